From an optimization exercise on the open Yosys and OpenROAD flow, aimed at a short achievable clock period and few clock cycles; shortcuts taken in it are not production practice.
Where RTL was checked, it was by simulation tests only, not by an equivalence proof against the original.
The runs stand in the order in which they began. Some may have run side by side, so a run need not build on the results above it, and the first need not be the original design.
Some runs may be left out. An edit can pass the tests and still lose a function that they never use.
Function not checked in run 2: the RTL went through the layout flow alone.
The clock port is modelled as an ideal driver; clocking choices that lean on that would not hold on a real chip.

===== flow/run.sh =====
#!/bin/bash
# synth_recipe.tcl (not shown) runs the flow's synth.tcl, then flattens the netlist and writes it again
# the make line also repeats each setting of config.mk as NAME=value (left out here)
make -C /OpenROAD-flow-scripts/flow DESIGN_CONFIG=/design/flow/config.mk WORK_HOME=/design/flow/orfs CLKGATE_MAP_FILE= SYNTH_SCRIPT=/design/flow/synth_recipe.tcl finish

===== flow/config.mk =====
export PLATFORM = sky130hd
export DESIGN_NAME = cpuCore
export DESIGN_NICKNAME = cpuCore
export VERILOG_FILES = /design/flow/design.v
export SDC_FILE = /design/flow/constraint.sdc
export NUM_CORES = 4
export LEC_CHECK = 0
export CAP_MARGIN = 20
export CORE_MARGIN = 2
export CORE_UTILIZATION = 30
export SLEW_MARGIN = 20

===== flow/constraint.sdc =====
create_clock -name core_clock -period 14.0 [get_ports {clock}]
set_input_delay 2.8000 -clock core_clock [delete_from_list [all_inputs] [get_ports {clock}]]
set_output_delay 2.8000 -clock core_clock [all_outputs]
set_load 0.01 [all_outputs]

===== flow/design.v =====
package cpuPkg;
    localparam int DATA_W      = 32;
    localparam int REG_ADDR_W  = 5;
    localparam int NUM_REGS    = 2 ** REG_ADDR_W;
    localparam int PC_W        = 12;           
    localparam int OPCODE_W    = 5;
    localparam int SHAMT_W     = 5;
    localparam int IMM_W       = 17;           
    localparam int QUEUE_DEPTH = 4;
    localparam int QPTR_W      = $clog2(QUEUE_DEPTH);
    localparam logic [REG_ADDR_W-1:0] STATUS_REG = 5'd30;
    localparam logic [DATA_W-1:0] EXC_ADD  = 32'd1;
    localparam logic [DATA_W-1:0] EXC_ADDI = 32'd2;
    localparam logic [DATA_W-1:0] EXC_SUB  = 32'd3;
    typedef enum logic [OPCODE_W-1:0] {
        ALU_R = 5'd0,
        J     = 5'd1,
        BNE   = 5'd2,
        ADDI  = 5'd5,
        BLT   = 5'd6,
        SW    = 5'd7,
        LW    = 5'd8
    } opcode_e;
    typedef enum logic [4:0] {
        ADD = 5'd0,
        SUB = 5'd1,
        AND = 5'd2,
        OR  = 5'd3,
        SLL = 5'd4,
        SRA = 5'd5
    } aluOp_e;
    typedef enum logic {
        EXEC,
        LOAD_WAIT           
    } execState_e;
    typedef struct packed {
        logic [PC_W-1:0]   pc;
        logic [DATA_W-1:0] instr;
    } fetchEntry_t;
    typedef struct packed {
        logic                  en;
        logic [REG_ADDR_W-1:0] addr;
        logic [DATA_W-1:0]     data;
    } regWrite_t;
    typedef struct packed {
        logic              we;
        logic [DATA_W-1:0] addr;
        logic [DATA_W-1:0] data;
    } storeReq_t;
    typedef struct packed {
        logic neq;
        logic lt;         
        logic overflow;   
    } aluFlags_t;
endpackage
module fetchUnit (
    input  logic                       clock,
    input  logic                       rst,
    input  logic                       hasSpace,
    input  logic                       redirectValid,
    input  logic [cpuPkg::PC_W-1:0]    redirectPc,
    input  logic [cpuPkg::DATA_W-1:0]  imemData,
    output logic [cpuPkg::PC_W-1:0]    imemAddr,
    output logic                       pushValid,
    output cpuPkg::fetchEntry_t        pushEntry
);
    logic [cpuPkg::PC_W-1:0] pc;
    logic [cpuPkg::PC_W-1:0] inFlightPc;   
    logic                    inFlight;
    logic                    issue;
    assign issue    = hasSpace && !redirectValid;
    assign imemAddr = pc;
    always_ff @(posedge clock) begin
        if (rst) begin
            pc       <= '0;    
            inFlight <= 1'b0;
        end else begin
            inFlight <= issue;   
            if (redirectValid) begin
                pc <= redirectPc;
            end else if (issue) begin
                pc <= pc + 1'b1;
            end
        end
    end
    always_ff @(posedge clock) begin
        inFlightPc <= pc;
    end
    assign pushValid       = inFlight;
    assign pushEntry.pc    = inFlightPc;
    assign pushEntry.instr = imemData;
endmodule
module fetchQueue (
    input  logic                 clock,
    input  logic                 rst,
    input  logic                 pushValid,
    input  cpuPkg::fetchEntry_t  pushEntry,
    input  logic                 popReady,
    input  logic                 flush,
    output logic                 hasSpace,
    output logic                 headValid,
    output cpuPkg::fetchEntry_t  headEntry
);
    logic [cpuPkg::PC_W+cpuPkg::DATA_W-1:0] mem [cpuPkg::QUEUE_DEPTH];   
    logic [cpuPkg::QPTR_W-1:0]   wrPtr;
    logic [cpuPkg::QPTR_W-1:0]   rdPtr;
    logic [cpuPkg::QPTR_W:0]     count;    
    logic                        pop;
    assign pop = headValid && popReady;
    always_ff @(posedge clock) begin
        if (rst || flush) begin
            wrPtr <= '0;   
            rdPtr <= '0;
            count <= '0;
        end else begin
            if (pushValid) begin
                wrPtr <= wrPtr + 1'b1;   
            end
            if (pop) begin
                rdPtr <= rdPtr + 1'b1;
            end
            case ({pushValid, pop})
                2'b10:   count <= count + 1'b1;
                2'b01:   count <= count - 1'b1;
                default: count <= count;   
            endcase
        end
    end
    always_ff @(posedge clock) begin
        if (pushValid) begin
            mem[wrPtr] <= pushEntry;
        end
    end
    assign headValid = (count != '0);
    assign headEntry = mem[rdPtr];
    assign hasSpace  = (count <= (cpuPkg::QUEUE_DEPTH - 2));
endmodule
module regFile (
    input  logic                          clock,
    input  logic                          rst,
    input  logic [cpuPkg::REG_ADDR_W-1:0] rdAddrA,
    input  logic [cpuPkg::REG_ADDR_W-1:0] rdAddrB,
    input  cpuPkg::regWrite_t             wr,
    output logic [cpuPkg::DATA_W-1:0]     rdDataA,
    output logic [cpuPkg::DATA_W-1:0]     rdDataB
);
    logic [cpuPkg::DATA_W-1:0] regs [cpuPkg::NUM_REGS];
    always_ff @(posedge clock) begin
        if (rst) begin
            for (int i = 0; i < cpuPkg::NUM_REGS; i++) begin
                regs[i] <= '0;
            end
        end else if (wr.en && (wr.addr != '0)) begin
            regs[wr.addr] <= wr.data;
        end
    end
    assign rdDataA = (rdAddrA == '0) ? '0 : regs[rdAddrA];
    assign rdDataB = (rdAddrB == '0) ? '0 : regs[rdAddrB];
endmodule
module aluUnit (
    input  logic [cpuPkg::DATA_W-1:0]  opA,
    input  logic [cpuPkg::DATA_W-1:0]  opB,
    input  cpuPkg::aluOp_e             op,
    input  logic [cpuPkg::SHAMT_W-1:0] shamt,
    output logic [cpuPkg::DATA_W-1:0]  result,
    output cpuPkg::aluFlags_t          flags
);
    logic [cpuPkg::DATA_W-1:0] sum;
    logic [cpuPkg::DATA_W-1:0] diff;
    logic                      addOvf;
    logic                      subOvf;
    localparam int MSB = cpuPkg::DATA_W - 1;
    assign sum  = opA + opB;
    assign diff = opA - opB;
    assign addOvf = (opA[MSB] == opB[MSB]) && (sum[MSB] != opA[MSB]);
    assign subOvf = (opA[MSB] != opB[MSB]) && (diff[MSB] != opA[MSB]);
    always_comb begin
        case (op)
            cpuPkg::ADD: result = sum;
            cpuPkg::SUB: result = diff;
            cpuPkg::AND: result = opA & opB;
            cpuPkg::OR:  result = opA | opB;
            cpuPkg::SLL: result = opA << shamt;
            cpuPkg::SRA: result = $signed(opA) >>> shamt;   
            default:     result = '0;
        endcase
    end
    assign flags.neq      = (opA != opB);
    assign flags.lt       = ($signed(opA) < $signed(opB));
    assign flags.overflow = ((op == cpuPkg::ADD) && addOvf) ||
                            ((op == cpuPkg::SUB) && subOvf);
endmodule
module executeUnit (
    input  logic                          clock,
    input  logic                          rst,
    input  logic                          headValid,
    input  cpuPkg::fetchEntry_t           headEntry,
    input  logic [cpuPkg::DATA_W-1:0]     rdDataA,
    input  logic [cpuPkg::DATA_W-1:0]     rdDataB,
    input  logic [cpuPkg::DATA_W-1:0]     aluResult,
    input  cpuPkg::aluFlags_t             aluFlags,
    input  logic [cpuPkg::DATA_W-1:0]     dmemRdData,
    output logic                          popReady,
    output logic                          redirectValid,
    output logic [cpuPkg::PC_W-1:0]       redirectPc,
    output logic [cpuPkg::REG_ADDR_W-1:0] rdAddrA,
    output logic [cpuPkg::REG_ADDR_W-1:0] rdAddrB,
    output logic [cpuPkg::DATA_W-1:0]     aluA,
    output logic [cpuPkg::DATA_W-1:0]     aluB,
    output cpuPkg::aluOp_e                aluOp,
    output logic [cpuPkg::SHAMT_W-1:0]    shamt,
    output cpuPkg::regWrite_t             regWrite,
    output cpuPkg::storeReq_t             dmemReq
);
    localparam int DW = cpuPkg::DATA_W;
    localparam int IW = cpuPkg::IMM_W;
    cpuPkg::opcode_e               opcode;
    cpuPkg::execState_e            state;
    logic [cpuPkg::REG_ADDR_W-1:0] rd;
    logic [cpuPkg::REG_ADDR_W-1:0] rs;
    logic [cpuPkg::REG_ADDR_W-1:0] rt;
    logic [DW-1:0]                 imm;
    logic [cpuPkg::PC_W-1:0]       branchTarget;
    logic [cpuPkg::PC_W-1:0]       jumpTarget;
    logic                          execCycle;   
    logic                          wbEn;
    logic [cpuPkg::REG_ADDR_W-1:0] wbAddr;
    logic [DW-1:0]                 wbData;
    assign opcode = cpuPkg::opcode_e'(headEntry.instr[31:27]);
    assign rd     = headEntry.instr[26:22];
    assign rs     = headEntry.instr[21:17];
    assign rt     = headEntry.instr[16:12];
    assign shamt  = headEntry.instr[11:7];
    assign imm    = {{(DW - IW){headEntry.instr[IW-1]}}, headEntry.instr[IW-1:0]};
    assign jumpTarget   = headEntry.instr[cpuPkg::PC_W-1:0];   
    assign branchTarget = headEntry.pc + 1'b1 + imm[cpuPkg::PC_W-1:0];
    assign execCycle = headValid && (state == cpuPkg::EXEC);
    always_comb begin
        rdAddrA = rs;
        rdAddrB = rt;
        aluA    = rdDataA;
        aluB    = rdDataB;
        aluOp   = cpuPkg::ADD;   
        case (opcode)
            cpuPkg::ALU_R: aluOp = cpuPkg::aluOp_e'(headEntry.instr[6:2]);
            cpuPkg::ADDI,
            cpuPkg::LW:    aluB = imm;
            cpuPkg::SW: begin
                rdAddrB = rd;    
                aluB    = imm;
            end
            cpuPkg::BNE,
            cpuPkg::BLT: begin
                rdAddrA = rd;    
                rdAddrB = rs;
                aluOp   = cpuPkg::SUB;
            end
            default: ;
        endcase
    end
    always_comb begin
        wbEn   = 1'b0;
        wbAddr = rd;
        wbData = aluResult;
        case (opcode)
            cpuPkg::ALU_R: begin
                wbEn = execCycle;
                if (aluFlags.overflow) begin   
                    wbAddr = cpuPkg::STATUS_REG;
                    wbData = (aluOp == cpuPkg::SUB) ? cpuPkg::EXC_SUB : cpuPkg::EXC_ADD;
                end
            end
            cpuPkg::ADDI: begin
                wbEn = execCycle;
                if (aluFlags.overflow) begin
                    wbAddr = cpuPkg::STATUS_REG;
                    wbData = cpuPkg::EXC_ADDI;
                end
            end
            cpuPkg::LW: begin
                wbEn   = headValid && (state == cpuPkg::LOAD_WAIT);
                wbData = dmemRdData;
            end
            default: ;
        endcase
    end
    assign regWrite.en   = wbEn;
    assign regWrite.addr = wbAddr;
    assign regWrite.data = (wbAddr == '0) ? '0 : wbData;
    assign dmemReq.we   = execCycle && (opcode == cpuPkg::SW);
    assign dmemReq.addr = aluResult;   
    assign dmemReq.data = rdDataB;
    assign redirectValid = execCycle && ((opcode == cpuPkg::J) ||
                           ((opcode == cpuPkg::BNE) && aluFlags.neq) ||
                           ((opcode == cpuPkg::BLT) && aluFlags.lt));
    assign redirectPc    = (opcode == cpuPkg::J) ? jumpTarget : branchTarget;
    assign popReady = (state == cpuPkg::LOAD_WAIT) || (opcode != cpuPkg::LW);
    always_ff @(posedge clock) begin
        if (rst) begin
            state <= cpuPkg::EXEC;
        end else begin
            case (state)
                cpuPkg::EXEC: begin
                    if (headValid && (opcode == cpuPkg::LW)) begin
                        state <= cpuPkg::LOAD_WAIT;
                    end
                end
                cpuPkg::LOAD_WAIT: state <= cpuPkg::EXEC;   
                default:           state <= cpuPkg::EXEC;
            endcase
        end
    end
endmodule
module cpuCore (
    input  logic                       clock,
    input  logic                       rst,
    input  logic [cpuPkg::DATA_W-1:0]  imemData,
    input  logic [cpuPkg::DATA_W-1:0]  dmemRdData,
    output logic [cpuPkg::PC_W-1:0]    imemAddr,
    output cpuPkg::storeReq_t          dmemReq,
    output cpuPkg::regWrite_t          regWrite
);
    logic                          hasSpace;
    logic                          pushValid;
    cpuPkg::fetchEntry_t           pushEntry;
    logic                          headValid;
    logic                          popReady;
    cpuPkg::fetchEntry_t           headEntry;
    logic                          redirectValid;
    logic [cpuPkg::PC_W-1:0]       redirectPc;
    logic [cpuPkg::REG_ADDR_W-1:0] rdAddrA;
    logic [cpuPkg::REG_ADDR_W-1:0] rdAddrB;
    logic [cpuPkg::DATA_W-1:0]     rdDataA;
    logic [cpuPkg::DATA_W-1:0]     rdDataB;
    logic [cpuPkg::DATA_W-1:0]     aluA;
    logic [cpuPkg::DATA_W-1:0]     aluB;
    cpuPkg::aluOp_e                aluOp;
    logic [cpuPkg::SHAMT_W-1:0]    shamt;
    logic [cpuPkg::DATA_W-1:0]     aluResult;
    cpuPkg::aluFlags_t             aluFlags;
    fetchUnit fetchUnit_i (
        .clock(clock), .rst(rst), .hasSpace(hasSpace),
        .redirectValid(redirectValid), .redirectPc(redirectPc), .imemData(imemData),
        .imemAddr(imemAddr), .pushValid(pushValid), .pushEntry(pushEntry)
    );
    fetchQueue fetchQueue_i (
        .clock(clock), .rst(rst), .pushValid(pushValid), .pushEntry(pushEntry),
        .popReady(popReady), .flush(redirectValid), .hasSpace(hasSpace),
        .headValid(headValid), .headEntry(headEntry)
    );
    executeUnit executeUnit_i (
        .clock(clock), .rst(rst), .headValid(headValid), .headEntry(headEntry),
        .rdDataA(rdDataA), .rdDataB(rdDataB), .aluResult(aluResult),
        .aluFlags(aluFlags), .dmemRdData(dmemRdData), .popReady(popReady),
        .redirectValid(redirectValid), .redirectPc(redirectPc),
        .rdAddrA(rdAddrA), .rdAddrB(rdAddrB), .aluA(aluA), .aluB(aluB),
        .aluOp(aluOp), .shamt(shamt), .regWrite(regWrite), .dmemReq(dmemReq)
    );
    regFile regFile_i (
        .clock(clock), .rst(rst), .rdAddrA(rdAddrA), .rdAddrB(rdAddrB),
        .wr(regWrite), .rdDataA(rdDataA), .rdDataB(rdDataB)
    );
    aluUnit aluUnit_i (
        .opA(aluA), .opB(aluB), .op(aluOp), .shamt(shamt),
        .result(aluResult), .flags(aluFlags)
    );
endmodule

==> metrics.md, run 1 <==
| Metric | Value |
|---|---|
| Status | `timing/DRC/antenna clean` |
| R2R setup slack | `2.39 ns` |
| Top_reg_cell synth | `edfxtp_1` |
| Crit path DAT | `10.90 ns` |
| Final wirelength | `387800 um` |
| Register bit total from synthesis | `1235` |
| Slew @ Worst Pin | `1.257 ns` |
| CTS buffer count | `141` |
| HP Start | `fetchUnit_i.pc[11]` |
| Sequential fraction of the synthesis area | `49.71%` |
| Setup TNS Final | `0 ns` |
| Die Area | `250300 sq um` |
| # rows | `182` |
| Final slew viol count | `0` |
| Gpl congestion | `1.042` |
| WL per Instance | `34.32 um` |
| Number of flops mapped to enable cells by yosys | `1200` |
| Hpwl dp | `261300 um` |
| RSZ-0062 raised after global routing | `false` |
| Largest net degree at the start of global routing | `135` |
| GRT Total Usage | `29.85%` |
| H-tree levels | `4` |
| Required @ worst endpoint | `11.20 ns` |
| Area Growth Syn to Fin | `16.10%` |
| Vias/cell | `6.128` |
| Asr flop ratio synth | `0%` |
| Synth warn | `5` |
| Final setup viols | `0` |
| Compound-Gate Fraction of Synth Area | `13.37%` |
| First-iteration detailed-routing DRC count | `11100` |
| CP most frequent cell | `a21oi_1` |
| Worst Hold Class | `flop to flop` |
| Initial antenna violation count | `34` |
| Startpoint Class | `flop` |
| Clk root buf | `clkbuf_16` |
| DRT antenna net count | `0` |
| Final net count | `8138` |
| Hold endpoint | `fetchUnit_i.inFlightPc[11]` |
| Max-cap viol count | `0` |
| Reg2Reg Depth | `33` |
| DR vias | `69230` |
| Final Skew | `0.07992 ns` |
| I/O pins | `181` |
| Mapped Area | `73900 sq um` |
| DIE WIDTH | `500.3 um` |
| DRC errors left | `0` |
| Worst-path clk slew | `0.06 ns` |
| Worst path max stage delay | `0.76 ns` |
| Slew headroom | `15.83%` |
| Grt ovf | `0` |
| Avg Cell Area, Syn | `9.330 sq um` |
| Commonest cells after routing, fill and taps aside | `nand2_1, edfxtp_1, nor2_1` |
| Fill cells | `24510` |
| Clock Latency Late Sink | `0.84 ns` |
| Core ar. | `245500 sq um` |
| Final hold viol count | `0` |
| Buffers on Ports | `180` |
| Slowest cell on crit path | `or4_1` |
| Post-synthesis adder-cell area fraction | `2.055%` |
| First-pass GRT wire length | `526200 um` |
| FF-to-FF End | `regFile_i.regs[14][11]` |
| DR pass1 iterations | `8` |
| CTS tree | `done` |
| Period utilization | `97.88%` |
| Post-synthesis xor/xnor area fraction | `0.6044%` |
| Mux share of post-synthesis cell area | `7.500%` |
| Crit path max fanout | `40` |
| Largest family of logic cells by synthesized area | `simple AND/OR/NAND/NOR gates` |
| Cells after synthesis | `7921` |
| Synth unique cells | `89` |
| Commonest non-fill, non-tap cell in the layout | `nand2_1` |
| Share of layout cells above drive strength 1 | `11.04%` |
| WHS Path Cells | `0` |
| Max Fclk | `72.98 MHz` |
| Vias in the first global route | `64220` |
| Hold_buf cts | `0` |
| Simple-gate share of the synthesized area | `21.90%` |
| Crit end category | `output port` |
| Initial Utilization | `30.10%` |
| Die Y | `500.3 um` |
| Fin crit period | `13.70 ns` |
| CTS Buffer Depth | `3` |
| # clock sinks | `1235` |
| Crit path kind | `flop to output port` |
-- through the flow --
step	utilization, %	area, sq um	hold slack (ns)	cells	worst slack, ns
after floorplan	-	74020	0.4036	7952	2.637
after global placement	33.02	81070	0.4249	11030	0.8021
after detailed placement	33.04	81110	0.4171	11030	0.7829
after CTS	34.87	85610	0.4103	11280	0.01419
after global routing	34.94	85780	0.4216	11290	0.06503
final	34.95	85800	0.4144	11300	0.2969
-- cell families (layout without fill, tap and decap cells) --
| family | Yosys count | in the layout |
|---|---|---|
| flops | 1235 | 1235 |
| mux | 482 | 482 |
| fa+ha+maj | 119 | 119 |
| simple gates | 3729 | 3730 |
| buf+inv | 887 | 994 |
| xor+xnor | 51 | 51 |
| other cells | 1 | 50 |
| compound gates | 1417 | 1417 |
-- cell type report --
class,instances,area [sq um],share of cell area [%]
flip-flops and latches,1235,36740,42.82
diodes,18,45.04,0.05250
well taps,3220,4029,4.696
repair buffers,599,5438,6.338
inverters,145,544.3,0.6344
clock buffers,178,3771,4.395
multi-input cells,5831,34530,40.25
clock inverters,72,699.4,0.8152
-- what timing repair did --
action	CTS	global route
setup buffers	1	1
gates cloned	0	1
pin swaps	3	2
setup endpoints to repair	12	44
resized for setup	5	21
-- Yosys cell counts (all sizes together) (29+ instances only) --
library cell / instances / area (sq um)
a311oi: 219 / 1918
and3: 141 / 882.1
clkbuf: 550 / 2064
xnor2: 35 / 306.5
a211oi: 204 / 1531
nor3: 56 / 290.3
ha: 115 / 1439
mux2i: 406 / 4068
a21oi: 317 / 1587
o22ai: 55 / 369.1
nor2: 1038 / 3899
dfxtp: 35 / 700.7
a31oi: 159 / 994.7
nor2b: 204 / 1276
a21o: 29 / 217.7
nand2: 1567 / 5882
mux4: 55 / 1239
inv: 143 / 536.8
edfxtp: 1200 / 36030
o21ai: 143 / 715.7
nand3: 509 / 2547
nand2b: 92 / 575.6
o211ai: 33 / 247.7
buf: 192 / 980.9
a22oi: 36 / 309.0
nand4: 42 / 262.8
o221ai: 35 / 306.5
-- flip-flops by register name, summed over array words and instances, names as in the netlist, named ones only --
register                flops
fetchUnit_i.inFlightPc     12
fetchQueue_i.mem          176
fetchUnit_i.pc             12
fetchUnit_i.inFlight        1
fetchQueue_i.rdPtr          2
fetchQueue_i.wrPtr          2
fetchQueue_i.count          3
regFile_i.regs           1024
executeUnit_i.state         1
-- critical path, delay by kind of cell, from the launching register on --
family,cells,cell delay (ns)
AOI/OAI and AO/OA,14,3.66
DFF,1,0.66
muxes,1,0.46
buffers and inverters,5,1.48
adders and majority gates,1,0.51
and+or+nand+nor,8,3.23
-- how the worst max path moves through the flow --
| stage | slack (ns) | to |
|---|---|---|
| after floorplan | 2.64 | regWrite[4] |
| after global placement | 0.80 | regWrite[28] |
| after detailed placement | 0.78 | regWrite[18] |
| after CTS | 0.01 | regWrite[29] |
| after global routing | 0.07 | regWrite[28] |
| final | 0.30 | regWrite[28] |
-- per-layer routing --
metal | wire [um] | up-vias | GRT usage (%) | share of wire, %
met5 | 103 | - | 0 | 0.027
met4 | 37820 | 16 | 23.72 | 9.8
met3 | 50900 | 1241 | 9.059 | 13
met2 | 158200 | 5492 | 42.48 | 41
met1 | 140800 | 33840 | 37.39 | 36
li1 | - | 28640 | - | -
Testbench counts, summed over its fixed seeds: cycles 184,338.
Power of run 1 is left out: the tool's default activity adds up to more than one toggle a clock period on the data nets, which glitch-free logic cannot reach.
==> run 2: changes to the inputs <==
==> flow/design.v (replaced) <==
package cpuPkg;
    localparam int DATA_W      = 32;
    localparam int REG_ADDR_W  = 5;
    localparam int NUM_REGS    = 2 ** REG_ADDR_W;
    localparam int PC_W        = 12;           
    localparam int OPCODE_W    = 5;
    localparam int SHAMT_W     = 5;
    localparam int IMM_W       = 17;           
    localparam int QUEUE_DEPTH = 4;
    localparam int QPTR_W      = $clog2(QUEUE_DEPTH);
    localparam logic [REG_ADDR_W-1:0] STATUS_REG = 5'd30;
    localparam logic [DATA_W-1:0] EXC_ADD  = 32'd1;
    localparam logic [DATA_W-1:0] EXC_ADDI = 32'd2;
    localparam logic [DATA_W-1:0] EXC_SUB  = 32'd3;
    typedef enum logic [OPCODE_W-1:0] {
        ALU_R = 5'd0,
        J     = 5'd1,
        BNE   = 5'd2,
        ADDI  = 5'd5,
        BLT   = 5'd6,
        SW    = 5'd7,
        LW    = 5'd8
    } opcode_e;
    typedef enum logic [4:0] {
        ADD = 5'd0,
        SUB = 5'd1,
        AND = 5'd2,
        OR  = 5'd3,
        SLL = 5'd4,
        SRA = 5'd5
    } aluOp_e;
    typedef enum logic {
        EXEC,
        LOAD_WAIT           
    } execState_e;
    typedef struct packed {
        logic [PC_W-1:0]   pc;
        logic [DATA_W-1:0] instr;
    } fetchEntry_t;
    typedef struct packed {
        logic                  en;
        logic [REG_ADDR_W-1:0] addr;
        logic [DATA_W-1:0]     data;
    } regWrite_t;
    typedef struct packed {
        logic              we;
        logic [DATA_W-1:0] addr;
        logic [DATA_W-1:0] data;
    } storeReq_t;
    typedef struct packed {
        logic neq;
        logic lt;         
        logic overflow;   
    } aluFlags_t;
endpackage
module regFile (
    input  logic                          clock,
    input  logic                          rst,
    input  logic [cpuPkg::REG_ADDR_W-1:0] rdAddrA,
    input  logic [cpuPkg::REG_ADDR_W-1:0] rdAddrB,
    input  logic [cpuPkg::REG_ADDR_W-1:0] rdAddrC,
    input  logic                          wrEn,
    input  logic [cpuPkg::REG_ADDR_W-1:0] wrAddr,
    input  logic [cpuPkg::DATA_W-1:0]     wrData,
    output logic [cpuPkg::DATA_W-1:0]     rdDataA,
    output logic [cpuPkg::DATA_W-1:0]     rdDataB,
    output logic [cpuPkg::DATA_W-1:0]     rdDataC
);
    logic [cpuPkg::DATA_W-1:0] regs [cpuPkg::NUM_REGS];
    always_ff @(posedge clock) begin
        if (rst) begin
            for (int i = 0; i < cpuPkg::NUM_REGS; i++) begin
                regs[i] <= '0;
            end
        end else if (wrEn && (wrAddr != '0)) begin
            regs[wrAddr] <= wrData;
        end
    end
    assign rdDataA = (rdAddrA == '0) ? '0 : regs[rdAddrA];
    assign rdDataB = (rdAddrB == '0) ? '0 : regs[rdAddrB];
    assign rdDataC = (rdAddrC == '0) ? '0 : regs[rdAddrC];
endmodule
module cpuCore (
    input  logic                       clock,
    input  logic                       rst,
    input  logic [cpuPkg::DATA_W-1:0]  imemData,
    input  logic [cpuPkg::DATA_W-1:0]  dmemRdData,
    output logic [cpuPkg::PC_W-1:0]    imemAddr,
    output cpuPkg::storeReq_t          dmemReq,
    output cpuPkg::regWrite_t          regWrite
);
    localparam int DW = cpuPkg::DATA_W;
    localparam int PW = cpuPkg::PC_W;
    localparam int AW = cpuPkg::REG_ADDR_W;
    logic [PW-1:0] pc;
    logic          dValid;      
    logic [PW-1:0] dPc;
    logic [PW-1:0] dPcPlus1;
    assign imemAddr = pc;
    logic [DW-1:0] ins;
    logic [4:0]    dOp;
    logic [AW-1:0] dRd, dRs, dRt;
    logic [4:0]    dFunct;
    logic [PW-1:0] dOff;
    logic [PW-1:0] dBrTarget;
    logic          dIsAlu, dIsAddi, dIsLw, dIsSw, dIsBne, dIsBlt, dIsJ, dIsBr;
    logic          dUseRs, dUseRt, dUseRd;
    logic          dWen;
    logic          dPredTaken;
    logic          dStall;
    assign ins     = imemData;
    assign dOp     = ins[31:27];
    assign dRd     = ins[26:22];
    assign dRs     = ins[21:17];
    assign dRt     = ins[16:12];
    assign dFunct  = ins[6:2];
    assign dOff    = ins[PW-1:0];
    assign dIsAlu  = (dOp == 5'd0);
    assign dIsJ    = (dOp == 5'd1);
    assign dIsBne  = (dOp == 5'd2);
    assign dIsAddi = (dOp == 5'd5);
    assign dIsBlt  = (dOp == 5'd6);
    assign dIsSw   = (dOp == 5'd7);
    assign dIsLw   = (dOp == 5'd8);
    assign dIsBr   = dIsBne || dIsBlt;
    assign dUseRs  = dIsAlu || dIsAddi || dIsLw || dIsSw || dIsBr;
    assign dUseRt  = dIsAlu && (dFunct[4:2] == 3'b000);    
    assign dUseRd  = dIsSw || dIsBr;
    assign dWen    = dIsAlu || dIsAddi || dIsLw;
    assign dBrTarget  = dPcPlus1 + dOff;
    assign dPredTaken = dIsBr && (dOff != '0) && (dOff[PW-1] || dIsBne);
    logic          eValid;
    logic [PW-1:0] ePcPlus1;
    logic [PW-1:0] eBrTarget;
    logic [AW-1:0] eRd;
    logic          eWen, eIsLw, eIsSw, eIsBne, eIsBlt, eIsAddi, ePredTaken, eOffNz;
    logic          eAdd, eSub, eAnd, eOr, eSll, eSra;    
    logic          eSum;                                 
    logic [4:0]    eShamt;
    logic [DW-1:0] eImm;
    logic [DW-1:0] eRegA, eRegB, eRegC;
    logic [2:0]    eFwdA, eFwdB, eFwdC;                  
    logic          eUseImm;
    logic          mValid, mWen, mIsLw;
    logic [AW-1:0] mDest;
    logic [DW-1:0] mVal;
    logic          wValid, wWen, wIsLw;
    logic [AW-1:0] wDest;
    logic [DW-1:0] wVal;
    logic          rwEn;
    logic [AW-1:0] rwAddr;
    logic [DW-1:0] rwData;
    logic          dmWe;
    logic [DW-1:0] dmAddr;
    logic [DW-1:0] dmData;
    logic [DW-1:0] rfA, rfB, rfC;
    logic          wrEn;
    logic [DW-1:0] wrData;
    assign wrEn   = wValid && wWen;
    assign wrData = (wDest == '0) ? '0 : (wIsLw ? dmemRdData : wVal);
    regFile regFile_i (
        .clock(clock), .rst(rst),
        .rdAddrA(dRs), .rdAddrB(dRt), .rdAddrC(dRd),
        .wrEn(wrEn), .wrAddr(wDest), .wrData(wrData),
        .rdDataA(rfA), .rdDataB(rfB), .rdDataC(rfC)
    );
    function automatic logic [2:0] fwdSel(input logic [AW-1:0] src);
        logic h1, h2, h3;
        h1 = eValid && eWen && (eRd == src);
        h2 = mValid && mWen && (mDest == src);
        h3 = wValid && wWen && (wDest == src);
        if (src == '0)  fwdSel = 3'b000;
        else if (h1)    fwdSel = 3'b100;
        else if (h2)    fwdSel = 3'b010;
        else if (h3)    fwdSel = 3'b001;
        else            fwdSel = 3'b000;
    endfunction
    function automatic logic loadHazard(input logic [AW-1:0] src);
        loadHazard = (src != '0) &&
               ((eValid && eIsLw && (eRd == src)) ||
                (mValid && mIsLw && (mDest == src)));
    endfunction
    assign dStall = dValid && ((dUseRs && loadHazard(dRs)) ||
                               (dUseRt && loadHazard(dRt)) ||
                               (dUseRd && loadHazard(dRd)));
    logic [DW-1:0] fA, fB, fC, opB;
    logic [DW-1:0] sum, diff, shl, sra, result;
    logic          ovfAdd, ovfSub, ovf;
    logic          neq, lt, taken, mispredict, eRedirect;
    logic [PW-1:0] eTarget;
    function automatic logic [DW-1:0] fwd(input logic [2:0] sel, input logic [DW-1:0] rf);
        case (sel)
            3'b100:  fwd = mVal;
            3'b010:  fwd = wVal;
            3'b001:  fwd = rwData;
            default: fwd = rf;
        endcase
    endfunction
    assign fA  = fwd(eFwdA, eRegA);
    assign fB  = fwd(eFwdB, eRegB);
    assign fC  = fwd(eFwdC, eRegC);
    assign opB = eUseImm ? eImm : fB;
    assign sum  = fA + opB;
    assign diff = fA - opB;
    assign shl  = fA << eShamt;
    assign sra  = $signed(fA) >>> eShamt;
    always_comb begin
        result = '0;
        if (eAdd || eSum) result = sum;
        if (eSub)         result = diff;
        if (eAnd)         result = fA & opB;
        if (eOr)          result = fA | opB;
        if (eSll)         result = shl;
        if (eSra)         result = sra;
    end
    assign ovfAdd = (fA[DW-1] == opB[DW-1]) && (sum[DW-1] != fA[DW-1]);
    assign ovfSub = (fA[DW-1] != opB[DW-1]) && (diff[DW-1] != fA[DW-1]);
    assign ovf    = ((eAdd || eIsAddi) && ovfAdd) || (eSub && ovfSub);
    assign neq        = (fC != fA);
    assign lt         = ($signed(fC) < $signed(fA));
    assign taken      = (eIsBne && neq) || (eIsBlt && lt);
    assign mispredict = eValid && eOffNz && (eIsBne || eIsBlt) && (taken != ePredTaken);
    assign eRedirect  = mispredict || (eValid && ovf);
    assign eTarget    = (mispredict && taken) ? eBrTarget : ePcPlus1;
    always_ff @(posedge clock) begin
        if (rst) begin
            pc     <= '0;
            dValid <= 1'b0;
            eValid <= 1'b0;
        end else if (eRedirect) begin
            pc     <= eTarget;
            dValid <= 1'b0;
            eValid <= 1'b0;
        end else if (dValid && dStall) begin
            pc     <= dPc;        
            dValid <= 1'b0;
            eValid <= 1'b0;
        end else if (dValid && (dIsJ || dPredTaken)) begin
            pc     <= dIsJ ? dOff : dBrTarget;
            dValid <= 1'b0;
            eValid <= 1'b1;
        end else begin
            pc     <= pc + 1'b1;
            dValid <= 1'b1;
            eValid <= dValid;
        end
    end
    always_ff @(posedge clock) begin
        dPc      <= pc;
        dPcPlus1 <= pc + 1'b1;
    end
    always_ff @(posedge clock) begin
        ePcPlus1   <= dPcPlus1;
        eBrTarget  <= dBrTarget;
        eRd        <= dRd;
        eWen       <= dWen;
        eIsLw      <= dIsLw;
        eIsSw      <= dIsSw;
        eIsBne     <= dIsBne;
        eIsBlt     <= dIsBlt;
        eIsAddi    <= dIsAddi;
        ePredTaken <= dPredTaken;
        eOffNz     <= (dOff != '0);
        eAdd       <= dIsAlu && (dFunct == 5'd0);
        eSub       <= dIsAlu && (dFunct == 5'd1);
        eAnd       <= dIsAlu && (dFunct == 5'd2);
        eOr        <= dIsAlu && (dFunct == 5'd3);
        eSll       <= dIsAlu && (dFunct == 5'd4);
        eSra       <= dIsAlu && (dFunct == 5'd5);
        eSum       <= dIsAddi || dIsLw || dIsSw;
        eShamt     <= ins[11:7];
        eImm       <= {{(DW - cpuPkg::IMM_W){ins[cpuPkg::IMM_W-1]}}, ins[cpuPkg::IMM_W-1:0]};
        eUseImm    <= dIsAddi || dIsLw || dIsSw;
        eRegA      <= rfA;
        eRegB      <= rfB;
        eRegC      <= rfC;
        eFwdA      <= fwdSel(dRs);
        eFwdB      <= fwdSel(dRt);
        eFwdC      <= fwdSel(dRd);
    end
    always_ff @(posedge clock) begin
        if (rst) begin
            mValid <= 1'b0;
            wValid <= 1'b0;
            rwEn   <= 1'b0;
            dmWe   <= 1'b0;
        end else begin
            mValid <= eValid;
            wValid <= mValid;
            rwEn   <= wValid && wWen;
            dmWe   <= eValid && eIsSw;
        end
    end
    always_ff @(posedge clock) begin
        mWen   <= eWen;
        mIsLw  <= eIsLw;
        mDest  <= ovf ? cpuPkg::STATUS_REG : eRd;
        mVal   <= !ovf ? result :
                  eIsAddi ? cpuPkg::EXC_ADDI :
                  eSub ? cpuPkg::EXC_SUB : cpuPkg::EXC_ADD;
        dmAddr <= sum;
        dmData <= fC;
        wWen   <= mWen;
        wIsLw  <= mIsLw;
        wDest  <= mDest;
        wVal   <= mVal;
        rwAddr <= wDest;
        rwData <= wrData;
    end
    assign dmemReq.we   = dmWe;
    assign dmemReq.addr = dmAddr;
    assign dmemReq.data = dmData;
    assign regWrite.en   = rwEn;
    assign regWrite.addr = rwAddr;
    assign regWrite.data = rwData;
endmodule
==> run 2 against run 1 <==
  * Global-route usage shrank 6.2 points
  * Synthesized cell count shrank 19%
  * Count of clock-buffer cells in the layout rose by 41
  * Setup slack better by 6.8 ns
  * Sequential share of layout area down 2.0 points
  * Routed wire length down 12%
  * Via count decreased by 9.7%
  * Critical path depth decreased by 13
  * Critical path type is now flop to flop
  * Highest routed layer unchanged
==> metrics.md, run 2 <==
| Metric | Value |
|---|---|
| GRT Total Usage | `23.66%` |
| Synth unique cells | `95` |
| Clk root buf | `clkbuf_16` |
| Share of layout cells above drive strength 1 | `25.78%` |
| Max Fclk | `144.7 MHz` |
| # rows | `193` |
| Most common cell in the netlist | `nor2_1` |
| Number of flops mapped to enable cells by yosys | `1024` |
| WHS Path Cells | `0` |
| Die Area | `282000 sq um` |
| Largest cells by area after synthesis | `edfxtp_1, mux4_2, dfxtp_1, nor2_1, mux2i_1` |
| Fin crit period | `6.911 ns` |
| Hpwl dp | `219100 um` |
| Reg2Reg Depth | `16` |
| Status | `timing/DRC/antenna clean` |
| Register bit total from synthesis | `1411` |
| Hold_buf cts | `0` |
| R2R setup slack | `7.09 ns` |
| Initial Utilization | `30.14%` |
| Sequential fraction of the synthesis area | `46.20%` |
| Setup TNS Final | `0 ns` |
| DR vias | `62540` |
| Synth warn | `2` |
| WL per Instance | `33.63 um` |
| I/O pins | `181` |
| FF-to-FF End | `pc[1]` |
| Required @ worst endpoint | `14.71 ns` |
| First-pass GRT wire length | `473200 um` |
| Reg-to-Reg Start | `eFwdC[1]` |
| Slew @ Worst Pin | `1.182 ns` |
| Asr flop ratio synth | `0%` |
| First-iteration detailed-routing DRC count | `11000` |
| Buffers on Ports | `180` |
| Worst Hold Class | `flop to flop` |
| Largest net degree at the start of global routing | `132` |
| Startpoint Class | `flop` |
| Crit end category | `flop` |
| CTS tree | `done` |
| DRC errors left | `0` |
| Clock Latency Late Sink | `0.83 ns` |
| Period utilization | `49.37%` |
| Fill cells | `26680` |
| Vias in the first global route | `60330` |
| Die Y | `531.0 um` |
| Crit path kind | `flop to flop` |
| Final net count | `6529` |
| Mapped Area | `83320 sq um` |
| Final slew viol count | `0` |
| Area Growth Syn to Fin | `13.25%` |
| Placed Cells | `9865` |
| Crit path DAT | `7.62 ns` |
| Post-synth top area cell | `edfxtp_1` |
| Final setup viols | `0` |
| Slew headroom | `20.20%` |
| Vias/cell | `6.161` |
| Gpl congestion | `0.9655` |
| Yosys top cell area share | `36.90%` |
| Post-CTS setup buffer count | `0` |
| Initial antenna violation count | `25` |
| CTS resizes | `0` |
| Hold endpoint | `wIsLw` |
| Commonest non-fill, non-tap cell in the layout | `nor2_1` |
| Final Skew | `0.03388 ns` |
| H-tree levels | `4` |
| Commonest cells after routing, fill and taps aside | `nor2_1, edfxtp_1, mux4_2` |
| DIE WIDTH | `531.0 um` |
| # clock sinks | `1411` |
| Avg Cell Area, Syn | `13.02 sq um` |
| Grt ovf | `0` |
| CTS buffer count | `154` |
| Final wirelength | `341300 um` |
| Crit path max fanout | `35` |
| Most flops, register | `regFile_i.regs` |
| Layout Cells excl Fill | `10150` |
| Pre-CTS WS | `7.227 ns` |
| CTS Buffer Depth | `3` |
| Final hold viol count | `0` |
| Min setup slack post-route | `7.089 ns` |
| DR pass1 iterations | `8` |
| Cells after synthesis | `6400` |
| Max FFs per register | `1024` |
| Top_reg_cell synth | `edfxtp_1` |
| HP Start | `mIsLw` |
| Worst-path clk slew | `0.06 ns` |
| Core ar. | `276500 sq um` |
| DRT antenna net count | `0` |
| Max-cap viol count | `0` |
| RSZ-0062 raised after global routing | `false` |
| Most frequent cells after synthesis | `nor2_1, edfxtp_1, mux4_2, clkbuf_1, dfxtp_1` |
## run 2: worst max-delay path by stage
stage	from	to	slack [ns]	depth (start not counted)
global placement	eFwdC[1]	pc[1]	7.02	16
finish	eFwdC[1]	pc[1]	7.09	16
CTS	eFwdA[2]	pc[11]	7.17	14
global route	eFwdA[2]	pc[2]	6.79	14
detailed placement	eFwdA[2]	pc[11]	7.23	14
floorplan	imemData[17]	eRegA[0]	8.61	7
## run 2: cell type report
| class | instances | area, sq um | area share, % |
|---|---|---|---|
| tap | 3705 | 4636 | 4.913 |
| clock inverter | 60 | 723.2 | 0.7664 |
| sequential | 1411 | 38510 | 40.81 |
| inverter | 150 | 563.0 | 0.5967 |
| timing repair buffer | 364 | 3282 | 3.478 |
| clock buffer | 219 | 4350 | 4.610 |
| antenna | 7 | 17.52 | 0.01856 |
| multi-input combinational | 4235 | 42280 | 44.81 |
## run 2: metal layers
layer	part of all wire, %	up-vias	wire (um)	GRT usage [%]
met3	15	886	50330	8.267
met2	44	5157	149500	35.42
met5	0.033	-	111	0
met1	37	31930	125100	31.10
li1	-	24550	-	-
met4	4.8	16	16320	9.734
## run 2: kinds of logic after synthesis
kind of cell | after synthesis | share of synthesized area, %
AO/OA/AOI/OAI | 765 | 6.645
XOR/XNOR | 104 | 1.093
adder cells (fa/ha/maj) | 148 | 2.248
buffers and inverters | 785 | 3.640
flip-flops | 1411 | 46.20
multiplexers | 1262 | 30.35
other | 1 | 0.004501
AND/OR/NAND/NOR | 1924 | 9.813
## run 2: metrics by stage
stage	area [sq um]	util, %	hold WS, ns
2_1_floorplan	83440	-	0.3290
3_3_place_gp	89160	32.25	0.3364
3_5_place_dp	89250	32.28	0.3385
4_1_cts	94320	34.11	0.3464
5_1_grt	94340	34.12	0.3497
6_report	94360	34.13	0.3457
## run 2: critical path: stages (launching register included)
cell      delay [ns]
dfxtp_1         0.30
buf_4           0.26
nor3b_2         0.22
buf_4           0.27
nor2_2          0.83
buf_4           0.38
a221o_1         0.40
ha_1            0.46
nand4_1         0.18
nor3_1          0.76
nand2_1         0.11
a21oi_1         0.52
nor4_1          0.26
o21ai_0         0.23
nand3b_1        0.31
a41oi_4         0.85
mux2_2          0.41
Power of run 2 is not shown: the default activity estimate is doubtful for this run.
==> run 3: changes to the inputs <==
==> flow/design.v (replaced) <==
package cpuPkg;
    localparam int DATA_W      = 32;
    localparam int REG_ADDR_W  = 5;
    localparam int NUM_REGS    = 2 ** REG_ADDR_W;
    localparam int PC_W        = 12;           
    localparam int OPCODE_W    = 5;
    localparam int SHAMT_W     = 5;
    localparam int IMM_W       = 17;           
    localparam int QUEUE_DEPTH = 4;
    localparam int QPTR_W      = $clog2(QUEUE_DEPTH);
    localparam logic [REG_ADDR_W-1:0] STATUS_REG = 5'd30;
    localparam logic [DATA_W-1:0] EXC_ADD  = 32'd1;
    localparam logic [DATA_W-1:0] EXC_ADDI = 32'd2;
    localparam logic [DATA_W-1:0] EXC_SUB  = 32'd3;
    typedef enum logic [OPCODE_W-1:0] {
        ALU_R = 5'd0,
        J     = 5'd1,
        BNE   = 5'd2,
        ADDI  = 5'd5,
        BLT   = 5'd6,
        SW    = 5'd7,
        LW    = 5'd8
    } opcode_e;
    typedef enum logic [4:0] {
        ADD = 5'd0,
        SUB = 5'd1,
        AND = 5'd2,
        OR  = 5'd3,
        SLL = 5'd4,
        SRA = 5'd5
    } aluOp_e;
    typedef enum logic {
        EXEC,
        LOAD_WAIT           
    } execState_e;
    typedef struct packed {
        logic [PC_W-1:0]   pc;
        logic [DATA_W-1:0] instr;
    } fetchEntry_t;
    typedef struct packed {
        logic                  en;
        logic [REG_ADDR_W-1:0] addr;
        logic [DATA_W-1:0]     data;
    } regWrite_t;
    typedef struct packed {
        logic              we;
        logic [DATA_W-1:0] addr;
        logic [DATA_W-1:0] data;
    } storeReq_t;
    typedef struct packed {
        logic neq;
        logic lt;         
        logic overflow;   
    } aluFlags_t;
endpackage
module regFile (
    input  logic                          clock,
    input  logic                          rstQ,
    input  logic [cpuPkg::NUM_REGS-1:0]   selA,
    input  logic [cpuPkg::NUM_REGS-1:0]   selB,
    input  logic [cpuPkg::NUM_REGS-1:0]   wrSel,
    input  logic [cpuPkg::DATA_W-1:0]     wrData,
    output logic [cpuPkg::DATA_W-1:0]     rdDataA,
    output logic [cpuPkg::DATA_W-1:0]     rdDataB
);
    logic [cpuPkg::DATA_W-1:0] regs [cpuPkg::NUM_REGS];
    always_ff @(posedge clock) begin
        for (int i = 0; i < cpuPkg::NUM_REGS; i++) begin
            if (rstQ || (i == 0)) begin
                regs[i] <= '0;
            end else if (wrSel[i]) begin
                regs[i] <= wrData;
            end
        end
    end
    always_comb begin
        rdDataA = '0;
        rdDataB = '0;
        for (int i = 1; i < cpuPkg::NUM_REGS; i++) begin
            rdDataA = rdDataA | (selA[i] ? regs[i] : '0);
            rdDataB = rdDataB | (selB[i] ? regs[i] : '0);
        end
    end
endmodule
module ksAdder #(
    parameter int W = 32
) (
    input  logic [W-1:0] a,
    input  logic [W-1:0] b,
    input  logic         cin,
    output logic [W-1:0] sum,
    output logic         cout
);
    localparam int N = W + 1;            
    localparam int L = $clog2(N);
    logic [(L+1)*N-1:0] g;
    logic [(L+1)*N-1:0] p;
    assign g[N-1:0] = {a & b, cin};
    assign p[N-1:0] = {a ^ b, 1'b0};
    for (genvar l = 0; l < L; l++) begin : lvl
        localparam int D = 1 << l;
        for (genvar k = 0; k < N; k++) begin : bitk
            if (k >= D) begin : comb
                assign g[(l+1)*N+k] = g[l*N+k] | (p[l*N+k] & g[l*N+k-D]);
                assign p[(l+1)*N+k] = p[l*N+k] & p[l*N+k-D];
            end else begin : pass
                assign g[(l+1)*N+k] = g[l*N+k];
                assign p[(l+1)*N+k] = p[l*N+k];
            end
        end
    end
    assign sum  = p[N-1:1] ^ g[L*N +: W];
    assign cout = g[L*N+N-1];
endmodule
module cpuCore (
    input  logic                       clock,
    input  logic                       rst,
    input  logic [cpuPkg::DATA_W-1:0]  imemData,
    input  logic [cpuPkg::DATA_W-1:0]  dmemRdData,
    output logic [cpuPkg::PC_W-1:0]    imemAddr,
    output cpuPkg::storeReq_t          dmemReq,
    output cpuPkg::regWrite_t          regWrite
);
    localparam int DW = cpuPkg::DATA_W;
    localparam int PW = cpuPkg::PC_W;
    localparam int AW = cpuPkg::REG_ADDR_W;
    localparam int NR = cpuPkg::NUM_REGS;
    function automatic logic [NR-1:0] oneHot(input logic [AW-1:0] r);
        oneHot = '0;
        oneHot[r] = 1'b1;
    endfunction
    logic [PW-1:0] pc;
    logic [PW-1:0] pcNext;
    logic [PW-1:0] pcOutN;
    assign imemAddr = ~pcOutN;
    localparam int BTB_N  = 4;
    localparam int BTB_IW = $clog2(BTB_N);
    logic              btbValid [BTB_N];
    logic [PW-1:0]     btbTag   [BTB_N];
    logic [PW-1:0]     btbTgt   [BTB_N];
    logic [BTB_N-1:0]  btbMatch;
    logic              btbHit;
    logic [PW-1:0]     btbOut;
    logic [PW-1:0]     seqNext;
    always_comb begin
        btbOut = '0;
        for (int i = 0; i < BTB_N; i++) begin
            btbMatch[i] = btbValid[i] && (btbTag[i] == pc);
            btbOut      = btbOut | (btbMatch[i] ? btbTgt[i] : '0);
        end
    end
    assign btbHit  = |btbMatch;
    assign seqNext = btbHit ? btbOut : pc + 1'b1;
    logic          eRedirQ;
    logic          fValidR, sValidR, dValidR, eValidR;
    logic          fValid;      
    assign fValid = fValidR && !eRedirQ;
    logic [PW-1:0] fPc;
    logic [PW-1:0] fPcPlus1;
    logic          fBtbHit;     
    logic [4:0]    fOp;
    logic [PW-1:0] fOff;
    logic          fIsJ, fIsBr, fPredTaken, fRedirect;
    logic          fUseA, fUseB, fUseC;
    logic [AW-1:0] fSrcA, fSrcB;
    logic [NR-1:0] fSelA, fSelB;
    logic          fIsSw;
    assign fOp        = imemData[31:27];
    assign fOff       = imemData[PW-1:0];
    assign fIsJ       = (fOp == 5'd1);
    assign fIsBr      = (fOp == 5'd2) || (fOp == 5'd6);
    assign fPredTaken = fIsBr && (fOff != '0) && (fOff[PW-1] || (fOp == 5'd2));
    assign fRedirect  = fValid && fIsJ && !fBtbHit;
    assign fIsSw      = (fOp == 5'd7);
    assign fSrcA      = fIsBr ? imemData[26:22] : imemData[21:17];
    assign fSrcB      = fIsBr ? imemData[21:17] : fIsSw ? imemData[26:22] : imemData[16:12];
    assign fSelA      = fIsBr ? oneHot(imemData[26:22]) : oneHot(imemData[21:17]);
    assign fSelB      = fIsBr ? oneHot(imemData[21:17]) :
                        fIsSw ? oneHot(imemData[26:22]) : oneHot(imemData[16:12]);
    assign fUseA      = (fOp == 5'd0) || (fOp == 5'd5) || (fOp == 5'd8) || (fOp == 5'd7) ||
                        (fOp == 5'd2) || (fOp == 5'd6);
    assign fUseB      = (fOp == 5'd0) && (imemData[6:4] == 3'b000);
    assign fUseC      = (fOp == 5'd7) || (fOp == 5'd2) || (fOp == 5'd6);
    logic          sValid;
    assign sValid = sValidR && !eRedirQ;
    logic [DW-1:0] sIns;
    logic [PW-1:0] sPcPlus1;
    logic          sPredTaken, sBtbHit;
    logic          sUseA, sUseB, sUseC;
    logic [AW-1:0] sSrcA, sSrcB;
    logic [NR-1:0] sSelA, sSelB;
    logic          dValid;
    assign dValid = dValidR && !eRedirQ;
    logic [DW-1:0] dIns;
    logic [PW-1:0] dPcPlus1;
    logic [PW-1:0] dBrTarget;
    logic          dPredTaken;
    logic          dBtbHit;
    logic [AW-1:0] dSrcA, dSrcB;
    logic [NR-1:0] dSelA, dSelB;                         
    logic [4:0]    dOp;
    logic [AW-1:0] dRd;
    logic [4:0]    dFunct;
    logic          dIsAlu, dIsAddi, dIsLw, dIsSw, dIsBne, dIsBlt, dIsBr, dIsShift;
    logic          dUseA, dUseB, dUseImm;
    logic          dWen;
    logic          dStall;
    assign dOp      = dIns[31:27];
    assign dRd      = dIns[26:22];
    assign dFunct   = dIns[6:2];
    assign dIsAlu   = (dOp == 5'd0);
    assign dIsBne   = (dOp == 5'd2);
    assign dIsAddi  = (dOp == 5'd5);
    assign dIsBlt   = (dOp == 5'd6);
    assign dIsSw    = (dOp == 5'd7);
    assign dIsLw    = (dOp == 5'd8);
    assign dIsBr    = dIsBne || dIsBlt;
    assign dIsShift = dIsAlu && ((dFunct == 5'd4) || (dFunct == 5'd5));
    assign dUseA    = dIsAlu || dIsAddi || dIsLw || dIsSw || dIsBr;
    assign dUseB    = (dIsAlu && (dFunct[4:2] == 3'b000)) || dIsBr || dIsSw;    
    assign dUseImm  = dIsAddi || dIsLw;
    assign dWen     = dIsAlu || dIsAddi || dIsLw;
    logic dBrCarry;
    ksAdder #(.W(PW)) dTargetAdd_i (
        .a(dPcPlus1), .b(dIns[PW-1:0]), .cin(1'b0), .sum(dBrTarget), .cout(dBrCarry)
    );
    logic          eValid;
    assign eValid = eValidR && !eRedirQ;
    logic [PW-1:0] eRedirTarget;                         
    logic [AW-1:0] eRd;
    logic          eWen, eIsLw, eIsSw, eIsBne, eIsBlt, eIsAddi, ePredTaken, eBrChk;
    logic          eAdd, eSub, eAnd, eOr, eSll, eSra;    
    logic          eSum;                                 
    logic [4:0]    eShamt;
    logic [DW-1:0] eA, eB, eSh, eImm;
    logic          mValid, mWen, mIsLw, mOvf;
    logic [AW-1:0] mDest;
    logic [DW-1:0] mVal;                                 
    logic [DW-1:0] mCode;                                
    logic          wValid, wWen, wIsLw, wZero;
    logic [AW-1:0] wDest;
    logic [NR-1:0] wSel;                                 
    logic [DW-1:0] wVal;
    logic          rwEn;
    logic [AW-1:0] rwAddr;
    logic [DW-1:0] rwData;
    logic          dmWe;
    logic [DW-1:0] dmAddr;
    logic [DW-1:0] dmData;
    logic [DW-1:0] rfA, rfB;
    logic [DW-1:0] wrData;
    logic          rstQ;
    assign wrData = wZero ? '0 : (wIsLw ? dmemRdData : wVal);
    always_ff @(posedge clock) begin
        rstQ <= rst;
    end
    regFile regFile_i (
        .clock(clock), .rstQ(rstQ),
        .selA(dSelA), .selB(dSelB),
        .wrSel(wSel), .wrData(wrData),
        .rdDataA(rfA), .rdDataB(rfB)
    );
    logic [DW-1:0] sum, diff, shl, sra, result, addr;
    logic          ovfAdd, ovfSub, ovf;
    logic          neq, lt, taken, mispredict, eRedirect;
    logic sumCarry, diffCarry;
    ksAdder #(.W(DW)) sumAdd_i (
        .a(eA), .b(eB), .cin(1'b0), .sum(sum), .cout(sumCarry)
    );
    logic addrCarry;
    ksAdder #(.W(DW)) addrAdd_i (
        .a(eA), .b(eImm), .cin(1'b0), .sum(addr), .cout(addrCarry)
    );
    ksAdder #(.W(DW)) diffAdd_i (
        .a(eA), .b(~eB), .cin(1'b1), .sum(diff), .cout(diffCarry)
    );
    assign shl  = eSh << eShamt;
    assign sra  = $signed(eSh) >>> eShamt;
    always_comb begin
        result = '0;
        if (eAdd || eSum) result = sum;
        if (eSub)         result = diff;
        if (eAnd)         result = eA & eB;
        if (eOr)          result = eA | eB;
        if (eSll)         result = shl;
        if (eSra)         result = sra;
    end
    assign ovfAdd = (eA[DW-1] == eB[DW-1]) && (sum[DW-1] != eA[DW-1]);
    assign ovfSub = (eA[DW-1] != eB[DW-1]) && (diff[DW-1] != eA[DW-1]);
    assign ovf    = ((eAdd || eIsAddi) && ovfAdd) || (eSub && ovfSub);
    assign neq        = (eA != eB);
    assign lt         = (eA[DW-1] != eB[DW-1]) ? eA[DW-1] : diff[DW-1];
    assign taken      = (eIsBne && neq) || (eIsBlt && lt);
    assign mispredict = eValid && eBrChk && (taken != ePredTaken);
    assign eRedirect  = mispredict || (eValid && ovf);
    function automatic logic hit1(input logic [AW-1:0] src);
        hit1 = (src != '0) && eValid && eWen && (eRd == src);
    endfunction
    function automatic logic [DW-1:0] fwdOld(input logic [AW-1:0] src, input logic [DW-1:0] rf);
        if (src == '0)                              fwdOld = '0;
        else if (mValid && mWen && (mDest == src))  fwdOld = mVal;
        else if (wValid && wWen && (wDest == src))  fwdOld = wrData;
        else                                        fwdOld = rf;
    endfunction
    logic [DW-1:0] oldA, oldB;
    logic          h1A, h1B;
    assign oldA = fwdOld(dSrcA, rfA);
    assign oldB = fwdOld(dSrcB, rfB);
    assign h1A  = hit1(dSrcA);
    assign h1B  = hit1(dSrcB);
    logic          dStallQ, stallNext, hazNew, hazHold;
    logic          nUseA, nUseB, nUseC;
    logic [AW-1:0] nRs, nRt, nRd;
    function automatic logic ldMatch(input logic [AW-1:0] src, input logic [AW-1:0] dst);
        ldMatch = (src != '0) && (src == dst);
    endfunction
    assign nUseA = sValid ? sUseA : fUseA;
    assign nUseB = sValid ? sUseB : fUseB;
    assign nUseC = sValid ? sUseC : fUseC;
    assign nRs   = sValid ? sIns[21:17] : imemData[21:17];
    assign nRt   = sValid ? sIns[16:12] : imemData[16:12];
    assign nRd   = sValid ? sIns[26:22] : imemData[26:22];
    assign hazNew  = (dValid && dIsLw &&
                      ((nUseA && ldMatch(nRs, dRd)) || (nUseB && ldMatch(nRt, dRd)) ||
                       (nUseC && ldMatch(nRd, dRd)))) ||
                     (eValid && eIsLw &&
                      ((nUseA && ldMatch(nRs, eRd)) || (nUseB && ldMatch(nRt, eRd)) ||
                       (nUseC && ldMatch(nRd, eRd))));
    assign hazHold = eValid && eIsLw &&
                     ((dUseA && ldMatch(dSrcA, eRd)) || (dUseB && ldMatch(dSrcB, eRd)));
    assign stallNext = dStall ? hazHold : hazNew;
    assign dStall    = dValid && dStallQ;
    logic          dAdv, dropF, dRedirect;
    logic [PW-1:0] pcEarly;
    assign dAdv      = !dStall;
    assign dropF     = !dAdv && sValid && fValid;
    assign pcEarly   = dropF ? fPc : seqNext;
    assign dRedirect = dValid && dAdv && dPredTaken && !dBtbHit;
    always_comb begin
        if (eRedirect) begin
            pcNext = eRedirTarget;
        end else if (dRedirect) begin
            pcNext = dBrTarget;
        end else begin
            pcNext = (fRedirect && !dropF) ? fOff : pcEarly;
        end
    end
    always_ff @(posedge clock) begin
        if (rst) begin
            pc      <= '0;
            pcOutN  <= '1;
            eRedirQ <= 1'b0;
            fValidR <= 1'b0;
            sValidR <= 1'b0;
            dValidR <= 1'b0;
            eValidR <= 1'b0;
        end else begin
            eRedirQ <= eRedirect;
            pc      <= pcNext;
            pcOutN  <= ~pcNext;
            if (dRedirect) begin
                fValidR <= 1'b0;
                sValidR <= 1'b0;
                dValidR <= 1'b0;
                eValidR <= 1'b1;
            end else begin
                fValidR <= !dropF && !fRedirect;
                if (dAdv) begin
                    dValidR <= sValid || fValid;
                    sValidR <= sValid && fValid;
                end else if (!sValid) begin
                    sValidR <= fValid;
                end
                eValidR <= dValid && dAdv;
            end
        end
    end
    always_ff @(posedge clock) begin
        if (rst) begin
            dStallQ <= 1'b0;
        end else begin
            dStallQ <= stallNext;
        end
    end
    always_ff @(posedge clock) begin
        fPc      <= pc;
        fPcPlus1 <= pc + 1'b1;
        fBtbHit  <= btbHit;
        if (dAdv) begin
            dIns       <= sValid ? sIns       : imemData;
            dPcPlus1   <= sValid ? sPcPlus1   : fPcPlus1;
            dPredTaken <= sValid ? sPredTaken : fPredTaken;
            dBtbHit    <= sValid ? sBtbHit    : fBtbHit;
            dSrcA      <= sValid ? sSrcA      : fSrcA;
            dSrcB      <= sValid ? sSrcB      : fSrcB;
            dSelA      <= sValid ? sSelA      : fSelA;
            dSelB      <= sValid ? sSelB      : fSelB;
        end
        if (dAdv || !sValid) begin
            sIns       <= imemData;
            sPcPlus1   <= fPcPlus1;
            sPredTaken <= fPredTaken;
            sBtbHit    <= fBtbHit;
            sUseA      <= fUseA;
            sUseB      <= fUseB;
            sUseC      <= fUseC;
            sSrcA      <= fSrcA;
            sSrcB      <= fSrcB;
            sSelA      <= fSelA;
            sSelB      <= fSelB;
        end
    end
    logic              bwEn;
    logic [BTB_IW-1:0] bwPtr;
    logic [PW-1:0]     bwTag;
    logic [PW-1:0]     bwTgt;
    always_ff @(posedge clock) begin
        if (rst) begin
            bwEn  <= 1'b0;
            bwPtr <= '0;
            for (int i = 0; i < BTB_N; i++) begin
                btbValid[i] <= 1'b0;
            end
        end else begin
            bwEn <= dRedirect || fRedirect;
            if (bwEn) begin
                btbValid[bwPtr] <= 1'b1;
                bwPtr           <= bwPtr + 1'b1;
            end
        end
    end
    logic [PW-1:0] dPc;
    assign dPc = dPcPlus1 - 1'b1;
    always_ff @(posedge clock) begin
        bwTag <= dRedirect ? dPc : fPc;
        bwTgt <= dRedirect ? dBrTarget : fOff;
        if (bwEn) begin
            btbTag[bwPtr] <= bwTag;
            btbTgt[bwPtr] <= bwTgt;
        end
    end
    always_ff @(posedge clock) begin
        eRedirTarget <= (dIsBr && !dPredTaken) ? dBrTarget : dPcPlus1;
        eRd          <= dRd;
        eWen         <= dWen;
        eIsLw        <= dIsLw;
        eIsSw        <= dIsSw;
        eIsBne       <= dIsBne;
        eIsBlt       <= dIsBlt;
        eIsAddi      <= dIsAddi;
        ePredTaken   <= dPredTaken;
        eBrChk       <= dIsBr && (dIns[PW-1:0] != '0);
        eAdd         <= dIsAlu && (dFunct == 5'd0);
        eSub         <= dIsAlu && (dFunct == 5'd1);
        eAnd         <= dIsAlu && (dFunct == 5'd2);
        eOr          <= dIsAlu && (dFunct == 5'd3);
        eSll         <= dIsAlu && (dFunct == 5'd4);
        eSra         <= dIsAlu && (dFunct == 5'd5);
        eSum         <= dIsAddi;
        eShamt       <= dIns[11:7];
        eA           <= h1A ? result : oldA;
        eImm         <= {{(DW - cpuPkg::IMM_W){dIns[cpuPkg::IMM_W-1]}}, dIns[cpuPkg::IMM_W-1:0]};
        eB           <= dUseImm ?
                        {{(DW - cpuPkg::IMM_W){dIns[cpuPkg::IMM_W-1]}}, dIns[cpuPkg::IMM_W-1:0]} :
                        (h1B ? result : oldB);
        eSh          <= !dIsShift ? '0 : (h1A ? result : oldA);
    end
    always_ff @(posedge clock) begin
        if (rst) begin
            mValid <= 1'b0;
            wValid <= 1'b0;
            rwEn   <= 1'b0;
            dmWe   <= 1'b0;
            wSel   <= '0;
        end else begin
            mValid <= eValid;
            wValid <= mValid;
            rwEn   <= wValid && wWen;
            dmWe   <= eValid && eIsSw;
            wSel   <= (mValid && mWen) ? oneHot(mDest) : '0;
        end
    end
    always_ff @(posedge clock) begin
        mWen   <= eWen;
        mIsLw  <= eIsLw;
        mOvf   <= ovf;
        mDest  <= ovf ? cpuPkg::STATUS_REG : eRd;
        mVal   <= result;
        mCode  <= eIsAddi ? cpuPkg::EXC_ADDI : eSub ? cpuPkg::EXC_SUB : cpuPkg::EXC_ADD;
        dmAddr <= addr;
        dmData <= eB;
        wWen   <= mWen;
        wIsLw  <= mIsLw;
        wZero  <= (mDest == '0);
        wDest  <= mDest;
        wVal   <= mOvf ? mCode : mVal;
        rwAddr <= wDest;
        rwData <= wrData;
    end
    assign dmemReq.we   = dmWe;
    assign dmemReq.addr = dmAddr;
    assign dmemReq.data = dmData;
    assign regWrite.en   = rwEn;
    assign regWrite.addr = rwAddr;
    assign regWrite.data = rwData;
endmodule
==> flow/flow/run.sh (new file) <==
#!/bin/bash
# Layout flow: the standard ORFS flow (standard.sh), run whole, with two changes:
#  - buffer_ports uses sky130_fd_sc_hd__buf_4 for the port buffers instead of its default
#    pick (a slow delay-buffer cell); every port still gets its buffer.
#  - the half- and full-adder cells (ha, fa) are added to the platform's don't-use list, so
#    synthesis leaves adders and 2-input XOR/AND pairs to abc as plain gates instead of
#    extracting them into those slow, fixed cells. Registers, their names and cell types are
#    those of the standard synthesis (same script, same flip-flop mapping).
# The full output of the run goes to flow_standard.log in the work folder.
set -euo pipefail
DONT_USE="sky130_fd_sc_hd__probe_p_8 sky130_fd_sc_hd__probec_p_8 sky130_fd_sc_hd__lpflow_bleeder_1 sky130_fd_sc_hd__lpflow_clkbufkapwr_1 sky130_fd_sc_hd__lpflow_clkbufkapwr_16 sky130_fd_sc_hd__lpflow_clkbufkapwr_2 sky130_fd_sc_hd__lpflow_clkbufkapwr_4 sky130_fd_sc_hd__lpflow_clkbufkapwr_8 sky130_fd_sc_hd__lpflow_clkinvkapwr_1 sky130_fd_sc_hd__lpflow_clkinvkapwr_16 sky130_fd_sc_hd__lpflow_clkinvkapwr_2 sky130_fd_sc_hd__lpflow_clkinvkapwr_4 sky130_fd_sc_hd__lpflow_clkinvkapwr_8 sky130_fd_sc_hd__lpflow_decapkapwr_12 sky130_fd_sc_hd__lpflow_decapkapwr_3 sky130_fd_sc_hd__lpflow_decapkapwr_4 sky130_fd_sc_hd__lpflow_decapkapwr_6 sky130_fd_sc_hd__lpflow_decapkapwr_8 sky130_fd_sc_hd__lpflow_inputiso0n_1 sky130_fd_sc_hd__lpflow_inputiso0p_1 sky130_fd_sc_hd__lpflow_inputiso1n_1 sky130_fd_sc_hd__lpflow_inputiso1p_1 sky130_fd_sc_hd__lpflow_inputisolatch_1 sky130_fd_sc_hd__lpflow_isobufsrc_1 sky130_fd_sc_hd__lpflow_isobufsrc_16 sky130_fd_sc_hd__lpflow_isobufsrc_2 sky130_fd_sc_hd__lpflow_isobufsrc_4 sky130_fd_sc_hd__lpflow_isobufsrc_8 sky130_fd_sc_hd__lpflow_isobufsrckapwr_16 sky130_fd_sc_hd__lpflow_lsbuf_lh_hl_isowell_tap_1 sky130_fd_sc_hd__lpflow_lsbuf_lh_hl_isowell_tap_2 sky130_fd_sc_hd__lpflow_lsbuf_lh_hl_isowell_tap_4 sky130_fd_sc_hd__lpflow_lsbuf_lh_isowell_4 sky130_fd_sc_hd__lpflow_lsbuf_lh_isowell_tap_1 sky130_fd_sc_hd__lpflow_lsbuf_lh_isowell_tap_2 sky130_fd_sc_hd__lpflow_lsbuf_lh_isowell_tap_4 sky130_fd_sc_hd__ha_1 sky130_fd_sc_hd__ha_2 sky130_fd_sc_hd__ha_4 sky130_fd_sc_hd__fa_1 sky130_fd_sc_hd__fa_2 sky130_fd_sc_hd__fa_4"
bash standard.sh \
    BUFFER_PORTS_ARGS="-buffer_cell sky130_fd_sc_hd__buf_4" \
    DONT_USE_CELLS="$DONT_USE" \
    finish > flow_standard.log 2>&1
==> flow/standard.sh (new file) <==
#!/bin/bash
# synth_recipe.tcl (not shown) runs the flow's synth.tcl, then flattens the netlist and writes it again
# the make line also repeats each setting of config.mk as NAME=value (left out here)
make -C /OpenROAD-flow-scripts/flow DESIGN_CONFIG=/design/flow/config.mk WORK_HOME=/design/flow/orfs CLKGATE_MAP_FILE= SYNTH_SCRIPT=/design/flow/synth_recipe.tcl "${@:-finish}"
--- a/flow/config.mk
+++ b/flow/config.mk
@@ -9,3 +9,4 @@
 export CORE_MARGIN = 2
 export CORE_UTILIZATION = 30
+export PLACE_DENSITY = 0.45
 export SLEW_MARGIN = 20
removed: flow/run.sh
==> run 3 against run 2 <==
  * Clock skew is 0.047 ns higher
  * Core utilization rose by 0.27 points
  * Cell count increased by 24%
  * Synthesized cell count rose by 39%
  * Count of clock-buffer cells in the layout increased by 80
  * Critical path depth fell by 5
  * Fmax is 36% higher
  * Hold slack improved by 0.031 ns
  * Global-route usage is 5.2 points higher
  * Setup slack improved by 1.8 ns
  * Critical endpoint is now eB[13]
  * Largest cell class unchanged
  * Highest routed layer unchanged
==> metrics.md, run 3 <==
| Metric | Value |
|---|---|
| Final Skew | `0.08046 ns` |
| Final net count | `8748` |
| GRT Total Usage | `28.85%` |
| Asr flop ratio synth | `0%` |
| Largest registers | `regFile_i.regs (992), btbTag (48), btbTgt (48)` |
| Mapped Area | `84380 sq um` |
| CTS tree | `done` |
| CTS resizes | `0` |
| Max-cap viol count | `0` |
| Post-CTS setup buffer count | `0` |
| Sequential fraction of the synthesis area | `45.98%` |
| Fill cells | `28490` |
| DR pass1 iterations | `9` |
| Number of flops mapped to enable cells by yosys | `334` |
| Grt ovf | `0` |
| Worst Hold Class | `flop to flop` |
| Gpl congestion | `0.9768` |
| DR vias | `76860` |
| Hpwl dp | `265300 um` |
| Period utilization | `36.42%` |
| First-pass GRT wire length | `587300 um` |
| # rows | `194` |
| Clk root buf | `clkbuf_16` |
| Synth warn | `3` |
| Yosys top cell area share | `34.09%` |
| Worst path max stage delay | `0.75 ns` |
| DRT antenna net count | `0` |
| Slew @ Worst Pin | `1.399 ns` |
| Final wirelength | `431500 um` |
| DIE WIDTH | `534.4 um` |
| CTS Buffer Depth | `4` |
| Crit path max fanout | `17` |
| Most flops, register | `regFile_i.regs` |
| Cells after synthesis | `8898` |
| Largest net degree at the start of global routing | `221` |
| First-iteration detailed-routing DRC count | `13320` |
| Startpoint Class | `flop` |
| Clock Latency Late Sink | `0.92 ns` |
| Top_reg_cell synth | `dfxtp_1` |
| Crit path DAT | `5.81 ns` |
| Core ar. | `279600 sq um` |
| Die Y | `534.4 um` |
| I/O pins | `181` |
| Vias in the first global route | `71620` |
| DRC errors left | `0` |
| Final slew viol count | `0` |
| Initial Utilization | `30.18%` |
| Status | `timing/DRC/antenna clean` |
| Reg2Reg Depth | `11` |
| Area Growth Syn to Fin | `13.98%` |
| RSZ-0062 raised after global routing | `false` |
| Vias/cell | `6.110` |
| Worst-path clk slew | `0.06 ns` |
| Final hold viol count | `0` |
| Required @ worst endpoint | `14.71 ns` |
| Most common cell in the netlist | `nor2_1` |
| Initial antenna violation count | `30` |
| Die Area | `285500 sq um` |
| Register bit total from synthesis | `1771` |
| Max Fclk | `196.1 MHz` |
| Max FFs per register | `992` |
| Slew headroom | `6.006%` |
| Buffers on Ports | `180` |
| WHS Path Cells | `0` |
| Commonest non-fill, non-tap cell in the layout | `nor2_1` |
| Commonest cells after routing, fill and taps aside | `nor2_1, dfxtp_1, mux2i_1` |
| Crit path kind | `flop to flop` |
| CP Buf/Inv Count | `0` |
| Avg Cell Area, Syn | `9.483 sq um` |
| Hold_buf cts | `0` |
| Synth unique cells | `96` |
| WP depth | `11` |
| Post-synth top area cell | `dfxtp_1` |
| # clock sinks | `1771` |
| Slowest cell on crit path | `a21oi_1` |
| Multi-input gate area | `42250 sq um` |
| Share of layout cells above drive strength 1 | `11.13%` |
| Most frequent cells after synthesis | `nor2_1, dfxtp_1, mux2i_1, clkbuf_1, nand2_1` |
| Crit end category | `flop` |
| CP most frequent cell | `o21ai_0` |
| CTS buffer count | `205` |
| Fin crit period | `5.098 ns` |
| Final setup viols | `0` |
| Setup TNS Final | `0 ns` |
| Delay-heaviest family, CP | `compound AO/OA/AOI/OAI gates` |
| Largest cells by area after synthesis | `dfxtp_1, mux2i_1, edfxtp_1, nor2_1, a22oi_1` |
| Critical path cell sequence | `nor2b_1, or2_2, a2111oi_0, a221oi_1, a21boi_0, o211ai_1, a21o_1, a31oi_1, o21ai_0, a21oi_1, o21ai_0` |
| H-tree levels | `4` |
| Register area | `38940 sq um` |
| WL per Instance | `34.30 um` |
==> run 3: final cells by class <==
class	instances	share of cell area (%)
sequential	1771	40.49
timing repair buffer	420	3.350
multi-input combinational	6184	43.93
clock buffer	299	6.225
inverter	100	0.3929
antenna	13	0.03382
clock inverter	68	0.7415
tap	3724	4.844
==> run 3: stage by stage <==
step | utilization [%] | worst slack, ns | std cells | hold slack, ns | area [sq um]
after global placement | 31.96 | 8.423 | 12200 | 0.3597 | 89370
after floorplan | - | 9.333 | 8898 | 0.3096 | 84380
after detailed placement | 31.97 | 8.626 | 12200 | 0.3458 | 89380
after CTS | 34.36 | 9.226 | 12560 | 0.3834 | 96080
after global routing | 34.39 | 8.798 | 12570 | 0.4075 | 96150
final | 34.40 | 8.902 | 12580 | 0.3766 | 96180
==> run 3: logic make-up after synthesis <==
| logic type | share of synthesized area (%) |
|---|---|
| fa+ha+maj | 0.6569 |
| buf+inv | 4.272 |
| flops | 45.98 |
| simple gates | 14.00 |
| compound gates | 16.39 |
| xor+xnor | 2.905 |
| mux | 15.79 |
==> run 3: final timing paths <==
check,from,slack (ns),end
setup / recovery,eA[4],8.90,eB[13]
hold / removal,mIsLw,0.38,wIsLw
hold reg to reg,mIsLw,0.38,wIsLw
setup reg to reg,eA[4],8.90,eB[13]
==> run 3: routing by layer <==
metal / wire length, um / global-route usage (%) / part of all wire [%]
met4: 23870 / 14.07 / 5.5
met5: 148 / 0.1999 / 0.034
met2: 173700 / 40.36 / 40
met1: 184000 / 40.29 / 43
met3: 49690 / 8.173 / 12
Testbench counts for the RTL of run 3, summed over its fixed seeds: cycles 167,388.
Power of run 3 is not shown: the default activity estimate is doubtful for this run.
==> run 4: changes to the inputs <==
--- a/flow/config.mk
+++ b/flow/config.mk
@@ -8,5 +8,5 @@
 export CAP_MARGIN = 20
 export CORE_MARGIN = 2
-export CORE_UTILIZATION = 30
-export PLACE_DENSITY = 0.45
+export CORE_UTILIZATION = 45
+export PLACE_DENSITY = 0.6
 export SLEW_MARGIN = 20
==> run 4 against run 3 <==
  * Area after synthesis is the same
  * Non-clock buffer count shrank 3
  * Die area shrank 33%
  * Count of clock-buffer cells in the layout shrank 42
  * Largest cell class unchanged
  * Synthesized cell count is the same
  * Cell count shrank 10%
  * Clock skew shrank 0.024 ns
  * Hold slack lost 0.054 ns
  * First-iteration DRC count grew 8.1%
  * Critical path depth is the same
  * Sequential share of layout area grew 0.82 points
  * Routed wire length shrank 10%
==> metrics.md, run 4 <==
| Metric | Value |
|---|---|
| Status | `timing/DRC/antenna clean` |
| First-iteration detailed-routing DRC count | `14390` |
| Reg-to-Reg Start | `eA[3]` |
| Slew headroom | `7.703%` |
| Synth warn | `3` |
| # clock sinks | `1771` |
| Crit path kind | `flop to flop` |
| Crit end category | `flop` |
| Commonest cells after routing, fill and taps aside | `nor2_1, dfxtp_1, mux2i_1` |
| H-tree levels | `4` |
| Max FFs per register | `992` |
| Most flops, register | `regFile_i.regs` |
| Hpwl dp | `232900 um` |
| Yosys top cell area share | `34.09%` |
| Mapped Area | `84380 sq um` |
| DR vias | `77300` |
| Register bit total from synthesis | `1771` |
| Final slew viol count | `0` |
| Grt ovf | `0` |
| Final Skew | `0.05689 ns` |
| Avg Cell Area, Syn | `9.483 sq um` |
| Fin crit period | `4.811 ns` |
| Asr flop ratio synth | `0%` |
| Gpl congestion | `0.9964` |
| CTS resizes | `0` |
| Cells after synthesis | `8898` |
| Final setup viols | `0` |
| Post-CTS setup buffer count | `0` |
| Die Y | `437.0 um` |
| Vias in the first global route | `71650` |
| Worst Hold Class | `flop to flop` |
| Crit path DAT | `5.56 ns` |
| Max-cap viol count | `0` |
| DIE WIDTH | `437.0 um` |
| Core ar. | `185800 sq um` |
| Global routing usage on met2 | `52.38%` |
| Largest net degree at the start of global routing | `198` |
| I/O pins | `181` |
| HP Start | `mIsLw` |
| M1 GR Usage | `51.99%` |
| Setup TNS Final | `0 ns` |
| Final net count | `8726` |
| Commonest non-fill, non-tap cell in the layout | `nor2_1` |
| Busiest grt layer | `met2` |
| Synth unique cells | `96` |
| Top_reg_cell synth | `dfxtp_1` |
| Hold_buf cts | `0` |
| Post-synth top area cell | `dfxtp_1` |
| Worst setup path startpoint | `eA[3]` |
| Area Growth Syn to Fin | `11.71%` |
| Crit path max fanout | `15` |
| Period utilization | `34.37%` |
| DRC errors left | `0` |
| Vias/cell | `6.838` |
| Sequential fraction of the synthesis area | `45.98%` |
| Number of flops mapped to enable cells by yosys | `334` |
| Initial antenna violation count | `13` |
| Clock Latency Late Sink | `0.89 ns` |
| GRT Total Usage | `38.88%` |
| WL per Instance | `34.31 um` |
| Most common cell in the netlist | `nor2_1` |
| Required @ worst endpoint | `14.74 ns` |
| Initial Utilization | `45.41%` |
| Max Fclk | `207.9 MHz` |
| DR pass1 iterations | `11` |
| Largest registers | `regFile_i.regs (992), btbTag (48), btbTgt (48)` |
| CTS Buffer Depth | `3` |
| Most frequent cells after synthesis | `nor2_1, dfxtp_1, mux2i_1, clkbuf_1, nand2_1` |
| Slew @ Worst Pin | `1.375 ns` |
| RSZ-0062 raised after global routing | `false` |
| Fill cells | `17070` |
| Share of layout cells above drive strength 1 | `11.01%` |
| DRT antenna net count | `0` |
| # rows | `158` |
| CTS buffer count | `186` |
| CTS tree | `done` |
| Final wirelength | `387800 um` |
| First-pass GRT wire length | `537600 um` |
| Buffers on Ports | `180` |
| Startpoint Class | `flop` |
| Clk root buf | `clkbuf_16` |
| Worst-path clk slew | `0.06 ns` |
| GR met3 Demand/Resource | `15.04%` |
| Largest cells by area after synthesis | `dfxtp_1, mux2i_1, edfxtp_1, nor2_1, a22oi_1` |
| Final hold viol count | `0` |
| Die Area | `191000 sq um` |
run 4: cell counts after synthesis:
Identical to the previous run, type by type.
run 4: metrics by stage:
step / utilization, % / setup WS [ns] / instances / cell area, sq um / hold WS (ns)
finish: 50.73 / 9.189 / 11310 / 94260 / 0.3228
global route: 50.72 / 8.986 / 11300 / 94250 / 0.3290
CTS: 50.66 / 9.411 / 11300 / 94150 / 0.3280
detailed placement: 47.18 / 8.589 / 10950 / 87670 / 0.3247
global placement: 47.17 / 8.581 / 10950 / 87650 / 0.3156
floorplan: - / 9.333 / 8898 / 84380 / 0.3096
run 4: per-layer routing:
| layer | vias to the layer above | share of wire (%) |
|---|---|---|
| met3 | 1678 | 15 |
| met1 | 37230 | 39 |
| met4 | 14 | 7.4 |
| met2 | 6420 | 39 |
| met5 | - | 0.095 |
| li1 | 31960 | - |
run 4: cell families (layout without fill, tap and decap cells):
family | Yosys count | count (layout) | share of synthesized area, %
AOI/OAI and AO/OA | 1879 | 1879 | 16.39
xor gates and xnor gates | 279 | 279 | 2.905
adders and majority gates | 55 | 55 | 0.6569
buffers and inverters | 943 | 864 | 4.272
DFF | 1771 | 1771 | 45.98
muxes | 1268 | 1268 | 15.79
other | 0 | 6 | 0
and+or+nand+nor | 2703 | 2703 | 14.00
run 4: path summary, 6_finish.rpt:
kind	end	slack, ns	cells after the start
max reg2reg	eSh[15]	9.19	11
min	wIsLw	0.32	0
min reg2reg	wIsLw	0.32	0
max	eSh[15]	9.19	11
run 4: layout make-up:
type	instances	area (sq um)	area share [%]
Multi-Input combinational cell	6184	42170	44.74
Sequential cell	1771	38930	41.30
Clock buffer	257	5343	5.668
Timing Repair Buffer	417	3179	3.373
Tap cell	2480	3103	3.292
Clock inverter	90	1139	1.208
Inverter	100	377.9	0.4009
Antenna cell	6	15.01	0.01593
run 4: worst max-delay path, stage by stage, from the launching register on:
cell,delay (ns)
dfxtp_1,0.67
a22oi_1,0.16
and3_1,0.27
o31ai_1,0.73
o211ai_1,0.34
a311oi_1,0.60
nor3_1,0.10
o32ai_1,0.46
a21oi_1,0.15
o21ai_0,0.78
o22ai_1,0.23
nor2b_1,0.19
Power of run 4 is not shown: the default activity estimate is doubtful for this run.
==> run 5: changes to the inputs <==
==> flow/flow/run.sh (replaced) <==
#!/bin/bash
# Layout flow: the standard ORFS flow (standard.sh), run whole, with two changes:
#  - buffer_ports uses sky130_fd_sc_hd__buf_4 for the port buffers instead of its default
#    pick (a slow delay-buffer cell); every port still gets its buffer.
#  - the half- and full-adder cells (ha, fa) are added to the platform's don't-use list, so
#    synthesis leaves adders and 2-input XOR/AND pairs to abc as plain gates instead of
#    extracting them into those slow, fixed cells. Registers, their names and cell types are
#    those of the standard synthesis (same script, same flip-flop mapping).
#  - the delay cells (dlygate*, dlymetal*, clkdlybuf*) and the weakest _0 gates are also
#    don't-use, so that repair_design, with the tighter slew and cap margins of config.mk,
#    fixes slow nets with real buffers and stronger gates instead of delay cells.
# The full output of the run goes to flow_standard.log in the work folder.
set -euo pipefail
DONT_USE="sky130_fd_sc_hd__probe_p_8 sky130_fd_sc_hd__probec_p_8 sky130_fd_sc_hd__lpflow_bleeder_1 sky130_fd_sc_hd__lpflow_clkbufkapwr_1 sky130_fd_sc_hd__lpflow_clkbufkapwr_16 sky130_fd_sc_hd__lpflow_clkbufkapwr_2 sky130_fd_sc_hd__lpflow_clkbufkapwr_4 sky130_fd_sc_hd__lpflow_clkbufkapwr_8 sky130_fd_sc_hd__lpflow_clkinvkapwr_1 sky130_fd_sc_hd__lpflow_clkinvkapwr_16 sky130_fd_sc_hd__lpflow_clkinvkapwr_2 sky130_fd_sc_hd__lpflow_clkinvkapwr_4 sky130_fd_sc_hd__lpflow_clkinvkapwr_8 sky130_fd_sc_hd__lpflow_decapkapwr_12 sky130_fd_sc_hd__lpflow_decapkapwr_3 sky130_fd_sc_hd__lpflow_decapkapwr_4 sky130_fd_sc_hd__lpflow_decapkapwr_6 sky130_fd_sc_hd__lpflow_decapkapwr_8 sky130_fd_sc_hd__lpflow_inputiso0n_1 sky130_fd_sc_hd__lpflow_inputiso0p_1 sky130_fd_sc_hd__lpflow_inputiso1n_1 sky130_fd_sc_hd__lpflow_inputiso1p_1 sky130_fd_sc_hd__lpflow_inputisolatch_1 sky130_fd_sc_hd__lpflow_isobufsrc_1 sky130_fd_sc_hd__lpflow_isobufsrc_16 sky130_fd_sc_hd__lpflow_isobufsrc_2 sky130_fd_sc_hd__lpflow_isobufsrc_4 sky130_fd_sc_hd__lpflow_isobufsrc_8 sky130_fd_sc_hd__lpflow_isobufsrckapwr_16 sky130_fd_sc_hd__lpflow_lsbuf_lh_hl_isowell_tap_1 sky130_fd_sc_hd__lpflow_lsbuf_lh_hl_isowell_tap_2 sky130_fd_sc_hd__lpflow_lsbuf_lh_hl_isowell_tap_4 sky130_fd_sc_hd__lpflow_lsbuf_lh_isowell_4 sky130_fd_sc_hd__lpflow_lsbuf_lh_isowell_tap_1 sky130_fd_sc_hd__lpflow_lsbuf_lh_isowell_tap_2 sky130_fd_sc_hd__lpflow_lsbuf_lh_isowell_tap_4 sky130_fd_sc_hd__ha_1 sky130_fd_sc_hd__ha_2 sky130_fd_sc_hd__ha_4 sky130_fd_sc_hd__fa_1 sky130_fd_sc_hd__fa_2 sky130_fd_sc_hd__fa_4 sky130_fd_sc_hd__clkdlybuf4s15_1 sky130_fd_sc_hd__clkdlybuf4s15_2 sky130_fd_sc_hd__clkdlybuf4s18_1 sky130_fd_sc_hd__clkdlybuf4s18_2 sky130_fd_sc_hd__clkdlybuf4s25_1 sky130_fd_sc_hd__clkdlybuf4s25_2 sky130_fd_sc_hd__clkdlybuf4s50_1 sky130_fd_sc_hd__clkdlybuf4s50_2 sky130_fd_sc_hd__dlygate4sd1_1 sky130_fd_sc_hd__dlygate4sd2_1 sky130_fd_sc_hd__dlygate4sd3_1 sky130_fd_sc_hd__dlymetal6s2s_1 sky130_fd_sc_hd__dlymetal6s4s_1 sky130_fd_sc_hd__dlymetal6s6s_1  sky130_fd_sc_hd__a2111oi_0 sky130_fd_sc_hd__a21boi_0 sky130_fd_sc_hd__and2_0 sky130_fd_sc_hd__einvn_0 sky130_fd_sc_hd__o21ai_0 sky130_fd_sc_hd__o311ai_0 sky130_fd_sc_hd__or2_0"
bash standard.sh \
    BUFFER_PORTS_ARGS="-buffer_cell sky130_fd_sc_hd__buf_4" \
    DONT_USE_CELLS="$DONT_USE" \
    finish > flow_standard.log 2>&1
--- a/flow/config.mk
+++ b/flow/config.mk
@@ -6,7 +6,7 @@
 export NUM_CORES = 4
 export LEC_CHECK = 0
-export CAP_MARGIN = 20
+export CAP_MARGIN = 40
 export CORE_MARGIN = 2
-export CORE_UTILIZATION = 45
-export PLACE_DENSITY = 0.6
-export SLEW_MARGIN = 20
+export CORE_UTILIZATION = 30
+export PLACE_DENSITY = 0.45
+export SLEW_MARGIN = 60
==> run 5 against run 4 <==
  * Area after synthesis about the same
  * Core utilization fell by 15 points
  * Global-route usage decreased by 9.7 points
  * Still clean
  * Synthesized cell count is essentially flat
  * Clock skew increased by 0.015 ns
  * Largest cell class unchanged
  * Routed wire length rose by 12%
  * Register-to-register slack better by 0.37 ns
  * Non-clock buffer count up 233
  * Count of clock-buffer cells in the layout up 37
==> metrics.md, run 5 <==
| Metric | Value |
|---|---|
| DR vias | `77800` |
| DRC errors left | `0` |
| Commonest non-fill, non-tap cell in the layout | `nor2_1` |
| Top_reg_cell synth | `dfxtp_1` |
| Period utilization | `31.84%` |
| Clock Latency Late Sink | `0.88 ns` |
| Avg Cell Area, Syn | `9.485 sq um` |
| Die Area | `285600 sq um` |
| I/O pins | `181` |
| Core ar. | `279600 sq um` |
| Max FFs per register | `992` |
| CTS buffer count | `205` |
| DIE WIDTH | `534.4 um` |
| Area Growth Syn to Fin | `19.21%` |
| # clock sinks | `1771` |
| Required @ worst endpoint | `11.20 ns` |
| First-pass GRT wire length | `596100 um` |
| Sequential fraction of the synthesis area | `45.96%` |
| Crit path DAT | `1.66 ns` |
| # rows | `194` |
| Largest registers | `regFile_i.regs (992), btbTag (48), btbTgt (48)` |
| Post-CTS setup buffer count | `0` |
| CTS Buffer Depth | `4` |
| Max Fclk | `224.3 MHz` |
| Final net count | `8975` |
| Gpl congestion | `0.9823` |
| Die Y | `534.4 um` |
| CP Buf/Inv Count | `1` |
| Max-cap viol count | `0` |
| Worst Hold Class | `flop to flop` |
| Initial Utilization | `30.19%` |
| Worst path max stage delay | `0.57 ns` |
| Yosys top cell area share | `34.08%` |
| Final core utilization | `35.98%` |
| Critical path cell sequence | `buf_4` |
| Layout Cell Area excl Fill | `100600 sq um` |
| WL per Instance | `34.06 um` |
| Final hold viol count | `0` |
| Mapped Area | `84410 sq um` |
| Vias in the first global route | `72880` |
| DR pass1 iterations | `9` |
| Share of layout cells above drive strength 1 | `14.56%` |
| Vias/cell | `6.075` |
| Initial antenna violation count | `35` |
| DRT antenna net count | `0` |
| RSZ-0062 raised after global routing | `false` |
| Clk root buf | `clkbuf_16` |
| Final slew viol count | `0` |
| Largest net degree at the start of global routing | `94` |
| Asr flop ratio synth | `0%` |
| Slew @ Worst Pin | `0.7242 ns` |
| Largest cells by area after synthesis | `dfxtp_1, mux2i_1, edfxtp_1, nor2_1, a22oi_1` |
| Number of flops mapped to enable cells by yosys | `334` |
| Crit path max fanout | `1` |
| Delay-heaviest family, CP | `flip-flops` |
| First-iteration detailed-routing DRC count | `12900` |
| Grt ovf | `0` |
| Most flops, register | `regFile_i.regs` |
| H-tree levels | `4` |
| Slew headroom | `51.72%` |
| Buffers on Ports | `180` |
| Cells after synthesis | `8899` |
| GRT Total Usage | `29.22%` |
| Final setup viols | `0` |
| Crit end category | `output port` |
| Startpoint Class | `flop` |
| Status | `timing/DRC/antenna clean` |
| Synth unique cells | `93` |
| Placed cell area | `93200 sq um` |
| Post-synth top area cell | `dfxtp_1` |
| Final Skew | `0.07233 ns` |
| CTS resizes | `0` |
| Crit path kind | `flop to output port` |
| Hold_buf cts | `0` |
| Setup TNS Final | `0 ns` |
| Hpwl dp | `294100 um` |
| Commonest cells after routing, fill and taps aside | `nor2_1, dfxtp_1, mux2i_1` |
| Most common cell in the netlist | `nor2_1` |
| Register bit total from synthesis | `1771` |
| CTS tree | `done` |
| Fin crit period | `4.458 ns` |
| Worst-path clk slew | `0.07 ns` |
| Final wirelength | `436200 um` |
| Slowest cell on crit path | `dfxtp_1` |
| Most frequent cells after synthesis | `nor2_1, dfxtp_1, mux2i_1, clkbuf_1, nand2_1` |
| Fill cells | `28120` |
| Synth warn | `3` |
-- run 5: cell types whose count changed after synthesis, sizes merged, moves of 2 or more --
cell and change:
a21oi -8, buf +7, clkbuf -3, a2111oi -2
nand2 +2, o22ai +2, or3 -2
-- run 5: per-layer routing --
layer	vias up	part of all wire [%]	wire length, um	track usage, %
li1	32550	-	-	-
met2	5322	41	177100	41.40
met1	38750	42	182900	40.33
met4	16	5.8	25490	14.78
met3	1155	12	50550	8.063
met5	-	0.028	120	0
-- run 5: cells by family (layout without fill, tap and decap cells) --
group | Yosys count | after routing | synth area share (%)
AND/OR/NAND/NOR | 2703 | 2703 | 14.00
AO/OA/AOI/OAI | 1878 | 1878 | 16.41
flip-flops | 1771 | 1771 | 45.96
multiplexers | 1269 | 1269 | 15.80
buffers and inverters | 946 | 1114 | 4.293
XOR/XNOR | 278 | 278 | 2.893
adder cells (fa/ha/maj) | 54 | 54 | 0.6433
other | 0 | 15 | 0
-- run 5: layout make-up --
type | instances | area, sq um | share of cell area (%)
Sequential cell | 1771 | 38980 | 38.74
Tap cell | 3724 | 4659 | 4.631
Clock inverter | 71 | 850.8 | 0.8455
Antenna cell | 15 | 37.54 | 0.03730
Clock buffer | 294 | 5933 | 5.896
Inverter | 99 | 380.4 | 0.3780
Multi-Input combinational cell | 6182 | 43060 | 42.79
Timing Repair Buffer | 650 | 6724 | 6.682
-- run 5: through the flow --
step                worst slack, ns  hold WS [ns]  cells
detailed placement            8.862        0.3125  12410
floorplan                     9.242        0.3096   8899
global placement              8.444        0.3187  12200
finish                        9.542        0.3249  12810
global route                  9.441        0.3276  12790
CTS                           9.533        0.3251  12770
-- run 5: path summary, 6_finish.rpt --
check / startpoint / end / slack (ns) / cells past startpoint
min: mIsLw / wIsLw / 0.32 / 0
max reg2reg: eA[0] / eA[28] / 9.56 / 11
min reg2reg: mIsLw / wIsLw / 0.32 / 0
max: dmData[22] / dmemReq[22] / 9.54 / 1
Power of run 5 is not shown: the default activity estimate is doubtful for this run.
==> run 6: changes to the inputs <==
--- a/flow/design.v
+++ b/flow/design.v
@@ -152,8 +152,8 @@
     assign btbHit  = |btbMatch;
     assign seqNext = btbHit ? btbOut : pc + 1'b1;
-    logic          eRedirQ;
+    logic          eRedirQ, dRedirQ;
     logic          fValidR, sValidR, dValidR, eValidR;
     logic          fValid;      
-    assign fValid = fValidR && !eRedirQ;
+    assign fValid = fValidR && !eRedirQ && !dRedirQ;
     logic [PW-1:0] fPc;
     logic [PW-1:0] fPcPlus1;
@@ -183,5 +183,5 @@
     assign fUseC      = (fOp == 5'd7) || (fOp == 5'd2) || (fOp == 5'd6);
     logic          sValid;
-    assign sValid = sValidR && !eRedirQ;
+    assign sValid = sValidR && !eRedirQ && !dRedirQ;
     logic [DW-1:0] sIns;
     logic [PW-1:0] sPcPlus1;
@@ -191,5 +191,5 @@
     logic [NR-1:0] sSelA, sSelB;
     logic          dValid;
-    assign dValid = dValidR && !eRedirQ;
+    assign dValid = dValidR && !eRedirQ && !dRedirQ;
     logic [DW-1:0] dIns;
     logic [PW-1:0] dPcPlus1;
@@ -309,4 +309,18 @@
     assign h1A  = hit1(dSrcA);
     assign h1B  = hit1(dSrcB);
+    logic          dZeroSrcA, dZeroSrcB, dR0Br, xFromE, xZero, xNeg, takenD;
+    logic          dEarly, dEarlyMis;
+    logic [PW-1:0] dEarlyTarget;
+    assign dZeroSrcA = (dSrcA == '0);
+    assign dZeroSrcB = (dSrcB == '0);
+    assign dR0Br     = dIsBr && (dIns[PW-1:0] != '0) && (dZeroSrcA != dZeroSrcB);
+    assign xFromE    = dZeroSrcA ? h1B : h1A;
+    assign xZero     = ((eA ^ eB) == {eA[DW-2:0] | eB[DW-2:0], 1'b0});
+    assign xNeg      = sum[DW-1];
+    assign takenD    = dIsBne ? !xZero :
+                       dZeroSrcA ? (!xNeg && !xZero) : xNeg;
+    assign dEarly    = dValid && dAdv && dR0Br && xFromE && (eAdd || eIsAddi);
+    assign dEarlyMis = dEarly && (takenD != dBtbHit);
+    assign dEarlyTarget = takenD ? dBrTarget : dPcPlus1;
     logic          dStallQ, stallNext, hazNew, hazHold;
     logic          nUseA, nUseB, nUseC;
@@ -336,8 +350,10 @@
     assign dropF     = !dAdv && sValid && fValid;
     assign pcEarly   = dropF ? fPc : seqNext;
-    assign dRedirect = dValid && dAdv && dPredTaken && !dBtbHit;
+    assign dRedirect = dValid && dAdv && dPredTaken && !dBtbHit && !dEarly;
     always_comb begin
         if (eRedirect) begin
             pcNext = eRedirTarget;
+        end else if (dEarlyMis) begin
+            pcNext = dEarlyTarget;
         end else if (dRedirect) begin
             pcNext = dBrTarget;
@@ -351,4 +367,5 @@
             pcOutN  <= '1;
             eRedirQ <= 1'b0;
+            dRedirQ <= 1'b0;
             fValidR <= 1'b0;
             sValidR <= 1'b0;
@@ -357,4 +374,5 @@
         end else begin
             eRedirQ <= eRedirect;
+            dRedirQ <= dEarlyMis && !eRedirect;
             pc      <= pcNext;
             pcOutN  <= ~pcNext;
@@ -411,4 +429,8 @@
         end
     end
+    logic [PW-1:0] dPc;
+    logic          bwFromD;     
+    assign dPc     = dPcPlus1 - 1'b1;
+    assign bwFromD = dValid && dAdv && dPredTaken && !dBtbHit;
     logic              bwEn;
     logic [BTB_IW-1:0] bwPtr;
@@ -423,5 +445,5 @@
             end
         end else begin
-            bwEn <= dRedirect || fRedirect;
+            bwEn <= bwFromD || fRedirect;
             if (bwEn) begin
                 btbValid[bwPtr] <= 1'b1;
@@ -430,9 +452,7 @@
         end
     end
-    logic [PW-1:0] dPc;
-    assign dPc = dPcPlus1 - 1'b1;
     always_ff @(posedge clock) begin
-        bwTag <= dRedirect ? dPc : fPc;
-        bwTgt <= dRedirect ? dBrTarget : fOff;
+        bwTag <= bwFromD ? dPc : fPc;
+        bwTgt <= bwFromD ? dBrTarget : fOff;
         if (bwEn) begin
             btbTag[bwPtr] <= bwTag;
@@ -441,5 +461,5 @@
     end
     always_ff @(posedge clock) begin
-        eRedirTarget <= (dIsBr && !dPredTaken) ? dBrTarget : dPcPlus1;
+        eRedirTarget <= (dIsBr && !(dBtbHit || dPredTaken)) ? dBrTarget : dPcPlus1;
         eRd          <= dRd;
         eWen         <= dWen;
@@ -449,5 +469,5 @@
         eIsBlt       <= dIsBlt;
         eIsAddi      <= dIsAddi;
-        ePredTaken   <= dPredTaken;
+        ePredTaken   <= dEarly ? takenD : (dBtbHit || dPredTaken);
         eBrChk       <= dIsBr && (dIns[PW-1:0] != '0);
         eAdd         <= dIsAlu && (dFunct == 5'd0);
==> run 6 against run 5 <==
  * Sequential share of layout area shrank 0.11 points
  * Flip-flop and latch count grew 1
  * Core utilization down 0.22 points
  * Cell area up 0.34%
==> metrics.md, run 6 <==
| Metric | Value |
|---|---|
| I/O pins | `181` |
| Top_reg_cell synth | `dfxtp_1` |
| Synth warn | `3` |
| Area Growth Syn to Fin | `18.60%` |
| Yosys top cell area share | `33.81%` |
| # rows | `195` |
| First-pass GRT wire length | `604300 um` |
| Largest net degree at the start of global routing | `92` |
| FF-to-FF End | `eB[13]` |
| Share of layout cells above drive strength 1 | `14.46%` |
| Crit end category | `flop` |
| RSZ-0062 raised after global routing | `false` |
| Required @ worst endpoint | `14.77 ns` |
| DR pass1 iterations | `10` |
| Largest registers | `regFile_i.regs (992), btbTag (48), btbTgt (48)` |
| Final Skew | `0.1092 ns` |
| Final hold viol count | `0` |
| H-tree levels | `4` |
| DRT antenna net count | `0` |
| Max-cap viol count | `0` |
| Crit path kind | `flop to flop` |
| CTS Buffer Depth | `4` |
| Die Y | `536.7 um` |
| Worst-path clk slew | `0.06 ns` |
| Slew @ Worst Pin | `0.7179 ns` |
| Avg Cell Area, Syn | `9.413 sq um` |
| Fin crit period | `4.771 ns` |
| Grt ovf | `0` |
| Most flops, register | `regFile_i.regs` |
| Status | `timing/DRC/antenna clean` |
| Post-CTS setup buffer count | `0` |
| Final wirelength | `442100 um` |
| Initial Utilization | `30.16%` |
| Slew headroom | `52.14%` |
| Vias in the first global route | `73650` |
| Setup TNS Final | `0 ns` |
| Worst Hold Class | `flop to flop` |
| Startpoint Class | `flop` |
| Hold_buf cts | `0` |
| CTS resizes | `0` |
| Most common cell in the netlist | `nor2_1` |
| Period utilization | `34.08%` |
| Placed cell area | `93650 sq um` |
| Fill cells | `28340` |
| Die Area | `288100 sq um` |
| Largest cells by area after synthesis | `dfxtp_1, mux2i_1, edfxtp_1, nor2_1, a22oi_1` |
| Asr flop ratio synth | `0%` |
| CTS tree | `done` |
| Most frequent cells after synthesis | `nor2_1, dfxtp_1, mux2i_1, clkbuf_1, nand2_1` |
| Clk root buf | `clkbuf_16` |
| Worst setup path startpoint | `eB[0]` |
| Sequential fraction of the synthesis area | `45.60%` |
| Register bit total from synthesis | `1772` |
| Post-synth top area cell | `dfxtp_1` |
| First-iteration detailed-routing DRC count | `13270` |
| Crit path max fanout | `10` |
| End point of the critical path | `eB[13]` |
| Max FFs per register | `992` |
| # clock sinks | `1772` |
| Multi-input gate area | `43540 sq um` |
| Number of flops mapped to enable cells by yosys | `334` |
| GRT Total Usage | `29.48%` |
| Clock Latency Late Sink | `0.91 ns` |
| Register area | `39000 sq um` |
| Crit path DAT | `5.54 ns` |
| Final slew viol count | `0` |
| Reg-to-Reg Start | `eB[0]` |
| Max Fclk | `209.6 MHz` |
| Final net count | `9128` |
| Mapped Area | `85130 sq um` |
| Vias/cell | `6.081` |
| CTS buffer count | `208` |
| Commonest cells after routing, fill and taps aside | `nor2_1, dfxtp_1, mux2i_1` |
| Initial antenna violation count | `21` |
| R2R setup slack | `9.23 ns` |
| DRC errors left | `0` |
| Buffers on Ports | `180` |
| Core ar. | `282300 sq um` |
| Gpl congestion | `0.9624` |
| WL per Instance | `34.06 um` |
| DR vias | `78950` |
| Final setup viols | `0` |
| Layout Cell Area excl Fill | `101000 sq um` |
| Cells after synthesis | `9044` |
| Synth unique cells | `95` |
| DIE WIDTH | `536.7 um` |
| Commonest non-fill, non-tap cell in the layout | `nor2_1` |
| Hpwl dp | `302300 um` |
| Reg2Reg Depth | `14` |
run 6: cell types whose count changed in the layout (fill, tap and decap cells not counted), moves of 21 or more:
cell / change
o22ai_1: -26
xnor2_1: +23
o21ai_1: +32
nor2b_1: +27
nor2_1: +81
nor3_1: +21
nand2_1: -22
a21oi_1: +30
run 6: stage by stage:
stage          std cells  utilization, %  hold WS [ns]  setup WS, ns
4_1_cts            12960           35.63        0.3289         9.388
3_5_place_dp       12590           33.17        0.3187         8.785
2_1_floorplan       9044               -        0.3096         8.608
5_1_grt            12970           35.76        0.3356         9.032
3_3_place_gp       12380           31.77        0.3136         8.196
6_report           12980           35.77        0.3259         9.229
run 6: layout make-up:
type,instances,share of cell area [%]
Antenna cell,14,0.03470
Multi-Input combinational cell,6321,43.12
Inverter,100,0.3829
Sequential cell,1772,38.63
Tap cell,3743,4.638
Clock buffer,300,5.945
Timing Repair Buffer,659,6.332
Clock inverter,73,0.9195
run 6: cells by family after synthesis:
family	synth area share (%)
adder cells (fa/ha/maj)	0.6467
flip-flops	45.60
multiplexers	15.28
AND/OR/NAND/NOR	14.26
XOR/XNOR	3.285
buffers and inverters	4.318
AO/OA/AOI/OAI	16.61
run 6: how the worst min path moves through the flow:
stage,from,end,cells past startpoint
2_1_floorplan,mIsLw,wIsLw,0
3_3_place_gp,mIsLw,wIsLw,0
3_5_place_dp,mIsLw,wIsLw,0
4_1_cts,mIsLw,wIsLw,0
5_1_grt,mIsLw,wIsLw,0
6_report,mIsLw,wIsLw,0
run 6: routing by layer:
layer,GRT usage [%],part of all wire (%)
met1,40.66,42
met2,41.93,41
met3,7.725,11
met4,15.24,6.0
met5,0,0.027
run 6: critical path: stages (launching register included):
cell and delay [ns]:
dfxtp_1 0.63, nor2b_1 0.24, a221o_1 0.27, a31oi_2 0.17, or4_1 0.55, a21oi_2 0.28
buf_1 0.33, maj3_1 0.30, o21bai_1 0.14, and4_1 0.24, o41ai_1 0.32, buf_1 0.36
o21ai_1 0.26, a21oi_2 0.46, nor2_1 0.08
Testbench counts for the RTL of run 6, summed over its fixed seeds: cycles 163,189.
Power of run 6 is not shown: the default activity estimate is doubtful for this run.
==> run 7: changes to the inputs <==
==> flow/design.v: back to that of run 3 <==
--- a/flow/flow/run.sh
+++ b/flow/flow/run.sh
@@ -10,4 +10,6 @@
 #    don't-use, so that repair_design, with the tighter slew and cap margins of config.mk,
 #    fixes slow nets with real buffers and stronger gates instead of delay cells.
+#  - before CTS, flow/upsize_out_regs.tcl gives the registers that drive the output ports
+#    the strongest flip-flop drive (dfxtp_4) and legalizes the placement.
 # The full output of the run goes to flow_standard.log in the work folder.
 set -euo pipefail
@@ -16,3 +18,4 @@
     BUFFER_PORTS_ARGS="-buffer_cell sky130_fd_sc_hd__buf_4" \
     DONT_USE_CELLS="$DONT_USE" \
+    PRE_CTS_TCL="$PWD/flow/upsize_out_regs.tcl" \
     finish > flow_standard.log 2>&1
==> flow/flow/upsize_out_regs.tcl (new file) <==
# Before CTS: the registers that drive the output ports (through the port buffers) are
# given a stronger drive (sky130_fd_sc_hd__dfxtp_4; same function, same register), since
# each drives a long wire to its port buffer at the die edge. Placement is then legalized.
set upsized 0
set strong [[ord::get_db] findMaster sky130_fd_sc_hd__dfxtp_4]
foreach bterm [[ord::get_db_block] getBTerms] {
  if {[$bterm getIoType] ne "OUTPUT"} { continue }
  set net [$bterm getNet]
  if {$net eq "NULL"} { continue }
  foreach it [$net getITerms] {
    if {![$it isOutputSignal]} { continue }
    foreach bit [[$it getInst] getITerms] {
      if {![$bit isInputSignal]} { continue }
      set n2 [$bit getNet]
      if {$n2 eq "NULL"} { continue }
      foreach dit [$n2 getITerms] {
        if {![$dit isOutputSignal]} { continue }
        set inst [$dit getInst]
        set m [[$inst getMaster] getName]
        if {$m eq "sky130_fd_sc_hd__dfxtp_1" || $m eq "sky130_fd_sc_hd__dfxtp_2"} {
          $inst swapMaster $strong
          incr upsized
        }
      }
    }
  }
}
puts "upsize_out_regs: $upsized output registers set to sky130_fd_sc_hd__dfxtp_4"
detailed_placement
==> run 7 against run 6 <==
  * Count of clock-buffer cells in the layout is 9 higher
  * Synthesized cell count down 1.6%
  * Sequential share of layout area up 0.30 points
  * Setup slack improved by 0.37 ns
  * Cell count decreased by 1.2%
  * Core utilization increased by 0.40 points
  * Fmax grew 8.4%
  * Routed wire length fell by 1.3%
  * Critical path depth is 3 lower
==> metrics.md, run 7 <==
| Metric | Value |
|---|---|
| Status | `timing/DRC/antenna clean` |
| Worst-path clk slew | `0.07 ns` |
| Crit path kind | `flop to flop` |
| First-iteration detailed-routing DRC count | `12940` |
| Initial Utilization | `30.19%` |
| Yosys top cell area share | `34.08%` |
| Hold endpoint | `wIsLw` |
| HP Start | `mIsLw` |
| Cells after synthesis | `8899` |
| Buffers on Ports | `180` |
| Gpl congestion | `0.9823` |
| Most flops, register | `regFile_i.regs` |
| Share of layout cells above drive strength 1 | `15.65%` |
| Final wirelength | `436600 um` |
| DRT antenna net count | `0` |
| R2R setup slack | `9.60 ns` |
| Die Area | `285600 sq um` |
| Synth warn | `3` |
| GRT Total Usage | `29.24%` |
| Slowest cell on crit path | `dfxtp_1` |
| WHS Path Cells | `0` |
| # rows | `194` |
| Multi-input gate area | `43050 sq um` |
| CTS resizes | `0` |
| Commonest cells after routing, fill and taps aside | `nor2_1, dfxtp_1, mux2i_1` |
| Crit path max fanout | `8` |
| CTS tree | `done` |
| Hold_buf cts | `0` |
| FF-to-FF End | `eA[28]` |
| Clock Latency Late Sink | `0.90 ns` |
| Startpoint Class | `flop` |
| DR vias | `78250` |
| Die Y | `534.4 um` |
| Most common cell in the netlist | `nor2_1` |
| Vias in the first global route | `73120` |
| Setup TNS Final | `0 ns` |
| Sequential fraction of the synthesis area | `45.96%` |
| Worst Hold Class | `flop to flop` |
| Final hold viol count | `0` |
| Final Skew | `0.08762 ns` |
| Max Fclk | `227.2 MHz` |
| DIE WIDTH | `534.4 um` |
| Area Growth Syn to Fin | `19.81%` |
| Max layer used | `met5` |
| Register area | `39370 sq um` |
| WL met1 | `181800 um` |
| Hpwl dp | `294100 um` |
| First-pass GRT wire length | `596700 um` |
| Synth unique cells | `93` |
| Slew headroom | `52.54%` |
| Largest cells by area after synthesis | `dfxtp_1, mux2i_1, edfxtp_1, nor2_1, a22oi_1` |
| Critical path cell sequence | `o211ai_1, and3_1, o31ai_1, a32o_1, nand4_1, a22o_1, nand3b_1, maj3_1, mux2_2, o211ai_4, o22ai_1` |
| Vias/cell | `6.103` |
| Final slew viol count | `0` |
| Worst path max stage delay | `0.60 ns` |
| Initial antenna violation count | `36` |
| Mapped Area | `84410 sq um` |
| Core ar. | `279600 sq um` |
| Fin crit period | `4.402 ns` |
| Asr flop ratio synth | `0%` |
| Commonest non-fill, non-tap cell in the layout | `nor2_1` |
| DRC errors left | `0` |
| Crit end category | `flop` |
| Period utilization | `31.44%` |
| Delay-heaviest family, CP | `compound AO/OA/AOI/OAI gates` |
| CP Buf/Inv Count | `0` |
| Fill cells | `28130` |
| Met3 wire len | `51060 um` |
| Reg2Reg Depth | `11` |
| Number of flops mapped to enable cells by yosys | `334` |
| I/O pins | `181` |
| Max-cap viol count | `0` |
| Met2 wire length | `177100 um` |
| Post-CTS setup buffer count | `0` |
| CTS buffer count | `208` |
| Final setup viols | `0` |
| Crit path DAT | `5.10 ns` |
| Most frequent cells after synthesis | `nor2_1, dfxtp_1, mux2i_1, clkbuf_1, nand2_1` |
| Register bit total from synthesis | `1771` |
| Grt ovf | `0` |
| DR pass1 iterations | `9` |
| Largest registers | `regFile_i.regs (992), btbTag (48), btbTgt (48)` |
| Top_reg_cell synth | `dfxtp_1` |
| Avg Cell Area, Syn | `9.485 sq um` |
| Required @ worst endpoint | `14.69 ns` |
| Reg-to-Reg Start | `eA[0]` |
| RSZ-0062 raised after global routing | `false` |
| Post-synth top area cell | `dfxtp_1` |
| Max FFs per register | `992` |
| Final net count | `8977` |
| # clock sinks | `1771` |
| WL per Instance | `34.05 um` |
| Largest net degree at the start of global routing | `94` |
| Slew @ Worst Pin | `0.6921 ns` |
## run 7: changes by cell type in the layout (fill, tap and decap cells not counted), sizes merged, moves of 20 or more
| cell | change |
|---|---|
| nor2b | -23 |
| o21ai | -35 |
| nor2 | -92 |
| nand2 | +20 |
| xnor2 | -29 |
| a21oi | -30 |
| o22ai | +26 |
## run 7: worst max-delay path by stage
stage	from	end	slack [ns]	cells after the start
2_1_floorplan	eRedirQ	pc[5]	9.24	11
3_3_place_gp	imemData[30]	dSelB[22]	8.44	7
5_1_grt	eA[0]	eA[28]	9.47	11
6_report	eA[0]	eA[28]	9.60	11
4_1_cts	eA[3]	pcOutN[2]	9.55	11
3_5_place_dp	imemData[30]	dStallQ	8.86	11
## run 7: final cells by class
cell class,instances,area share [%]
well taps,3724,4.608
inverters,99,0.3761
repair buffers,649,6.621
clock buffers,309,5.962
flip-flops and latches,1771,38.93
multi-input cells,6182,42.57
diodes,24,0.05939
clock inverters,65,0.8735
## run 7: per-layer routing
layer	global-route usage (%)	vias up
li1	-	32550
met1	40.22	38980
met2	41.27	5449
met3	8.220	1244
met5	0.03331	-
met4	15.23	22
## run 7: kinds of logic after synthesis
kind of cell	count (synthesis)	share of synthesized area [%]
compound gates	1878	16.41
xor+xnor	278	2.893
simple gates	2703	14.00
fa+ha+maj	54	0.6433
buf+inv	946	4.293
flops	1771	45.96
mux	1269	15.80
## run 7: worst register-to-register path, delay by kind of cell, from the launching register on
family / cells / cell delay [ns]
adders and majority gates: 1 / 0.32
muxes: 1 / 0.38
AOI/OAI and AO/OA: 6 / 2.03
DFF: 1 / 0.60
and+or+nand+nor: 3 / 0.88
## run 7: stage by stage
| stage | cell area (sq um) | util [%] | cells | setup WS (ns) | hold WS [ns] |
|---|---|---|---|---|---|
| after CTS | 100500 | 35.94 | 12780 | 9.549 | 0.3249 |
| after floorplan | 84410 | - | 8899 | 9.242 | 0.3096 |
| final | 101100 | 36.16 | 12820 | 9.598 | 0.3243 |
| after global placement | 88880 | 31.78 | 12200 | 8.444 | 0.3187 |
| after detailed placement | 93200 | 33.33 | 12410 | 8.862 | 0.3125 |
| after global routing | 101100 | 36.15 | 12800 | 9.469 | 0.3275 |
Testbench counts for the RTL of run 7, summed over its fixed seeds: cycles 167,388.
Power of run 7 is not shown: the default activity estimate is doubtful for this run.
==> run 8: changes to the inputs <==
--- a/flow/config.mk
+++ b/flow/config.mk
@@ -8,5 +8,5 @@
 export CAP_MARGIN = 40
 export CORE_MARGIN = 2
-export CORE_UTILIZATION = 30
-export PLACE_DENSITY = 0.45
+export CORE_UTILIZATION = 45
+export PLACE_DENSITY = 0.6
 export SLEW_MARGIN = 60
==> run 8 against run 7 <==
  * Count of clock-buffer cells in the layout is 29 lower
  * First-iteration DRC count is 20% higher
  * Cell area is 2.9% lower
  * Setup slack worse by 0.18 ns
  * Via count is 0.31% higher
  * Routed wire length is 9.7% lower
  * Flip-flop and latch count stayed put
  * Non-clock buffer count is 56 lower
==> metrics.md, run 8 <==
| Metric | Value |
|---|---|
| Worst-path clk slew | `0.06 ns` |
| Crit path DAT | `5.32 ns` |
| CTS buffer count | `190` |
| Final wirelength | `394300 um` |
| Cells after synthesis | `8899` |
| Core ar. | `185800 sq um` |
| CTS resizes | `0` |
| Yosys top cell area share | `34.08%` |
| Critical path cell sequence | `xnor2_1, nor3_1, o211a_1, a32o_1, nand4_1, a21oi_1, and3b_1, mux2_2, o221ai_1, nand2_1, a311o_1` |
| DIE WIDTH | `437.1 um` |
| Slowest cell on crit path | `dfxtp_1` |
| Delay-heaviest family, CP | `compound AO/OA/AOI/OAI gates` |
| Largest cells by area after synthesis | `dfxtp_1, mux2i_1, edfxtp_1, nor2_1, a22oi_1` |
| DRC errors left | `0` |
| Worst path max stage delay | `0.68 ns` |
| Min setup slack post-route | `9.421 ns` |
| Max-cap viol count | `0` |
| Synth warn | `3` |
| First-pass GRT wire length | `549100 um` |
| Largest net degree at the start of global routing | `88` |
| Hold_buf cts | `0` |
| Commonest cells after routing, fill and taps aside | `nor2_1, dfxtp_1, mux2i_1` |
| Initial Utilization | `45.42%` |
| Fill cells | `16750` |
| Fin crit period | `4.579 ns` |
| DRT antenna net count | `0` |
| Period utilization | `32.71%` |
| Register area | `39380 sq um` |
| Multi-input gate area | `42890 sq um` |
| I/O pins | `181` |
| First-iteration detailed-routing DRC count | `15470` |
| Buffers on Ports | `180` |
| Commonest non-fill, non-tap cell in the layout | `nor2_1` |
| Mapped Area | `84410 sq um` |
| Max Fclk | `218.4 MHz` |
| Final hold viol count | `0` |
| Area Growth Syn to Fin | `16.38%` |
| Sequential fraction of the synthesis area | `45.96%` |
| CTS tree | `done` |
| Initial antenna violation count | `24` |
| Final setup viols | `0` |
| Worst Hold Class | `flop to flop` |
| Hpwl dp | `261300 um` |
| # clock sinks | `1771` |
| # rows | `158` |
| Die Y | `437.1 um` |
| Most frequent cells after synthesis | `nor2_1, dfxtp_1, mux2i_1, clkbuf_1, nand2_1` |
| WL per Instance | `34.30 um` |
| Slew @ Worst Pin | `0.7263 ns` |
| Status | `timing/DRC/antenna clean` |
| Most flops, register | `regFile_i.regs` |
| Post-CTS setup buffer count | `0` |
| Startpoint Class | `flop` |
| GRT Total Usage | `39.64%` |
| Clock Latency Late Sink | `0.88 ns` |
| DR pass1 iterations | `13` |
| Slew headroom | `51.58%` |
| Max FFs per register | `992` |
| Grt ovf | `0` |
| Die Area | `191100 sq um` |
| Setup TNS Final | `0 ns` |
| DR vias | `78500` |
| Share of layout cells above drive strength 1 | `15.12%` |
| Asr flop ratio synth | `0%` |
| Gpl congestion | `1.023` |
| Most common cell in the netlist | `nor2_1` |
| Final slew viol count | `0` |
| Avg Cell Area, Syn | `9.485 sq um` |
| Final net count | `8903` |
| Largest registers | `regFile_i.regs (992), btbTag (48), btbTgt (48)` |
| Top_reg_cell synth | `dfxtp_1` |
| Crit path kind | `flop to flop` |
| Crit path max fanout | `8` |
| Register bit total from synthesis | `1771` |
| Number of flops mapped to enable cells by yosys | `334` |
| RSZ-0062 raised after global routing | `false` |
| Required @ worst endpoint | `14.75 ns` |
| Synth unique cells | `93` |
| Vias in the first global route | `72760` |
| CP Buf/Inv Count | `0` |
| Crit end category | `flop` |
| Final Skew | `0.05150 ns` |
| Post-synth top area cell | `dfxtp_1` |
| Vias/cell | `6.829` |
| Pre-CTS WS | `8.989 ns` |
[run 8: cell counts after synthesis]
No cell type changed its count.
[run 8: final timing paths]
path	start	end	slack (ns)	depth (start not counted)
hold / removal	mIsLw	wIsLw	0.33	0
hold reg to reg	mIsLw	wIsLw	0.33	0
setup reg to reg	eB[8]	pcOutN[2]	9.42	11
setup / recovery	eB[8]	pcOutN[2]	9.42	11
[run 8: cell families after synthesis]
logic type,count (synthesis),share of synthesized area (%)
XOR/XNOR,278,2.893
AO/OA/AOI/OAI,1878,16.41
flip-flops,1771,45.96
buffers and inverters,946,4.293
AND/OR/NAND/NOR,2703,14.00
multiplexers,1269,15.80
adder cells (fa/ha/maj),54,0.6433
[run 8: layout make-up]
| type | count | area share (%) |
|---|---|---|
| Inverter | 99 | 0.3936 |
| Clock inverter | 76 | 0.9973 |
| Timing Repair Buffer | 593 | 6.029 |
| Multi-Input combinational cell | 6182 | 43.66 |
| Antenna cell | 14 | 0.03566 |
| Clock buffer | 280 | 5.640 |
| Tap cell | 2480 | 3.159 |
| Sequential cell | 1771 | 40.08 |
[run 8: layer usage]
layer	global-route usage, %	share of wire [%]
met1	52.93	39
met2	54.24	40
met3	15.01	15
met4	22.76	7.0
met5	0.2772	0.065
[run 8: stage by stage]
step	util, %	hold slack [ns]	area (sq um)	cells
2_1_floorplan	-	0.3096	84410	8899
3_3_place_gp	46.86	0.3177	87090	10930
3_5_place_dp	48.85	0.3118	90770	11110
4_1_cts	52.57	0.3257	97680	11460
5_1_grt	52.85	0.3348	98220	11490
6_report	52.86	0.3280	98240	11500
Power of run 8 is not shown: the default activity estimate is doubtful for this run.

==> port drivers added, routing unchanged <==
In the flow no input, the clock included, has a driving cell. The finished layouts below were timed again as built, in two steps. Step 1 sets driving cells, clkbuf_16 on the clock port and buf_2 on the other inputs (assumed; they add their load-dependent delay and slew). Step 2 adds t to the input delays and takes it off the output delays; t is the mean of the earliest and latest rising clock arrival at the registers after step 1. Input paths then give back, and output paths get back, about the clock's delay inside the block. Three values: no drivers, after step 1, after step 2; two values: the first two.
| run | shift t [ns] | setup WS [ns] | slew at the worst register clock pin (ns) |
|---|---|---|---|
| run 1 | 0.895 | 0.297 / 0.204 / 1.099 | 0.07 / 0.07 |
| run 2 | 0.900 | 7.089 / 7.089 / 7.089 | 0.07 / 0.07 |
| run 3 | 0.960 | 8.902 / 8.902 / 8.616 | 0.07 / 0.07 |
| run 4 | 0.949 | 9.189 / 9.189 / 8.571 | 0.07 / 0.07 |
| run 5 | 0.944 | 9.542 / 9.446 / 8.836 | 0.07 / 0.07 |
| run 6 | 0.958 | 9.229 / 9.229 / 8.799 | 0.07 / 0.07 |
| run 7 | 0.953 | 9.598 / 9.586 / 8.847 | 0.07 / 0.07 |
| run 8 | 0.947 | 9.421 / 9.421 / 8.832 | 0.07 / 0.07 |
After both steps every run listed still meets setup and hold. For run 7, which loses most, drivers alone change the setup slack by -0.012 ns; drivers and shift together by -0.751 ns.
